Context: an optimization exercise on an open-source flow, tuned for small area, a short achievable clock period and few clock cycles. The choices shown serve that exercise and are no tape-out recipe.
RTL that was checked went through simulation tests only; none was proved equivalent to the original.
The runs stand in the order in which they began. Some may have run side by side, so a run need not build on the results above it, and the first need not be the original design.
Some runs may be left out. An edit can pass the tests and still lose a function that they never use.
Only the layout flow was run in run 2; the RTL was not checked for function there.
Power is estimated from default activity; no workload was simulated.

[design.v]
`default_nettype none
package ola_pkg;
  localparam int LIST_DEPTH_DEF = 32;
  localparam int VAL_W          = 32;
  localparam int KIND_W         = 2;
  localparam int STATUS_W       = 3;
  localparam logic [KIND_W-1:0] KIND_APPEND = 2'd0;
  localparam logic [KIND_W-1:0] KIND_REMOVE = 2'd1;
  localparam logic [KIND_W-1:0] KIND_DUMP   = 2'd2;
  localparam logic [STATUS_W-1:0] ST_APPENDED  = 3'd0;
  localparam logic [STATUS_W-1:0] ST_REMOVED   = 3'd1;
  localparam logic [STATUS_W-1:0] ST_NOT_FOUND = 3'd2;
  localparam logic [STATUS_W-1:0] ST_EMPTY     = 3'd3;
  localparam logic [STATUS_W-1:0] ST_FULL      = 3'd4;
  typedef struct packed {
    logic append;    
    logic compare;   
    logic remove;    
    logic rotate;    
  } cell_ctl_t;
endpackage
`default_nettype wire
`default_nettype none
module ola_cell (
  input  wire                        clk,
  input  wire                        ld,        
  input  wire                        sh,        
  input  wire                        m_en,      
  input  wire                        occ,       
  input  wire [ola_pkg::VAL_W-1:0]   ld_val,
  input  wire                        ld_m,
  input  wire [ola_pkg::VAL_W-1:0]   nxt_val,
  input  wire                        nxt_raw,
  input  wire [ola_pkg::VAL_W-1:0]   cmp_val,   
  output logic [ola_pkg::VAL_W-1:0]  value,
  output logic                       raw,       
  output logic                       match
);
  logic [ola_pkg::VAL_W-1:0] value_r;
  logic                      match_r;
  assign value = value_r;
  assign match = match_r;
  assign raw   = occ && (value_r == cmp_val);
  always_ff @(posedge clk) begin
    if (ld) begin
      value_r <= ld_val;
    end else if (sh) begin
      value_r <= nxt_val;
    end
    if (m_en) begin
      match_r <= ld ? ld_m : (sh ? nxt_raw : raw);
    end
  end
endmodule
`default_nettype wire
`default_nettype none
module ordered_list_append_remove (
  input  wire                                clk,
  input  wire                                rst_n,
  input  wire                                in_valid,
  output logic                               in_stall,
  input  wire        [ola_pkg::KIND_W-1:0]   in_kind,
  input  wire signed [ola_pkg::VAL_W-1:0]    in_value,
  output logic                               out_valid,
  input  wire                                out_stall,
  output logic       [ola_pkg::STATUS_W-1:0] out_status,
  output logic signed [ola_pkg::VAL_W-1:0]   out_entry,
  output logic                               out_last
);
  localparam int N  = ola_pkg::LIST_DEPTH_DEF;
  localparam int W  = ola_pkg::VAL_W;
  localparam int CW = $clog2(N + 1);
  logic                       p1_v, p2_v;
  logic [ola_pkg::KIND_W-1:0] p1_k, p2_k;
  logic [W-1:0]               p1_val, p2_val;
  logic [CW-1:0]              cnt_r, cnt_nxt;
  logic [CW-1:0]              dleft_r;       
  logic [W-1:0]               val  [N+1];
  logic [N:0]                 raw;
  logic [N-1:0]               m_r;
  logic [N-1:0]               pre;
  logic [N-1:0]               ld, sh, occ;
  logic                          o_v, k_v;
  logic [ola_pkg::STATUS_W-1:0]  o_st, k_st, w_st;
  logic [W-1:0]                  o_e, k_e, w_e;
  logic                          o_l, k_l, w_l;
  logic room, empty, full, dlast, done, adv;
  logic app_do, rem_do, rot_do, found, w_v;
  logic [W-1:0] ld_val;
  logic ld_m, fwd;
  assign room  = !k_v;
  assign empty = (cnt_r == '0);
  assign full  = (cnt_r == CW'(N));
  assign dlast = (dleft_r == '0);
  assign app_do = p2_v && room && (p2_k == ola_pkg::KIND_APPEND) && !full;
  assign rem_do = p2_v && room && (p2_k == ola_pkg::KIND_REMOVE);
  assign rot_do = p2_v && room && (p2_k == ola_pkg::KIND_DUMP) && !empty;
  assign done = p2_v && room && ((p2_k != ola_pkg::KIND_DUMP) || empty || dlast);
  assign adv  = !p2_v || done;
  assign in_stall = p1_v && !adv;
  always_comb begin
    pre[0] = m_r[0];
    for (int i = 1; i < N; i++) pre[i] = pre[i-1] | m_r[i];
  end
  assign found = pre[N-1];
  always_comb begin
    for (int i = 0; i < N; i++) begin
      occ[i] = (cnt_r > CW'(i));
      ld[i]  = (app_do && (cnt_r == CW'(i))) || (rot_do && (cnt_r == CW'(i + 1)));
      sh[i]  = (rem_do && pre[i]) || rot_do;
    end
  end
  assign ld_val = p2_k[1] ? val[0] : p2_val;
  assign fwd    = (p2_val == p1_val);
  assign ld_m   = p2_k[1] ? raw[0] : fwd;
  assign val[N] = '0;
  assign raw[N] = 1'b0;
  genvar gi;
  generate
    for (gi = 0; gi < N; gi++) begin : g_slot
      ola_cell u_cell (
        .clk     (clk),
        .ld      (ld[gi]),
        .sh      (sh[gi]),
        .m_en    (adv),
        .occ     (occ[gi]),
        .ld_val  (ld_val),
        .ld_m    (ld_m),
        .nxt_val (val[gi+1]),
        .nxt_raw (raw[gi+1]),
        .cmp_val (p1_val),
        .value   (val[gi]),
        .raw     (raw[gi]),
        .match   (m_r[gi])
      );
    end
  endgenerate
  always_comb begin
    w_v  = p2_v && room && (p2_k != 2'd3);
    w_e  = p2_val;
    w_l  = 1'b1;
    w_st = ola_pkg::ST_APPENDED;
    cnt_nxt = cnt_r;
    case (p2_k)
      ola_pkg::KIND_APPEND: begin
        w_st = full ? ola_pkg::ST_FULL : ola_pkg::ST_APPENDED;
        if (app_do) cnt_nxt = cnt_r + 1'b1;
      end
      ola_pkg::KIND_REMOVE: begin
        w_st = empty ? ola_pkg::ST_EMPTY : (found ? ola_pkg::ST_REMOVED : ola_pkg::ST_NOT_FOUND);
        if (rem_do && found) cnt_nxt = cnt_r - 1'b1;
      end
      ola_pkg::KIND_DUMP: begin
        if (empty) begin
          w_st = ola_pkg::ST_EMPTY;
        end else begin
          w_e = val[0];
          w_l = dlast;
        end
      end
      default: begin
      end
    endcase
  end
  assign out_valid  = o_v;
  assign out_status = o_st;
  assign out_entry  = o_e;
  assign out_last   = o_l;
  always_ff @(posedge clk) begin
    if (!rst_n) begin
      p1_v    <= 1'b0;
      p2_v    <= 1'b0;
      cnt_r   <= '0;
      dleft_r <= '0;
      o_v     <= 1'b0;
      k_v     <= 1'b0;
    end else begin
      if (!in_stall) p1_v <= in_valid;
      if (adv) p2_v <= p1_v;
      cnt_r <= cnt_nxt;
      if (adv) dleft_r <= cnt_nxt - 1'b1;
      else if (rot_do) dleft_r <= dleft_r - 1'b1;
      if (k_v) begin
        if (!out_stall) k_v <= 1'b0;
      end else if (w_v && o_v && out_stall) begin
        k_v <= 1'b1;
      end
      if (k_v) o_v <= 1'b1;
      else if (w_v) o_v <= 1'b1;
      else if (!out_stall) o_v <= 1'b0;
    end
  end
  always_ff @(posedge clk) begin
    if (!in_stall) begin
      p1_k   <= in_kind;
      p1_val <= in_value;
    end
    if (adv) begin
      p2_k   <= p1_k;
      p2_val <= p1_val;
    end
    if (!o_v || !out_stall) begin
      if (k_v) begin
        o_st <= k_st;
        o_e  <= k_e;
        o_l  <= k_l;
      end else begin
        o_st <= w_st;
        o_e  <= w_e;
        o_l  <= w_l;
      end
    end
    if (!k_v) begin
      k_st <= w_st;
      k_e  <= w_e;
      k_l  <= w_l;
    end
  end
endmodule
`default_nettype wire
[config.mk]
export PLATFORM = sky130hd
export DESIGN_NAME = ordered_list_append_remove
export DESIGN_NICKNAME = ordered_list_append_remove
export VERILOG_FILES = /design/flow/design.v
export SDC_FILE = /design/flow/constraint.sdc
export NUM_CORES = 4
export LEC_CHECK = 0
export CAP_MARGIN = 20
export CORE_MARGIN = 2
export CORE_UTILIZATION = 40
export SLEW_MARGIN = 20
[run.sh]
#!/bin/bash
# synth_recipe.tcl (not shown) runs the flow's synth.tcl, then flattens the netlist and writes it again
# the make line also repeats each setting of config.mk as NAME=value (left out here)
make -C /OpenROAD-flow-scripts/flow DESIGN_CONFIG=/design/flow/config.mk WORK_HOME=/design/flow/orfs CLKGATE_MAP_FILE= SYNTH_SCRIPT=/design/flow/synth_recipe.tcl finish
[constraint.sdc]
create_clock -name core_clock -period 5.5 [get_ports {clk}]
set_input_delay 1.1000 -clock core_clock [delete_from_list [all_inputs] [get_ports {clk}]]
set_output_delay 1.1000 -clock core_clock [all_outputs]
set_load 0.01 [all_outputs]
==> run notes, run 1 <==
DRT Pass-1 Iters 6; Tightest Pin Transition 1220 ps; Hold Path Depth 2; Hold-fix buffers, CTS 0; Synth top area share 56.5%; Filler cells 14,031; Reg-to-Reg End g_slot[9].u_cell.value_r[26]; clock share of power 42.0%; CTS buffer count 132; CTS HTree Levels 4; GRT overflow 0; setup TNS 0 ps; Post-DP HPWL approximately 160,000 um; period utilisation layout 78.7%; Tot GR Track Use between 20 and 30%; P_int 0.0156 W; HP Class flop to flop; CP Launch Type flop; post-synth top area cell edfxtp_1; CTS tree built; Final GP Congestion roughly 0.98; most frequent cell after synthesis edfxtp_1; overall power 0.0209 W; Final Hold Fails 0; Warnings, synthesis 4; CTS Sinks 1,212; Critical Path End Type output pin; Vias roughly 47,000; Die X 397 um; nets@finish 5,698; Initial Utilization 40.1%; pin count of the biggest net entering global routing between 70 and 80; number of port buffers 75; EDFF count, synth 1,160; Distinct cells, synth 67; 1st-iter DRT viols 6,576; Sw Pwr around 0.0053 W; unrepaired setup endpoints after global routing no; critical path startpoint cnt_r[0]; Logic pwr share 8.5%; Slew Limit Fails 0; hold wc startpoint k_e[28]; Async SR Flop Fraction 0%; list of most frequent post-synthesis cells edfxtp_1 (1,160), nor2_1 (1,015), a21oi_1 (979); max_slew headroom 17.6%; Clock transition at path regs 60 ps; Min Clock Period, post-route around 4300 ps; Area growth syn-to-layout 13.5%; CTS max path bufs 3; post-CTS setup buffer count 0; Worst Hold Path EP k_e[28]; worst setup path category flop to output pin; synthesized area about 62,000 um2; sequential-to-total area share from yosys stat about three fifths; post-synthesis cell count 5,716; maximum vdd drop 0.000327 V; Core Area 154,000 um2; DRC violations left 0; crit-path max FO 16; Detailed Route WL 237,000 um; Post-Layout Cell Count 7,807; Top FF cell, synth edfxtp_1; sw frac approximately 25%; reg-to-reg startpoint cnt_r[0]; Syn Nets 5,760; R2R depth 10; Synth Register Bits roughly 1,200; crit path DAT ~3200 ps; achievable frequency approximately 230 MHz; full die area between 150,000 and 200,000 um2; vias in the first global route 45,036; Lkg Pwr 23.1 nW; Via density 6.05; first-pass GRT wire length 332,000 um; cell area power density 298 nW/um2; largest cells by area after synthesis edfxtp_1 (56%), xor2_1 (8.3%), a21oi_1 (7.9%); clk_skew 40.6 ps; R2R Setup Slk 1430 ps; antenna violations before repair 5; Ports 76; status complete, no violations; maxcap violations 0; dpl cells about 7,600; Die Y 397 um; wire length per cell 30.4 um; Post-DRT Antenna Nets 0; Reg power frac between 40% and 50%; # rows about 140; clock tree root buffer cell clkbuf_16; WP data required 4400 ps; # setup viols final 0; Syn Area/Cell 10.8 um2; Post-CTS Resized 0; ratio of cells with drive above 1 in the final layout 9.06%; latest clock arrival within the worst-skew pair 800 ps
-- logic make-up (layout without fill, tap and decap cells) --
kind of cell / Yosys count / after routing / share of synthesized area [%]
flip-flops: 1212 / 1212 / 58.2
adder cells (fa/ha/maj): 6 / 6 / 0.122
AND/OR/NAND/NOR: 1615 / 1615 / 11.6
multiplexers: 94 / 94 / 1.54
buffers and inverters: 508 / 552 / 3.18
XOR/XNOR: 1061 / 1061 / 15.1
AO/OA/AOI/OAI: 1220 / 1220 / 10.3
other: 0 / 3 / 0
-- layer usage --
metal  share of wire, %  up-vias  global-route usage [%]
li1                   -    20140                       -
met1                 38    23231                    38.7
met2                 44     3115                    45.7
met3                 12      758                    7.03
met4                5.7        2                    14.9
met5             0.0055        -                       0
-- sequential cells by signal, indices dropped and copies added, names as in the netlist --
signal and count:
cnt_r 6, dleft_r 6, g_slot.u_cell.match_r 32, g_slot.u_cell.value_r 1024, k_e 32, k_l 1
k_st 3, k_v 1, o_e 32, o_l 1, o_st 3, o_v 1
p1_k 2, p1_v 1, p1_val 32, p2_k 2, p2_v 1, p2_val 32
-- worst max-delay path, cell delays in order, from the launching register on --
cell and delay (ps):
dfxtp_1 450, inv_1 170, ha_1 290, buf_4 250, a21oi_4 170, o221a_2 380, nand2_2 100, inv_1 90
clkdlybuf4s50_1 530
-- stage by stage --
| stage | utilization (%) | worst slack (ps) | area, um2 | hold WS (ps) |
|---|---|---|---|---|
| 5_1_grt | 45.6 | 1040 | 70000 | 494 |
| 6_report | 45.6 | 1170 | 70000 | 469 |
| 4_1_cts | 45.5 | 1150 | 70000 | 475 |
| 3_3_place_gp | 42.8 | 1540 | 65700 | 448 |
| 2_1_floorplan | - | 587 | 61700 | 400 |
| 3_5_place_dp | 42.8 | 1470 | 65800 | 449 |
-- power groups by stage --
stage / Clock (W) / Sequential [W] / Combinational (W)
after floorplan: 0 / 0.0104 / 0.000872
after global routing: 0.00913 / 0.0103 / 0.00180
after detailed placement: 0 / 0.0105 / 0.00170
final: 0.00876 / 0.0103 / 0.00178
after CTS: 0.00879 / 0.0103 / 0.00171
after global placement: 0 / 0.0105 / 0.00169
-- cell type report --
type,count,area [um2],share of cell area [%]
Antenna cell,3,7.51,0.0107
Clock buffer,172,3580,5.11
Clock inverter,68,552,0.788
Inverter,19,72.6,0.104
Multi-Input combinational cell,3996,24700,35.3
Sequential cell,1212,35900,51.2
Tap cell,2044,2560,3.65
Timing Repair Buffer,293,2650,3.78
-- how the worst max path moves through the flow --
stage,endpoint,slack [ps],cells after the start
6_report,in_stall,1170,8
3_3_place_gp,g_slot[20].u_cell.match_r,1540,8
3_5_place_dp,g_slot[21].u_cell.value_r[21],1470,8
5_1_grt,in_stall,1040,8
4_1_cts,in_stall,1150,6
2_1_floorplan,dleft_r[4],590,15
-- cells in the final DEF, fill, tap and decap left out, drive strengths merged, types with 9 or more instances in the layout --
| cell | instances |
|---|---|
| nor2 | 1015 |
| o21ai | 153 |
| or3 | 13 |
| clkbuf | 172 |
| nand2b | 9 |
| or2 | 9 |
| nor4 | 174 |
| xnor2 | 479 |
| clkdlybuf4s50 | 75 |
| and2 | 9 |
| nand4 | 156 |
| dfxtp | 52 |
| edfxtp | 1160 |
| buf | 218 |
| xor2 | 582 |
| nor3 | 33 |
| nand3 | 36 |
| clkinv | 53 |
| mux2i | 86 |
| a21oi | 980 |
| inv | 24 |
| o22ai | 22 |
| nand2 | 144 |
Testbench counts, summed over its fixed seeds: cycles 22,379.
==> run 2: changes to the inputs <==
--- a/design.v
+++ b/design.v
@@ -42,11 +42,9 @@
   assign match = match_r;
   assign raw   = occ && (value_r == cmp_val);
   always_ff @(posedge clk) begin
-    if (ld) begin
-      value_r <= ld_val;
-    end else if (sh) begin
-      value_r <= nxt_val;
-    end
+    value_r <= ({ola_pkg::VAL_W{ld}} & ld_val) |
+               ({ola_pkg::VAL_W{sh}} & nxt_val) |
+               ({ola_pkg::VAL_W{!ld && !sh}} & value_r);
     if (m_en) begin
       match_r <= ld ? ld_m : (sh ? nxt_raw : raw);
     end
@@ -70,9 +68,9 @@
   localparam int N  = ola_pkg::LIST_DEPTH_DEF;
   localparam int W  = ola_pkg::VAL_W;
   localparam int CW = $clog2(N + 1);
-  logic                       p1_v, p2_v;
-  logic [ola_pkg::KIND_W-1:0] p1_k, p2_k;
-  logic [W-1:0]               p1_val, p2_val;
+  logic                       p2_v;
+  logic [ola_pkg::KIND_W-1:0] p2_k;
+  logic [W-1:0]               p2_val;
   logic [CW-1:0]              cnt_r, cnt_nxt;
   logic [CW-1:0]              dleft_r;       
   logic [W-1:0]               val  [N+1];
@@ -80,38 +78,49 @@
   logic [N-1:0]               m_r;
   logic [N-1:0]               pre;
   logic [N-1:0]               ld, sh, occ;
+  logic [N:0]                 tl_r, tl_nxt;  
+  logic                       p2_app, p2_rem, p2_dmp;
   logic                          o_v, k_v;
   logic [ola_pkg::STATUS_W-1:0]  o_st, k_st, w_st;
   logic [W-1:0]                  o_e, k_e, w_e;
   logic                          o_l, k_l, w_l;
-  logic room, empty, full, dlast, done, adv;
+  logic room, empty, full, dlast, done;
+  logic adv_r, take;
   logic app_do, rem_do, rot_do, found, w_v;
   logic [W-1:0] ld_val;
   logic ld_m, fwd;
+  logic p2_v_n, k_v_n, adv_n, dlast_n;
+  logic dec, nx0, nx1;
+  logic [ola_pkg::KIND_W-1:0] p2_k_n;
   assign room  = !k_v;
   assign empty = (cnt_r == '0);
   assign full  = (cnt_r == CW'(N));
   assign dlast = (dleft_r == '0);
-  assign app_do = p2_v && room && (p2_k == ola_pkg::KIND_APPEND) && !full;
-  assign rem_do = p2_v && room && (p2_k == ola_pkg::KIND_REMOVE);
-  assign rot_do = p2_v && room && (p2_k == ola_pkg::KIND_DUMP) && !empty;
-  assign done = p2_v && room && ((p2_k != ola_pkg::KIND_DUMP) || empty || dlast);
-  assign adv  = !p2_v || done;
-  assign in_stall = p1_v && !adv;
-  always_comb begin
-    pre[0] = m_r[0];
-    for (int i = 1; i < N; i++) pre[i] = pre[i-1] | m_r[i];
+  assign app_do = p2_app && room && !full;
+  assign rem_do = p2_rem && room;
+  assign rot_do = p2_dmp && room && !empty;
+  assign done     = p2_v && room && ((p2_k != ola_pkg::KIND_DUMP) || empty || dlast);
+  assign in_stall = !adv_r;
+  assign take     = in_valid && adv_r;
+  always_comb begin
+    logic [N-1:0] p;
+    p = m_r;
+    for (int d = 1; d < N; d = d * 2) begin
+      for (int i = N - 1; i >= d; i--) p[i] = p[i] | p[i-d];
+    end
+    pre = p;
   end
   assign found = pre[N-1];
+  assign dec   = rem_do && found;
   always_comb begin
     for (int i = 0; i < N; i++) begin
       occ[i] = (cnt_r > CW'(i));
-      ld[i]  = (app_do && (cnt_r == CW'(i))) || (rot_do && (cnt_r == CW'(i + 1)));
-      sh[i]  = (rem_do && pre[i]) || rot_do;
+      ld[i]  = (app_do && tl_r[i]) || (rot_do && tl_r[i+1]);
+      sh[i]  = (rem_do && pre[i]) || (rot_do && (cnt_r > CW'(i + 1)));
     end
   end
   assign ld_val = p2_k[1] ? val[0] : p2_val;
-  assign fwd    = (p2_val == p1_val);
+  assign fwd    = (p2_val == in_value);
   assign ld_m   = p2_k[1] ? raw[0] : fwd;
   assign val[N] = '0;
   assign raw[N] = 1'b0;
@@ -122,13 +131,13 @@
         .clk     (clk),
         .ld      (ld[gi]),
         .sh      (sh[gi]),
-        .m_en    (adv),
+        .m_en    (adv_r),
         .occ     (occ[gi]),
         .ld_val  (ld_val),
         .ld_m    (ld_m),
         .nxt_val (val[gi+1]),
         .nxt_raw (raw[gi+1]),
-        .cmp_val (p1_val),
+        .cmp_val (in_value),
         .value   (val[gi]),
         .raw     (raw[gi]),
         .match   (m_r[gi])
@@ -141,14 +150,17 @@
     w_l  = 1'b1;
     w_st = ola_pkg::ST_APPENDED;
     cnt_nxt = cnt_r;
+    tl_nxt  = tl_r;
     case (p2_k)
       ola_pkg::KIND_APPEND: begin
         w_st = full ? ola_pkg::ST_FULL : ola_pkg::ST_APPENDED;
         if (app_do) cnt_nxt = cnt_r + 1'b1;
+        if (app_do) tl_nxt = {tl_r[N-1:0], 1'b0};
       end
       ola_pkg::KIND_REMOVE: begin
         w_st = empty ? ola_pkg::ST_EMPTY : (found ? ola_pkg::ST_REMOVED : ola_pkg::ST_NOT_FOUND);
         if (rem_do && found) cnt_nxt = cnt_r - 1'b1;
+        if (rem_do && found) tl_nxt = {1'b0, tl_r[N:1]};
       end
       ola_pkg::KIND_DUMP: begin
         if (empty) begin
@@ -162,42 +174,53 @@
       end
     endcase
   end
+  always_comb begin
+    p2_v_n  = adv_r ? in_valid : p2_v;
+    p2_k_n  = adv_r ? in_kind : p2_k;
+    k_v_n   = k_v ? out_stall : (w_v && o_v && out_stall);
+    nx0     = (tl_r[0] && !app_do) || (tl_r[1] && dec);
+    nx1     = (tl_r[1] && !app_do && !dec) || (tl_r[0] && app_do) || (tl_r[2] && dec);
+    dlast_n = adv_r ? nx1 : (rot_do ? (dleft_r == CW'(1)) : dlast);
+    adv_n   = !p2_v_n || (!k_v_n && ((p2_k_n != ola_pkg::KIND_DUMP) || nx0 || dlast_n));
+  end
   assign out_valid  = o_v;
   assign out_status = o_st;
   assign out_entry  = o_e;
   assign out_last   = o_l;
   always_ff @(posedge clk) begin
     if (!rst_n) begin
-      p1_v    <= 1'b0;
       p2_v    <= 1'b0;
       cnt_r   <= '0;
+      tl_r    <= (N+1)'(1);
+      p2_app  <= 1'b0;
+      p2_rem  <= 1'b0;
+      p2_dmp  <= 1'b0;
       dleft_r <= '0;
       o_v     <= 1'b0;
       k_v     <= 1'b0;
+      adv_r   <= 1'b1;
     end else begin
-      if (!in_stall) p1_v <= in_valid;
-      if (adv) p2_v <= p1_v;
-      cnt_r <= cnt_nxt;
-      if (adv) dleft_r <= cnt_nxt - 1'b1;
+      p2_v    <= p2_v_n;
+      cnt_r   <= cnt_nxt;
+      tl_r    <= tl_nxt;
+      if (adv_r) begin
+        p2_app <= in_valid && (in_kind == ola_pkg::KIND_APPEND);
+        p2_rem <= in_valid && (in_kind == ola_pkg::KIND_REMOVE);
+        p2_dmp <= in_valid && (in_kind == ola_pkg::KIND_DUMP);
+      end
+      if (adv_r) dleft_r <= app_do ? cnt_r : (dec ? cnt_r - 2'd2 : cnt_r - 1'b1);
       else if (rot_do) dleft_r <= dleft_r - 1'b1;
-      if (k_v) begin
-        if (!out_stall) k_v <= 1'b0;
-      end else if (w_v && o_v && out_stall) begin
-        k_v <= 1'b1;
-      end
+      k_v     <= k_v_n;
+      adv_r   <= adv_n;
       if (k_v) o_v <= 1'b1;
       else if (w_v) o_v <= 1'b1;
       else if (!out_stall) o_v <= 1'b0;
     end
   end
   always_ff @(posedge clk) begin
-    if (!in_stall) begin
-      p1_k   <= in_kind;
-      p1_val <= in_value;
-    end
-    if (adv) begin
-      p2_k   <= p1_k;
-      p2_val <= p1_val;
+    if (adv_r) begin
+      p2_k   <= in_kind;
+      p2_val <= in_value;
     end
     if (!o_v || !out_stall) begin
       if (k_v) begin
--- a/config.mk
+++ b/config.mk
@@ -8,4 +8,5 @@
 export CAP_MARGIN = 20
 export CORE_MARGIN = 2
 export CORE_UTILIZATION = 40
+export SETUP_SLACK_MARGIN = 2.8
 export SLEW_MARGIN = 20
==> run 2 against run 1 <==
Still clean on timing, DRC and antenna. Area after synthesis is 5.2% lower. Non-clock buffer count up 146. Flip-flop and latch count increased by 2. Combinational power up 87%. Clock skew shrank 7.3 ps. Utilization is 1.9 points higher. Critical path type is now input pin to flop.
==> run notes, run 2 <==
synthesized area 58,500 um2 (-5.2%); delay-heaviest family, CP simple AND/OR/NAND/NOR gates; Final Hold Fails 0 (unchanged); vias in the first global route 47,894 (+6.3%); wire length per cell 29.8 um (-1.8%); HP Class flop to flop; number of port buffers 75 (unchanged); Core Area 145,000 um2 (-5.4%); max_slew headroom 25.6% (+8.0 points); crit-path max FO 34 (+18); largest cells by area after synthesis dfxtp_1 (38%), a221o_1 (17%), xor2_1 (14%); most common cell after layout, fill and taps aside dfxtp_1; crit path DAT 3400 ps (+170 ps); first-pass GRT wire length 340,000 um (+2.6%); Hold-fix buffers, CTS 0 (unchanged); reg-to-reg startpoint p2_k[1]; CP max stage cell nor4_1; most frequent cells in the layout dfxtp_1 (1,108), nor2_1 (1,030), a221o_1 (992); Area growth syn-to-layout 18.0%; CTS tree built; Die Y 386 um (-2.6%); CP Launch Type input pin; cell area power density 332 nW/um2 (+12%); period utilisation layout 50.0% (-29 points); Ports 76 (unchanged); Synth top area share 38.1% (-18 points); Async SR Flop Fraction 0% (unchanged); R2R depth 4 (-6); Critical Path End Type flop; maximum vdd drop 0.000277 V (-15%); post-synth top area cell dfxtp_1; clk_skew 33.3 ps (-7.30 ps); ratio of cells with drive above 1 in the final layout 14.3% (+5.2 points); full die area 149,000 um2 (-5.2%); Top FF cell, synth dfxtp_1; CTS buffer count 136 (+3.0%); pin count of the biggest net entering global routing 82 (+3.8%); # rows 140 (-2.8%); Tightest Pin Transition 1090 ps (-132 ps); # setup viols final 0 (unchanged); critical path startpoint in_value[2]; most frequent cell after synthesis dfxtp_1; Tot GR Track Use 30.5% (+0.98 points); Largest register FFs 1,024 (unchanged); Warnings, synthesis 4 (unchanged); achievable frequency 364 MHz (+58%); CP max stage delay 840 ps (+310 ps); CTS HTree Levels 4 (unchanged); 1st-iter DRT viols 7,174 (+9.1%); Vias 51,933 (+9.9%); Slew Limit Fails 0 (unchanged); Top reg by flops g_slot.u_cell.value_r; Synth Register Bits 1,214 (+0.17%); Ant. Diodes 0 (-3); Largest regs g_slot.u_cell.value_r (1024), tl_r (33); Logic pwr share 14.5% (+6.0 points); clock tree root buffer cell clkbuf_16; Via density 6.48 (+7.1%); Post-DRT Antenna Nets 0 (unchanged); worst hold slack 465 ps (-3.73 ps); Detailed Route WL 239,000 um (+0.77%); GRT overflow 0 (unchanged); Initial Utilization 40.2% (+0.077 points); Stages on worst setup path 8 (unchanged); Syn Nets 6,051 (+5.1%); WP data required 6150 ps (+1750 ps); clock share of power 40.5% (-1.5 points); DRC violations left 0 (unchanged); Min Clock Period, post-route 2750 ps (-1580 ps); Final GP Congestion 0.975 (about the same); maxcap violations 0 (unchanged); Critical path buffers and inverters 2 (-2); P_int 0.0160 W (+2.8%); post-synthesis cell count 6,002 (+5.0%); antenna violations before repair 1 (-4); R2R Setup Slk 2780 ps (+1350 ps); status complete, no violations; Clock transition at path regs 60 ps (about the same); Syn Area/Cell 9.74 um2 (-9.7%); CTS max path bufs 3 (unchanged); Post-DP HPWL 157,000 um (about the same); list of most frequent post-synthesis cells dfxtp_1 (1,114), nor2_1 (1,069), a221o_1 (992); Filler cells 13,252 (-5.6%); CP endpoint g_slot[2].u_cell.match_r; unrepaired setup endpoints after global routing yes; sw frac 30.2% (+4.8 points); setup TNS 0 ps (unchanged); sequential-to-total area share from yosys stat 43.3% (-15 points); Sw Pwr 0.00693 W (+31%); nets@finish 6,034 (+5.9%); Reg-to-Reg End g_slot[5].u_cell.value_r[29]; EDFF count, synth 100 (-91%); cell mode on critical path nor4_1; latest clock arrival within the worst-skew pair 820 ps (+20 ps); Reg power frac 45.1% (-4.4 points); Distinct cells, synth 68 (+1.5%); worst setup path category input pin to flop; DRT Pass-1 Iters 6 (unchanged); Die X 386 um (-2.6%); CP Cell Sequence buf_2 > buf_12 > xor2_1 > nor4_1 > o21ai_0 > nor4_1 > a211oi_1 > a21oi_1; CTS Sinks 1,214 (+0.17%); Lkg Pwr 28.6 nW (+23%)
==> run 2: layer usage <==
layer / GRT usage, % / wire length [um]
met5: 0 / 11
met4: 13.2 / 11600
met3: 6.85 / 26300
met2: 46.2 / 104000
met1: 41.7 / 97300
==> run 2: metrics by stage <==
step / power [W] / instances / worst slack (ps) / cell area (um2) / util (%)
after global routing: 0.0234 / 8012 / 2760 / 69000 / 47.4
final: 0.0229 / 8012 / 2750 / 69000 / 47.4
after global placement: 0.0135 / 7602 / 1420 / 61400 / 42.2
after floorplan: 0.0120 / 6002 / 2780 / 59000 / -
after detailed placement: 0.0136 / 7603 / 1450 / 61400 / 42.2
after CTS: 0.0228 / 7940 / 2780 / 67600 / 46.5
==> run 2: final cells by class <==
cell class	count	area, um2	share of cell area (%)
clock buffer	217	4130	5.99
clock inverter	31	345	0.501
inverter	25	116	0.169
multi-input combinational	4169	31700	46.0
sequential	1214	25300	36.7
tap	1917	2400	3.48
timing repair buffer	439	4920	7.14
==> run 2: cells by family (layout without fill, tap and decap cells) <==
family | count (synthesis) | count (layout) | synth area share (%)
compound gates | 1274 | 1277 | 21.0
xor+xnor | 1064 | 1064 | 15.9
fa+ha+maj | 11 | 11 | 0.235
buf+inv | 629 | 712 | 4.61
flops | 1214 | 1214 | 43.3
mux | 128 | 128 | 2.20
simple gates | 1682 | 1689 | 12.8
==> run 2: worst register-to-register path: stages, from the launching register on <==
cell and delay [ps]:
dfxtp_4 680, mux2i_4 1040, buf_4 520, nor2_1 100, a221o_1 270
==> run 2: what timing repair did <==
item / in CTS / in global routing
pin swaps: 28 / 21
setup buffers: 72 / 52
endpoints found under the setup margin: 1186 / 931
resized for setup: 229 / 154
gates cloned: 17 / 20
==> run 2: how the worst min path moves through the flow <==
stage | startpoint | endpoint | cells past startpoint
after detailed placement | k_e[24] | k_e[24] | 2
after CTS | k_e[24] | k_e[24] | 2
after floorplan | k_st[2] | k_st[2] | 2
final | k_e[24] | k_e[24] | 2
after global routing | k_st[0] | k_st[0] | 2
after global placement | k_e[14] | k_e[14] | 2
==> run 2: power by group through the flow <==
stage | Sequential, W | Clock (W) | Combinational, W
after CTS | 0.0103 | 0.00930 | 0.00314
final | 0.0103 | 0.00928 | 0.00332
after detailed placement | 0.0105 | 0 | 0.00307
after global routing | 0.0104 | 0.00966 | 0.00338
after floorplan | 0.0102 | 0 | 0.00186
after global placement | 0.0105 | 0 | 0.00304
==> run 3: changes to the inputs <==
--- a/design.v
+++ b/design.v
@@ -85,7 +85,7 @@
   logic [W-1:0]                  o_e, k_e, w_e;
   logic                          o_l, k_l, w_l;
   logic room, empty, full, dlast, done;
-  logic adv_r, take;
+  logic adv_r, stall_r, take;
   logic app_do, rem_do, rot_do, found, w_v;
   logic [W-1:0] ld_val;
   logic ld_m, fwd;
@@ -100,7 +100,7 @@
   assign rem_do = p2_rem && room;
   assign rot_do = p2_dmp && room && !empty;
   assign done     = p2_v && room && ((p2_k != ola_pkg::KIND_DUMP) || empty || dlast);
-  assign in_stall = !adv_r;
+  assign in_stall = stall_r;
   assign take     = in_valid && adv_r;
   always_comb begin
     logic [N-1:0] p;
@@ -116,7 +116,7 @@
     for (int i = 0; i < N; i++) begin
       occ[i] = (cnt_r > CW'(i));
       ld[i]  = (app_do && tl_r[i]) || (rot_do && tl_r[i+1]);
-      sh[i]  = (rem_do && pre[i]) || (rot_do && (cnt_r > CW'(i + 1)));
+      sh[i]  = (rem_do && pre[i]) || (rot_do && !tl_r[i+1]);
     end
   end
   assign ld_val = p2_k[1] ? val[0] : p2_val;
@@ -199,6 +199,7 @@
       o_v     <= 1'b0;
       k_v     <= 1'b0;
       adv_r   <= 1'b1;
+      stall_r <= 1'b0;
     end else begin
       p2_v    <= p2_v_n;
       cnt_r   <= cnt_nxt;
@@ -212,6 +213,7 @@
       else if (rot_do) dleft_r <= dleft_r - 1'b1;
       k_v     <= k_v_n;
       adv_r   <= adv_n;
+      stall_r <= !adv_n;
       if (k_v) o_v <= 1'b1;
       else if (w_v) o_v <= 1'b1;
       else if (!out_stall) o_v <= 1'b0;
--- a/config.mk
+++ b/config.mk
@@ -7,6 +7,7 @@
 export LEC_CHECK = 0
 export CAP_MARGIN = 20
 export CORE_MARGIN = 2
-export CORE_UTILIZATION = 40
-export SETUP_SLACK_MARGIN = 2.8
+export CORE_UTILIZATION = 60
+export PLACE_DENSITY = 0.72
+export SETUP_SLACK_MARGIN = 2.9
 export SLEW_MARGIN = 20
==> run 3 against run 2 <==
Still clean on timing, DRC and antenna. Sequential power rose by 25%. Clock skew grew 7.0 ps. Worst hold slack lost 1.1 ps. Flip-flop and latch count is 1 higher. Critical endpoint is now g_slot[28].u_cell.value_r[8]. Largest cell class unchanged. Largest power group unchanged.
==> run notes, run 3 <==
number of port buffers 75 (unchanged); full die area 99,400 um2 (-33%); WP data required 6200 ps (+50 ps); DRC violations left 0 (unchanged); largest family of logic cells by synthesized area compound AO/OA/AOI/OAI gates; Post-DRT Antenna Nets 0 (unchanged); latest clock arrival within the worst-skew pair 780 ps (-40 ps); nets@finish 6,157 (+2.0%); Sw Pwr 0.00909 W (+31%); Tightest Pin Transition 948 ps (-145 ps); Largest regs g_slot.u_cell.value_r (1024), tl_r (33); vias in the first global route 49,098 (+2.5%); worst setup path category flop to flop; Clock transition at path regs 60 ps (about the same); CTS tree built; clk_skew 40.3 ps (+6.98 ps); Ports 76 (unchanged); status complete, no violations; Synth Register Bits 1,215 (+0.082%); Lkg Pwr 28.2 nW (-1.2%); Synth top area share 38.4% (+0.25 points); routed wl met2 98,600 um (-4.8%); Syn Area/Cell 9.60 um2 (-1.5%); # rows 114 (-19%); mux contribution to synthesized area 2.14% (-0.065 points); maximum vdd drop 0.000338 V (+22%); overall power 0.0274 W (+20%); most frequent cells in the layout dfxtp_1 (1,108), nor2_1 (1,043), a221o_1 (992); # setup viols final 0 (unchanged); HP Class flop to flop; setup TNS 0 ps (unchanged); post-synthesis adder-cell area fraction 0.215% (-0.020 points); first-pass GRT wire length 333,000 um (-2.3%); CTS Sinks 1,215 (+0.082%); Placement Setup Slack 1600 ps (+154 ps); Syn Nets 6,105 (+0.89%); achievable frequency 354 MHz (-2.6%); Simple-Gate Fraction of Synth Area 13.2% (+0.42 points); Hold-fix buffers, CTS 0 (unchanged); max_slew headroom 36.7% (+11 points); post-synthesis xor/xnor area fraction 16.1% (+0.14 points); CTS HTree Levels 4 (unchanged); Tot GR Track Use 44.7% (+14 points); post-synthesis compound-gate area fraction 20.3% (-0.64 points); top sig layer met5; wire length per cell 32.7 um (+9.7%); Via density 7.34 (+13%); clock share of power 32.2% (-8.3 points); pin count of the biggest net entering global routing 64 (-22%); Final Hold Fails 0 (unchanged); unrepaired setup endpoints after global routing yes; Core Area 96,300 um2 (-34%); list of most frequent post-synthesis cells dfxtp_1 (1,115), nor2_1 (1,078), a221o_1 (992); Detailed Route WL 245,000 um (+2.5%); Critical Path End Type flop; setup ws final 2680 ps (-72.4 ps); final core utilization 72.7% (+25 points); cell area power density 392 nW/um2 (+18%); ratio of cells with drive above 1 in the final layout 15.5% (+1.2 points); DRT Pass-1 Iters 10 (+4); maxcap violations 0 (unchanged); post-synthesis cell count 6,057 (+0.92%); M1 WL 86,200 um (-11%); Distinct cells, synth 70 (+2.9%); CP Launch Type flop; GRT overflow 0 (unchanged); crit path DAT 3520 ps (+120 ps); Logic pwr share 20.9% (+6.4 points); Min Clock Period, post-route 2820 ps (+72.4 ps); clock tree root buffer cell clkbuf_16; largest cells by area after synthesis dfxtp_1 (38%), a221o_1 (17%), xor2_1 (10%); Warnings, synthesis 4 (unchanged); Area growth syn-to-layout 20.4%; EDFF count, synth 100 (unchanged); 1st-iter DRT viols 9,551 (+33%); Top FF cell, synth dfxtp_1; most common cell after layout, fill and taps aside dfxtp_1; Largest register FFs 1,024 (unchanged); CTS buffer count 130 (-4.4%); Top reg by flops g_slot.u_cell.value_r; Reg power frac 47.0% (+1.9 points); sw frac 33.1% (+2.9 points); period utilisation layout 51.3% (+1.3 points); Post-DP HPWL 147,000 um (-6.4%); crit-path max FO 34 (unchanged); Die Y 315 um (-18%); synthesized area 58,100 um2 (-0.57%); most frequent cell after synthesis dfxtp_1; Slew Limit Fails 0 (unchanged); antenna violations before repair 7 (+6); Initial Utilization 60.4% (+20 points); CTS max path bufs 3 (unchanged); Async SR Flop Fraction 0% (unchanged); sequential-to-total area share from yosys stat 43.6% (+0.28 points); Filler cells 6,687 (-50%); P_int 0.0183 W (+15%); Final GP Congestion 1.02 (+4.2%); Vias 54,966 (+5.8%); met3 wire len 39,400 um (+50%); post-synth top area cell dfxtp_1; Die X 315 um (-18%)
[run 3: changes by cell type after synthesis, moves of 32 or more]
cell       delta
xnor2_1     +248
xor2_1      -245
nand4_1      +62
clkbuf_1     +59
nor4_1       -53
o2bb2ai_1    -33
a311oi_1     +32
[run 3: power groups by stage]
stage               registers (W)  logic, W  clock network, W
CTS                        0.0127   0.00526           0.00877
global placement           0.0129   0.00496                 0
detailed placement         0.0129   0.00509                 0
global route               0.0130   0.00589           0.00914
floorplan                  0.0120   0.00367                 0
finish                     0.0129   0.00572           0.00883
[run 3: final cells by class]
cell class / instances / area, um2 / share of cell area (%)
Timing Repair Buffer: 532 / 6490 / 9.27
Antenna cell: 1 / 2.50 / 0.00358
Tap cell: 1276 / 1600 / 2.28
Clock inverter: 29 / 253 / 0.361
Sequential cell: 1215 / 25300 / 36.2
Clock buffer: 207 / 3960 / 5.66
Multi-Input combinational cell: 4206 / 32200 / 46.1
Inverter: 24 / 97.6 / 0.139
[run 3: worst max-delay path: stages, from the launching register on]
cell and delay (ps):
dfxtp_4 410, nor2_1 200, buf_4 360, a21oi_4 120, buf_12 160, buf_4 170
a22oi_2 220, buf_6 320, inv_1 120, nor2_4 200, buf_12 160, clkbuf_16 150
a221o_1 150
[run 3: repair_timing]
| action | 4_1_cts | 5_1_grt |
|---|---|---|
| setup endpoints to repair | 1197 | 1041 |
| gates cloned | 16 | 51 |
| setup buffers | 89 | 101 |
| resized for setup | 298 | 248 |
| pin swaps | 32 | 74 |
[run 3: metal layers]
layer  up-vias  GRT usage, %
met5         -             0
met4        12          26.3
met3      1378          14.0
met2      4952          63.8
met1     26130          59.2
li1      22494             -
[run 3: metrics by stage]
step | hold WS [ps] | instance area (um2) | cells
6_report | 464 | 70000 | 7490
5_1_grt | 490 | 70000 | 7490
2_1_floorplan | 431 | 59100 | 6057
3_3_place_gp | 442 | 60300 | 6990
3_5_place_dp | 455 | 60500 | 6996
4_1_cts | 469 | 66900 | 7337
[run 3: path summary, 6_finish.rpt]
path	startpoint	end	slack, ps	cells past startpoint
setup / recovery	cnt_r[4]	g_slot[28].u_cell.value_r[8]	2680	12
hold / removal	k_e[17]	k_e[17]	460	2
setup reg to reg	cnt_r[4]	g_slot[28].u_cell.value_r[8]	2680	12
hold reg to reg	k_e[17]	k_e[17]	460	2
[run 3: logic make-up (layout without fill, tap and decap cells)]
family / Yosys count / count (layout)
muxes: 123 / 123
DFF: 1215 / 1215
xor gates and xnor gates: 1067 / 1067
AOI/OAI and AO/OA: 1265 / 1271
adders and majority gates: 10 / 10
other: 0 / 1
and+or+nand+nor: 1730 / 1735
buffers and inverters: 647 / 792
Testbench counts for the RTL of run 3, summed over its fixed seeds: cycles 22,371.
==> run 4: changes to the inputs <==
--- a/config.mk
+++ b/config.mk
@@ -7,7 +7,6 @@
 export LEC_CHECK = 0
 export CAP_MARGIN = 20
 export CORE_MARGIN = 2
-export CORE_UTILIZATION = 60
-export PLACE_DENSITY = 0.72
-export SETUP_SLACK_MARGIN = 2.9
+export CORE_UTILIZATION = 40
+export SETUP_SLACK_MARGIN = 2.8
 export SLEW_MARGIN = 20
==> run 4 against run 3 <==
Still clean. Via count shrank 4.5%. Register-to-register slack better by 70 ps. Area after synthesis unchanged. Wire length increased by 1.1%. Final area shrank 1.8%.
==> run notes, run 4 <==
status complete, no violations; antenna violations before repair 9 (+2); pin count of the biggest net entering global routing 75 (+17%); setup TNS 0 ps (unchanged); most common cell after layout, fill and taps aside dfxtp_1; cell area power density 404 nW/um2 (+3.0%); Area growth syn-to-layout 18.2%; Simple-Gate Fraction of Synth Area 13.2% (unchanged); Via density 6.53 (-11%); wire length per cell 30.8 um (-5.8%); CP Launch Type input pin; Vias 52,474 (-4.5%); Tightest Pin Transition 1010 ps (+63.5 ps); Filler cells 13,298 (+99%); synthesized area 58,100 um2 (unchanged); HP Class flop to flop; latest clock arrival within the worst-skew pair 790 ps (about the same); period utilisation layout 50.0% (-1.3 points); Top reg by flops g_slot.u_cell.value_r; Largest regs g_slot.u_cell.value_r (1024), tl_r (33); DRC violations left 0 (unchanged); Min Clock Period, post-route 2750 ps (-70.3 ps); Async SR Flop Fraction 0% (unchanged); post-synthesis xor/xnor area fraction 16.1% (unchanged); # rows 139 (+22%); Post-DP HPWL 160,000 um (+8.3%); EDFF count, synth 100 (unchanged); maxcap violations 0 (unchanged); Synth top area share 38.4% (unchanged); largest family of logic cells by synthesized area compound AO/OA/AOI/OAI gates; post-synthesis compound-gate area fraction 20.3% (unchanged); CTS max path bufs 3 (unchanged); list of most frequent post-synthesis cells dfxtp_1 (1,115), nor2_1 (1,078), a221o_1 (992); Initial Utilization 40.4% (-20 points); Design Area, Final 68,700 um2 (-1.8%); Ant. Diodes 0 (-1); ratio of cells with drive above 1 in the final layout 13.8% (-1.7 points); Distinct cells, synth 70 (unchanged); first-pass GRT wire length 349,000 um (+5.0%); Detailed Route WL 247,000 um (+1.1%); Post-DRT Antenna Nets 0 (unchanged); post-synth top area cell dfxtp_1; clk_skew 35.5 ps (-4.80 ps); Synth Register Bits 1,215 (unchanged); unrepaired setup endpoints after global routing yes; achievable frequency 363 MHz (+2.6%); max_slew headroom 31.2% (-5.6 points); maximum vdd drop 0.000316 V (-6.6%); WP data required 6130 ps (-70 ps); Ports 76 (unchanged); worst setup path category input pin to flop; Top FF cell, synth dfxtp_1; Final Hold Fails 0 (unchanged); Warnings, synthesis 4 (unchanged); post-synthesis cell count 6,057 (unchanged); sequential-to-total area share from yosys stat 43.6% (unchanged); Slew Limit Fails 0 (unchanged); nets@finish 6,075 (-1.3%); full die area 148,000 um2 (+49%); 1st-iter DRT viols 7,167 (-25%); Core Area 144,000 um2 (+50%); DRT Pass-1 Iters 7 (-3); Die X 385 um (+22%); Tot GR Track Use 31.8% (-13 points); CTS tree built; # setup viols final 0 (unchanged); largest cells by area after synthesis dfxtp_1 (38%), a221o_1 (17%), xor2_1 (10%); Final GP Congestion 0.977 (-3.9%); CTS buffer count 136 (+4.6%); Lkg Pwr 27.4 nW (-2.9%); crit-path max FO 18 (-47%); CTS HTree Levels 4 (unchanged); Largest register FFs 1,024 (unchanged); Placed Area 61,200 um2 (+1.1%); GRT overflow 0 (unchanged); CTS Sinks 1,215 (unchanged); mux contribution to synthesized area 2.14% (unchanged); most frequent cell after synthesis dfxtp_1; most frequent cells in the layout dfxtp_1 (1,107), nor2_1 (1,055), a221o_1 (992); clock tree root buffer cell clkbuf_16; Clock transition at path regs 60 ps (about the same); Syn Nets 6,105 (unchanged); number of port buffers 75 (unchanged); overall power 0.0277 W (+1.1%); Syn Area/Cell 9.60 um2 (unchanged); Die Y 385 um (+22%); crit path DAT 3390 ps (-130 ps); post-synthesis adder-cell area fraction 0.215% (unchanged); Hold-fix buffers, CTS 0 (unchanged); Critical Path End Type flop; vias in the first global route 48,067 (-2.1%)
[run 4: cell counts after synthesis]
Identical to the previous run, type by type.
[run 4: power by group]
part	leakage (nW)	switching, W	internal [W]	total [W]
registers	10.3	0.00228	0.0106	0.0129
logic	14.9	0.00293	0.00261	0.00553
clock network	2.22	0.00394	0.00537	0.00931
total	27.4	0.00915	0.0186	0.0277
[run 4: what timing repair did]
| action | 4_1_cts | 5_1_grt |
|---|---|---|
| endpoints found under the setup margin | 1212 | 903 |
| gates resized for setup | 218 | 122 |
| hold endpoints to repair | 0 | 0 |
| gates cloned | 12 | 20 |
| pin swaps | 20 | 23 |
| setup buffers | 73 | 60 |
[run 4: cells by family after synthesis]
group | count (synthesis)
compound gates | 1265
simple gates | 1730
fa+ha+maj | 10
mux | 123
flops | 1215
xor+xnor | 1067
buf+inv | 647
[run 4: layout make-up]
| type | count | area [um2] | share of cell area [%] |
|---|---|---|---|
| clock inverter | 48 | 454 | 0.661 |
| tap | 1903 | 2380 | 3.47 |
| inverter | 24 | 97.6 | 0.142 |
| timing repair buffer | 446 | 4730 | 6.89 |
| sequential | 1215 | 25400 | 36.9 |
| clock buffer | 196 | 4020 | 5.85 |
| multi-input combinational | 4204 | 31700 | 46.1 |
[run 4: path summary, 6_finish.rpt]
kind	startpoint	end	slack, ps	depth (start not counted)
setup reg to reg	cnt_r[5]	g_slot[15].u_cell.match_r	2750	7
hold / removal	k_e[13]	k_e[13]	460	2
setup / recovery	in_value[9]	g_slot[0].u_cell.match_r	2750	8
hold reg to reg	k_e[13]	k_e[13]	460	2
[run 4: worst max-delay path, cell delays in order]
cell	delay, ps
clkbuf_8	350
buf_8	320
xor2_1	160
nor4_2	390
nand3_1	200
nor3_2	350
a22oi_1	210
mux2i_1	190
[run 4: through the flow]
stage               worst slack [ps]  utilization [%]  cells  hold WS (ps)
finish                          2750             47.7   8036           463
global route                    2700             47.7   8036           498
CTS                             2800             46.7   7956           469
detailed placement              1200             42.5   7627           454
global placement                 940             42.4   7622           445
floorplan                       2760                -   6057           431
[run 4: routing by layer]
layer	routed length (um)	vias up	GRT usage [%]
li1	-	22288	-
met1	100000	25677	43.9
met2	102000	3710	45.7
met3	32100	787	8.85
met4	13200	12	14.8
met5	71	-	0
==> run 5: changes to the inputs <==
--- a/design.v
+++ b/design.v
@@ -25,6 +25,7 @@
   input  wire                        clk,
   input  wire                        ld,        
   input  wire                        sh,        
+  input  wire                        hd,        
   input  wire                        m_en,      
   input  wire                        occ,       
   input  wire [ola_pkg::VAL_W-1:0]   ld_val,
@@ -44,7 +45,7 @@
   always_ff @(posedge clk) begin
     value_r <= ({ola_pkg::VAL_W{ld}} & ld_val) |
                ({ola_pkg::VAL_W{sh}} & nxt_val) |
-               ({ola_pkg::VAL_W{!ld && !sh}} & value_r);
+               ({ola_pkg::VAL_W{hd}} & value_r);
     if (m_en) begin
       match_r <= ld ? ld_m : (sh ? nxt_raw : raw);
     end
@@ -77,7 +78,7 @@
   logic [N:0]                 raw;
   logic [N-1:0]               m_r;
   logic [N-1:0]               pre;
-  logic [N-1:0]               ld, sh, occ;
+  logic [N-1:0]               ld, sh, hd, occ;
   logic [N:0]                 tl_r, tl_nxt;  
   logic                       p2_app, p2_rem, p2_dmp;
   logic                          o_v, k_v;
@@ -93,8 +94,8 @@
   logic dec, nx0, nx1;
   logic [ola_pkg::KIND_W-1:0] p2_k_n;
   assign room  = !k_v;
-  assign empty = (cnt_r == '0);
-  assign full  = (cnt_r == CW'(N));
+  assign empty = tl_r[0];
+  assign full  = tl_r[N];
   assign dlast = (dleft_r == '0);
   assign app_do = p2_app && room && !full;
   assign rem_do = p2_rem && room;
@@ -117,6 +118,7 @@
       occ[i] = (cnt_r > CW'(i));
       ld[i]  = (app_do && tl_r[i]) || (rot_do && tl_r[i+1]);
       sh[i]  = (rem_do && pre[i]) || (rot_do && !tl_r[i+1]);
+      hd[i]  = !(rot_do || (app_do && tl_r[i]) || (rem_do && pre[i]));
     end
   end
   assign ld_val = p2_k[1] ? val[0] : p2_val;
@@ -131,6 +133,7 @@
         .clk     (clk),
         .ld      (ld[gi]),
         .sh      (sh[gi]),
+        .hd      (hd[gi]),
         .m_en    (adv_r),
         .occ     (occ[gi]),
         .ld_val  (ld_val),
==> run 5 against run 4 <==
Global-route usage up 1.6 points. Final area up 0.68%. First-iteration DRC count up 18%. Non-clock buffer count up 17. Combinational power down 43%. Sequential power down 23%. Via count up 1.7%.
==> run notes, run 5 <==
Tightest Pin Transition 1170 ps (+162 ps); Lkg Pwr 26.9 nW (-2.0%); R2R Setup Slk 2610 ps (-140 ps); clock share of power 42.1% (+8.5 points); reg-to-reg startpoint g_slot[13].u_cell.match_r; top sig layer met5; met3 wire len 33,600 um (+4.5%); CTS HTree Levels 4 (unchanged); period utilisation layout 52.6% (+2.6 points); status complete, no violations; maximum vdd drop 0.000364 V (+15%); sequential-to-total area share from yosys stat 43.8% (+0.28 points); Reg-to-Reg End g_slot[29].u_cell.value_r[3]; HP Class flop to flop; R2R depth 12 (+5); Via density 6.62 (+1.3%); latest clock arrival within the worst-skew pair 810 ps (+20 ps); hold wc startpoint k_st[0]; GRT overflow 0 (unchanged); Core Area 143,000 um2 (-0.36%); Distinct cells, synth 83 (+19%); CTS Sinks 1,215 (unchanged); Syn Nets 6,116 (+0.18%); CP Launch Type flop; unrepaired setup endpoints after global routing yes; Syn Area/Cell 9.52 um2 (-0.83%); full die area 147,000 um2 (-0.64%); CTS buffer count 138 (+1.5%); Top reg by flops g_slot.u_cell.value_r; Post-Layout Cell Count 8,068 (+0.40%); Async SR Flop Fraction 0% (unchanged); Hold-fix buffers, CTS 0 (unchanged); Warnings, synthesis 4 (unchanged); Critical Path End Type flop; Post-DRT Antenna Nets 0 (unchanged); Min Clock Period, post-route 2890 ps (+142 ps); Hold Path Depth 2 (unchanged); Slew Limit Fails 0 (unchanged); most frequent cells in the layout dfxtp_1 (1,106), xor2_1 (750), nor2_1 (545); Largest register FFs 1,024 (unchanged); DRC violations left 0 (unchanged); synthesized area 57,800 um2 (-0.65%); Reg power frac 43.9% (-2.6 points); max_slew headroom 20.1% (-11 points); Top FF cell, synth dfxtp_1; largest cells by area after synthesis dfxtp_1 (39%), xor2_1 (11%), a221o_1 (8.9%); clock tree root buffer cell clkbuf_16; most common cell after layout, fill and taps aside dfxtp_1; M1 WL 102,000 um (+1.8%); Ports 76 (unchanged); # setup viols final 0 (unchanged); achievable frequency 346 MHz (-4.9%); Vias 53,372 (+1.7%); dpl cells 7,641 (+0.18%); Design Area, Final 69,200 um2 (+0.68%); post-synthesis cell count 6,068 (+0.18%); pin count of the biggest net entering global routing 74 (-1.3%); most frequent cell after synthesis dfxtp_1; crit-path max FO 8 (-10); Detailed Route WL 261,000 um (+5.3%); sw frac 29.6% (-3.4 points); Clock transition at path regs 60 ps (about the same); P_int 0.0159 W (-14%); Sw Pwr 0.00670 W (-27%); Largest regs g_slot.u_cell.value_r (1024), tl_r (33); Synth Register Bits 1,215 (unchanged); vias in the first global route 48,633 (+1.2%); Synth top area share 38.6% (+0.25 points); cell area power density 327 nW/um2 (-19%); antenna violations before repair 7 (-2); 1st-iter DRT viols 8,446 (+18%); Die Y 384 um (-0.32%); Logic pwr share 14.0% (-5.9 points); CTS tree built; # rows 139 (unchanged); post-synth top area cell dfxtp_1; Final Hold Fails 0 (unchanged); clk_skew 27.5 ps (-7.94 ps); Placed Area 61,100 um2 (-0.14%); ratio of cells with drive above 1 in the final layout 14.4% (+0.55 points); DRT Pass-1 Iters 7 (unchanged); Post-DP HPWL 167,000 um (+4.4%); worst setup path category flop to flop; wire length per cell 32.3 um (+4.9%); crit path DAT 3630 ps (+240 ps); EDFF count, synth 100 (unchanged); Final GP Congestion 0.988 (+1.1%); routed wl met2 108,000 um (+6.0%); Tot GR Track Use 33.4% (+1.6 points); Worst Hold Path EP k_st[0]; number of port buffers 75 (unchanged); Area growth syn-to-layout 19.8%; Initial Utilization 40.3% (-0.11 points); CTS max path bufs 3 (unchanged); nets@finish 6,101 (+0.43%); WP data required 6240 ps (+110 ps); first-pass GRT wire length 362,000 um (+3.7%); Die X 384 um (-0.32%); maxcap violations 0 (unchanged); setup TNS 0 ps (unchanged); list of most frequent post-synthesis cells dfxtp_1 (1,115), xor2_1 (750), o21ai_0 (573)
## run 5: worst max-delay path by stage
stage / start / endpoint / slack [ps] / depth (start not counted)
2_1_floorplan: in_value[11] / g_slot[0].u_cell.match_r / 2710 / 9
3_3_place_gp: in_value[20] / g_slot[31].u_cell.match_r / 1530 / 8
3_5_place_dp: in_value[20] / g_slot[31].u_cell.match_r / 1450 / 8
4_1_cts: g_slot[13].u_cell.match_r / g_slot[29].u_cell.match_r / 2660 / 11
5_1_grt: g_slot[12].u_cell.match_r / g_slot[29].u_cell.value_r[21] / 2570 / 12
6_report: g_slot[13].u_cell.match_r / g_slot[29].u_cell.value_r[3] / 2610 / 12
## run 5: routing by layer
layer	GRT usage (%)	vias up
li1	-	22413
met1	45.2	26077
met2	47.8	3970
met3	9.07	910
met4	18.8	2
met5	0	-
## run 5: critical path, cell delays in order, from the launching register on
cell and delay, ps:
edfxtp_1 400, or3_4 420, or4_4 480, buf_6 160, o21ai_4 130, buf_6 140
buf_6 90, o211ai_1 70, buf_4 190, buf_12 150, nor2_4 240, clkbuf_16 220
a221o_1 130
## run 5: power groups by stage
stage	Combinational, W	Clock, W	Sequential (W)
after global routing	0.00318	0.00989	0.00994
final	0.00317	0.00953	0.00991
after floorplan	0.00154	0	0.00982
after detailed placement	0.00281	0	0.0101
after CTS	0.00292	0.00952	0.00989
after global placement	0.00275	0	0.0101
## run 5: final cells by class
| class | instances | area, um2 |
|---|---|---|
| Inverter | 17 | 63.8 |
| Clock inverter | 45 | 472 |
| Clock buffer | 204 | 4110 |
| Sequential cell | 1215 | 25300 |
| Antenna cell | 3 | 7.51 |
| Fill cell | 13094 | 74300 |
| Tap cell | 1903 | 2380 |
| Timing Repair Buffer | 463 | 5170 |
| Multi-Input combinational cell | 4218 | 31600 |
## run 5: cell families (layout without fill, tap and decap cells)
family,after synthesis,count (layout),share of synthesized area [%]
other,0,3,0
xor gates and xnor gates,1069,1069,16.2
muxes,121,121,2.10
DFF,1215,1215,43.8
adders and majority gates,10,10,0.217
buffers and inverters,642,729,4.48
and+or+nand+nor,1245,1246,10.2
AOI/OAI and AO/OA,1766,1772,22.9
## run 5: metrics by stage
stage / power [W] / utilization (%) / setup slack, ps / hold WS [ps]
3_5_place_dp: 0.0129 / 42.6 / 1450 / 456
2_1_floorplan: 0.0114 / - / 2710 / 430
5_1_grt: 0.0230 / 48.2 / 2570 / 492
6_report: 0.0226 / 48.2 / 2610 / 456
4_1_cts: 0.0223 / 47.0 / 2660 / 470
3_3_place_gp: 0.0128 / 42.5 / 1530 / 445
## run 5: what timing repair did
item                                   in CTS  in global routing
setup buffers                              85                 40
gates resized for setup                   195                202
pin swaps                                  38                 88
cloned                                     18                 31
endpoints found under the hold margin       0                  0
setup endpoints to repair                1187                631
Testbench counts for the RTL of run 5, summed over its fixed seeds: cycles 22,371.
==> run 6: changes to the inputs <==
--- a/config.mk
+++ b/config.mk
@@ -8,5 +8,8 @@
 export CAP_MARGIN = 20
 export CORE_MARGIN = 2
 export CORE_UTILIZATION = 40
+export CTS_BUF_LIST = sky130_fd_sc_hd__clkbuf_16
+export CTS_CLUSTER_DIAMETER = 60
+export CTS_CLUSTER_SIZE = 20
 export SETUP_SLACK_MARGIN = 2.8
 export SLEW_MARGIN = 20
==> run 6 against run 5 <==
Critical path depth decreased by 1. Count of clock-buffer cells in the layout decreased by 88. Register-to-register slack improved by 30 ps. Clock power decreased by 9.8%. Non-clock buffer count decreased by 6. Cell count decreased by 0.53%. Clock skew increased by 16 ps. Worst hold slack improved by 3.2 ps. Via count decreased by 0.62%. Setup slack improved by 28 ps. Sequential power about the same. Critical endpoint is now g_slot[27].u_cell.value_r[2]. Highest routed layer unchanged.
==> run notes, run 6 <==
status complete, no violations; GRT overflow 0 (unchanged); Die X 384 um (unchanged); GR met3 Demand/Resource 8.41% (-0.66 points); unrepaired setup endpoints after global routing yes; WP data required 6190 ps (-50 ps); Ports 76 (unchanged); R2R Setup Slk 2630 ps (+30 ps); sequential-to-total area share from yosys stat 43.8% (unchanged); Syn Area/Cell 9.52 um2 (unchanged); # setup viols final 0 (unchanged); Slew Limit Fails 0 (unchanged); pin count of the biggest net entering global routing 74 (unchanged); worst setup path category flop to flop; setup TNS 0 ps (unchanged); Most Crowded Layer GR met2; Warnings, synthesis 4 (unchanged); cell area power density 317 nW/um2 (-2.9%); Synth Register Bits 1,215 (unchanged); full die area 147,000 um2 (unchanged); 1st-iter DRT viols 7,847 (-7.1%); list of most frequent post-synthesis cells dfxtp_1 (1,115), xor2_1 (750), o21ai_0 (573); max_slew headroom 23.4% (+3.3 points); Clock transition at path regs 70 ps (about the same); ratio of cells with drive above 1 in the final layout 13.8% (-0.59 points); antenna violations before repair 6 (-1); Via density 6.61 (about the same); Hold-fix buffers, CTS 0 (unchanged); first-pass GRT wire length 361,000 um (-0.20%); Tightest Pin Transition 1120 ps (-48.3 ps); Final Hold Fails 0 (unchanged); HP Class flop to flop; period utilisation layout 52.1% (-0.50 points); Detailed Route WL 258,000 um (-1.2%); largest cells by area after synthesis dfxtp_1 (39%), xor2_1 (11%), a221o_1 (8.9%); maximum vdd drop 0.000256 V (-30%); DRT Pass-1 Iters 6 (-1); CTS max path bufs 3 (unchanged); Async SR Flop Fraction 0% (unchanged); Synth top area share 38.6% (unchanged); reg-to-reg startpoint g_slot[13].u_cell.match_r; maxcap violations 0 (unchanged); achievable frequency 349 MHz (+0.96%); nets@finish 6,066 (-0.57%); Reg-to-Reg End g_slot[27].u_cell.value_r[2]; latest clock arrival within the worst-skew pair 770 ps (-40 ps); hold wc startpoint k_st[0]; number of port buffers 75 (unchanged); CTS HTree Levels 3 (-1); Min Clock Period, post-route 2870 ps (-27.6 ps); Top FF cell, synth dfxtp_1; Post-DP HPWL 167,000 um (unchanged); Critical Path End Type flop; post-synthesis cell count 6,068 (unchanged); crit-path max FO 8 (unchanged); CTS Sinks 1,215 (unchanged); most frequent cell after synthesis dfxtp_1; vias in the first global route 48,484 (-0.31%); EDFF count, synth 100 (unchanged); grt met2 use 47.8% (+0.050 points); clock tree root buffer cell clkbuf_16; FF/Latch Area 25,300 um2 (unchanged); clk_skew 43.3 ps (+15.8 ps); setup ws final 2630 ps (+27.6 ps); Vias 53,041 (-0.62%); wire length per cell 32.1 um (-0.63%); Multi-input gate area 31,400 um2 (-0.61%); Largest regs g_slot.u_cell.value_r (1024), tl_r (33); synthesized area 57,800 um2 (unchanged); most common cell after layout, fill and taps aside dfxtp_1; CTS tree built; Worst Hold Path EP k_st[0]; Placement Setup Slack 1450 ps (unchanged); Initial Utilization 40.3% (unchanged); met1 Track Usage GR 45.3% (+0.079 points); R2R depth 11 (-1); Hold Path Depth 2 (unchanged); post-synth top area cell dfxtp_1; Die Y 384 um (unchanged); Largest register FFs 1,024 (unchanged); # rows 139 (unchanged); Core Area 143,000 um2 (unchanged); Filler cells 13,143 (+0.37%); most frequent cells in the layout dfxtp_1 (1,106), xor2_1 (750), o21ai_0 (568); DRC violations left 0 (unchanged); Post-DRT Antenna Nets 0 (unchanged); Syn Nets 6,116 (unchanged); Top reg by flops g_slot.u_cell.value_r; worst hold slack 460 ps (+3.22 ps); crit path DAT 3560 ps (-70 ps); final core utilization 47.6% (-0.65 points); Lkg Pwr 26.4 nW (-1.5%); CTS buffer count 112 (-19%); CP Launch Type flop; Distinct cells, synth 83 (unchanged); Final GP Congestion 0.988 (unchanged); Tot GR Track Use 33.3% (-0.12 points); Area growth syn-to-layout 18.2%
[run 6: cell counts after synthesis]
No cell type changed its count.
[run 6: cell families (layout without fill, tap and decap cells)]
family                   after synthesis  after routing  synth area share, %
buffers and inverters                642            686                 4.48
other                                  0              6                    0
flip-flops                          1215           1215                 43.8
AO/OA/AOI/OAI                       1766           1769                 22.9
multiplexers                         121            121                 2.10
adder cells (fa/ha/maj)               10             10                0.217
XOR/XNOR                            1069           1069                 16.2
AND/OR/NAND/NOR                     1245           1246                 10.2
[run 6: per-layer routing]
metal,part of all wire (%),vias up
met2,42,3870
met4,6.5,4
met3,12,883
met5,0.012,-
met1,40,25943
li1,-,22341
[run 6: stage by stage]
step	cells	area (um2)	total power, W
2_1_floorplan	6068	58300	0.0114
3_3_place_gp	7633	60900	0.0128
3_5_place_dp	7641	61100	0.0129
4_1_cts	7968	67200	0.0214
5_1_grt	8020	68200	0.0220
6_report	8025	68200	0.0217
[run 6: critical path, cell delays in order, from the launching register on]
cell      delay (ps)
edfxtp_1         410
or3_4            420
or4_4            500
buf_12           160
nor4_4           220
o22ai_4          140
buf_12           160
a221oi_4         240
buf_6            180
buf_12           110
buf_16           120
a221o_1          130
[run 6: worst max-delay path by stage]
stage / start / endpoint / slack [ps]
after floorplan: in_value[11] / g_slot[0].u_cell.match_r / 2710
after detailed placement: in_value[20] / g_slot[31].u_cell.match_r / 1450
after CTS: g_slot[21].u_cell.match_r / g_slot[29].u_cell.value_r[17] / 2610
after global placement: in_value[20] / g_slot[31].u_cell.match_r / 1530
after global routing: g_slot[12].u_cell.match_r / g_slot[27].u_cell.value_r[12] / 2560
final: g_slot[13].u_cell.match_r / g_slot[27].u_cell.value_r[2] / 2630
[run 6: timing repair]
action	in CTS	in global routing
cloned	22	8
pin swaps	51	31
gates resized for setup	224	101
setup buffers	93	42
setup endpoints to repair	1186	663
endpoints found under the hold margin	0	0
[run 6: cell type report]
| type | instances | area share, % |
|---|---|---|
| clock inverters | 96 | 1.62 |
| repair buffers | 457 | 7.33 |
| flip-flops and latches | 1215 | 37.1 |
| diodes | 6 | 0.0220 |
| clock buffers | 116 | 4.25 |
| well taps | 1903 | 3.49 |
| multi-input cells | 4215 | 46.1 |
| inverters | 17 | 0.0935 |
[run 6: power by group]
group | leakage [nW] | switching, W | internal [W] | total, W
logic | 14.4 | 0.00213 | 0.00104 | 0.00316
registers | 10.1 | 0.000581 | 0.00932 | 0.00990
clock network | 1.95 | 0.00427 | 0.00433 | 0.00860
==> run 7: changes to the inputs <==
--- a/design.v
+++ b/design.v
@@ -26,7 +26,6 @@
   input  wire                        ld,        
   input  wire                        sh,        
   input  wire                        hd,        
-  input  wire                        m_en,      
   input  wire                        occ,       
   input  wire [ola_pkg::VAL_W-1:0]   ld_val,
   input  wire                        ld_m,
@@ -46,9 +45,7 @@
     value_r <= ({ola_pkg::VAL_W{ld}} & ld_val) |
                ({ola_pkg::VAL_W{sh}} & nxt_val) |
                ({ola_pkg::VAL_W{hd}} & value_r);
-    if (m_en) begin
-      match_r <= ld ? ld_m : (sh ? nxt_raw : raw);
-    end
+    match_r <= ld ? ld_m : (sh ? nxt_raw : raw);
   end
 endmodule
 `default_nettype wire
@@ -81,6 +78,8 @@
   logic [N-1:0]               ld, sh, hd, occ;
   logic [N:0]                 tl_r, tl_nxt;  
   logic                       p2_app, p2_rem, p2_dmp;
+  logic                       ex_r;          
+  logic [ola_pkg::STATUS_W-1:0] ex_st;       
   logic                          o_v, k_v;
   logic [ola_pkg::STATUS_W-1:0]  o_st, k_st, w_st;
   logic [W-1:0]                  o_e, k_e, w_e;
@@ -97,8 +96,8 @@
   assign empty = tl_r[0];
   assign full  = tl_r[N];
   assign dlast = (dleft_r == '0);
-  assign app_do = p2_app && room && !full;
-  assign rem_do = p2_rem && room;
+  assign app_do = p2_app && !ex_r && !full;
+  assign rem_do = p2_rem && !ex_r;
   assign rot_do = p2_dmp && room && !empty;
   assign done     = p2_v && room && ((p2_k != ola_pkg::KIND_DUMP) || empty || dlast);
   assign in_stall = stall_r;
@@ -134,7 +133,6 @@
         .ld      (ld[gi]),
         .sh      (sh[gi]),
         .hd      (hd[gi]),
-        .m_en    (adv_r),
         .occ     (occ[gi]),
         .ld_val  (ld_val),
         .ld_m    (ld_m),
@@ -156,12 +154,12 @@
     tl_nxt  = tl_r;
     case (p2_k)
       ola_pkg::KIND_APPEND: begin
-        w_st = full ? ola_pkg::ST_FULL : ola_pkg::ST_APPENDED;
+        w_st = ex_r ? ex_st : (full ? ola_pkg::ST_FULL : ola_pkg::ST_APPENDED);
         if (app_do) cnt_nxt = cnt_r + 1'b1;
         if (app_do) tl_nxt = {tl_r[N-1:0], 1'b0};
       end
       ola_pkg::KIND_REMOVE: begin
-        w_st = empty ? ola_pkg::ST_EMPTY : (found ? ola_pkg::ST_REMOVED : ola_pkg::ST_NOT_FOUND);
+        w_st = ex_r ? ex_st : (empty ? ola_pkg::ST_EMPTY : (found ? ola_pkg::ST_REMOVED : ola_pkg::ST_NOT_FOUND));
         if (rem_do && found) cnt_nxt = cnt_r - 1'b1;
         if (rem_do && found) tl_nxt = {1'b0, tl_r[N:1]};
       end
@@ -198,6 +196,7 @@
       p2_app  <= 1'b0;
       p2_rem  <= 1'b0;
       p2_dmp  <= 1'b0;
+      ex_r    <= 1'b0;
       dleft_r <= '0;
       o_v     <= 1'b0;
       k_v     <= 1'b0;
@@ -207,6 +206,8 @@
       p2_v    <= p2_v_n;
       cnt_r   <= cnt_nxt;
       tl_r    <= tl_nxt;
+      if (adv_r) ex_r <= 1'b0;
+      else if (p2_app || p2_rem) ex_r <= 1'b1;
       if (adv_r) begin
         p2_app <= in_valid && (in_kind == ola_pkg::KIND_APPEND);
         p2_rem <= in_valid && (in_kind == ola_pkg::KIND_REMOVE);
@@ -238,6 +239,7 @@
         o_l  <= w_l;
       end
     end
+    if (!ex_r) ex_st <= w_st;
     if (!k_v) begin
       k_st <= w_st;
       k_e  <= w_e;
--- a/config.mk
+++ b/config.mk
@@ -8,8 +8,5 @@
 export CAP_MARGIN = 20
 export CORE_MARGIN = 2
 export CORE_UTILIZATION = 40
-export CTS_BUF_LIST = sky130_fd_sc_hd__clkbuf_16
-export CTS_CLUSTER_DIAMETER = 60
-export CTS_CLUSTER_SIZE = 20
 export SETUP_SLACK_MARGIN = 2.8
 export SLEW_MARGIN = 20
==> run 7 against run 6 <==
Global-route usage is 0.96 points lower. Fmax is 5.5% higher. Clock skew is 5.2 ps lower. Combinational power is 15% lower. Count of clock-buffer cells in the layout is 73 higher. Power is 0.66% higher. Area after synthesis is 0.47% lower. Die area is 0.47% lower. Critical endpoint is now g_slot[5].u_cell.match_r.
==> run notes, run 7 <==
status complete, no violations; Filler cells 13,420 (+2.1%); Warnings, synthesis 4 (unchanged); final core utilization 46.3% (-1.2 points); Lkg Pwr 24.9 nW (-5.9%); CTS max path bufs 3 (unchanged); Initial Utilization 40.2% (-0.092 points); Area growth syn-to-layout 15.4%; Final GP Congestion 0.964 (-2.4%); full die area 147,000 um2 (-0.47%); Post-DP HPWL 161,000 um (-3.5%); Core Area 143,000 um2 (-0.24%); cell mode on critical path buf_4; crit path DAT 3420 ps (-140 ps); clock share of power 42.9% (+3.2 points); CP Launch Type input pin; Distinct cells, synth 74 (-11%); Via density 6.54 (-0.99%); latest clock arrival within the worst-skew pair 800 ps (+30 ps); most common cell after layout, fill and taps aside dfxtp_1; CTS buffer count 133 (+19%); GRT overflow 0 (unchanged); FF/Latch Area 25,100 um2 (-0.84%); delay-heaviest family, CP buffers and inverters; DRC violations left 0 (unchanged); Reg power frac 44.8% (-0.9 points); CTS Sinks 1,219 (+0.33%); DRT Pass-1 Iters 8 (+2); HP Class flop to flop; Die Y 383 um (-0.23%); Placement Setup Slack 1520 ps (+66.5 ps); # setup viols final 0 (unchanged); list of most frequent post-synthesis cells dfxtp_1 (1,148), xor2_1 (737), o21ai_0 (596); most frequent cells in the layout dfxtp_1 (1,138), xor2_1 (737), o21ai_0 (596); Async SR Flop Fraction 0% (unchanged); unrepaired setup endpoints after global routing yes; Min Clock Period, post-route 2720 ps (-148 ps); Top FF cell, synth dfxtp_1; P_int 0.0156 W (+6.0%); post-synth top area cell dfxtp_1; EDFF count, synth 71 (-29%); CTS tree built; max_slew headroom 24.8% (+1.4 points); Multi-input gate area 31,200 um2 (-0.78%); period utilisation layout 49.4% (-2.7 points); # rows 139 (unchanged); setup ws final 2780 ps (+148 ps); Synth Register Bits 1,219 (+0.33%); Top reg by flops g_slot.u_cell.value_r; Post-DRT Antenna Nets 0 (unchanged); Tot GR Track Use 32.4% (-0.96 points); post-synthesis cell count 6,059 (-0.15%); Largest regs g_slot.u_cell.value_r (1024), tl_r (33); achievable frequency 368 MHz (+5.5%); ratio of cells with drive above 1 in the final layout 11.6% (-2.2 points); 1st-iter DRT viols 7,446 (-5.1%); largest cells by area after synthesis dfxtp_1 (40%), xor2_1 (11%), a221o_1 (7.8%); vias in the first global route 48,172 (-0.64%); Logic pwr share 12.3% (-2.3 points); CP max stage cell nor3_1; Clock transition at path regs 60 ps (about the same); synthesized area 57,500 um2 (-0.47%); sw frac 28.6% (-3.6 points); wire length per cell 31.3 um (-2.4%); antenna violations before repair 15 (+9); Largest register FFs 1,024 (unchanged); Detailed Route WL 248,000 um (-3.7%); most frequent cell after synthesis dfxtp_1; sequential-to-total area share from yosys stat 43.7% (-0.16 points); Critical Path End Type flop; Vias 51,809 (-2.3%); WP data required 6200 ps (about the same); CTS HTree Levels 4 (+1); cell area power density 329 nW/um2 (+3.6%); Slew Limit Fails 0 (unchanged); Syn Area/Cell 9.49 um2 (-0.32%); Critical path buffers and inverters 3 (-2); setup TNS 0 ps (unchanged); first-pass GRT wire length 350,000 um (-3.0%); CP Cell Sequence buf_6 > buf_4 > buf_4 > xnor2_1 > nand4_1 > nor3_1 > nand3_1 > mux2_2 > mux2i_1; Ports 76 (unchanged); crit-path max FO 14 (+6); Final Hold Fails 0 (unchanged); nets@finish 5,958 (-1.8%); CP max stage delay 460 ps (-40 ps); clock tree root buffer cell clkbuf_16; Die X 383 um (-0.23%); maxcap violations 0 (unchanged); Synth top area share 40.0% (+1.3 points); clk_skew 38.2 ps (-5.16 ps); maximum vdd drop 0.000341 V (+33%); pin count of the biggest net entering global routing 72 (-2.7%); Sw Pwr 0.00624 W (-10%); worst setup path category input pin to flop; Syn Nets 6,107 (-0.15%); Tightest Pin Transition 1120 ps (-2.97 ps); number of port buffers 75 (unchanged)
-- run 7: cell type report --
| type | instances | area share [%] |
|---|---|---|
| repair buffers | 329 | 4.61 |
| flip-flops and latches | 1219 | 37.9 |
| inverters | 18 | 0.109 |
| clock inverters | 46 | 0.917 |
| diodes | 4 | 0.0151 |
| well taps | 1903 | 3.59 |
| clock buffers | 189 | 5.83 |
| multi-input cells | 4209 | 47.0 |
-- run 7: layer usage --
| metal | track usage (%) | wire length (um) | part of all wire [%] | up-vias |
|---|---|---|---|---|
| met5 | 0 | 28 | 0.011 | - |
| li1 | - | - | - | 22118 |
| met4 | 18.0 | 15600 | 6.3 | 4 |
| met1 | 42.7 | 97600 | 39 | 25469 |
| met2 | 48.4 | 107000 | 43 | 3372 |
| met3 | 7.57 | 27700 | 11 | 846 |
-- run 7: worst min-delay path, cell delays in order, from the launching register on --
cell,delay [ps]
dfxtp_1,310
nand2_1,40
o21ai_0,80
-- run 7: logic make-up after synthesis --
group / synth area share, %
simple gates: 9.85
mux: 2.30
flops: 43.7
compound gates: 23.3
fa+ha+maj: 0.218
xor+xnor: 16.2
buf+inv: 4.48
-- run 7: timing repair --
item	4_1_cts	5_1_grt
hold endpoints to repair	0	0
pin swaps	10	9
gates resized for setup	127	83
setup buffers	31	11
cloned	3	5
hold buffers	0	0
setup endpoints to repair	1170	466
-- run 7: worst paths after layout --
| path | slack (ps) | start | cells after the start | endpoint |
|---|---|---|---|---|
| setup reg to reg | 2790 | p2_k[1] | 5 | g_slot[25].u_cell.value_r[12] |
| hold reg to reg | 470 | k_e[19] | 2 | k_e[19] |
| setup / recovery | 2780 | in_value[10] | 9 | g_slot[5].u_cell.match_r |
| hold / removal | 470 | k_e[19] | 2 | k_e[19] |
-- run 7: per-stage QoR --
| stage | hold WS (ps) | instances | total power [W] | area (um2) |
|---|---|---|---|---|
| after floorplan | 431 | 6059 | 0.0111 | 57800 |
| after global placement | 447 | 7626 | 0.0124 | 60600 |
| after detailed placement | 457 | 7628 | 0.0124 | 60600 |
| after CTS | 473 | 7897 | 0.0217 | 65700 |
| after global routing | 500 | 7913 | 0.0222 | 66300 |
| final | 470 | 7917 | 0.0218 | 66300 |
-- run 7: power groups by stage --
stage | Sequential, W | Combinational, W | Clock, W
finish | 0.00976 | 0.00269 | 0.00935
global route | 0.00979 | 0.00271 | 0.00974
CTS | 0.00975 | 0.00253 | 0.00938
detailed placement | 0.00995 | 0.00249 | 0
global placement | 0.00994 | 0.00246 | 0
floorplan | 0.00973 | 0.00135 | 0
Testbench counts for the RTL of run 7, summed over its fixed seeds: cycles 22,371.
==> run 8: changes to the inputs <==
--- a/config.mk
+++ b/config.mk
@@ -8,5 +8,8 @@
 export CAP_MARGIN = 20
 export CORE_MARGIN = 2
 export CORE_UTILIZATION = 40
+export CTS_BUF_LIST = sky130_fd_sc_hd__clkbuf_16
+export CTS_CLUSTER_DIAMETER = 100
+export CTS_CLUSTER_SIZE = 20
 export SETUP_SLACK_MARGIN = 2.8
 export SLEW_MARGIN = 20
==> run 8 against run 7 <==
Still clean. Area after synthesis stayed put. Sequential power hardly changed. Flip-flop and latch count did not move. Combinational power is essentially flat. Critical path depth is 1 lower. Die area is the same. Clock power fell by 41%. Setup slack got worse by 4.8 ps. Via count down 1.0%. Utilization shrank 1.8 points. Highest routed layer unchanged.
==> run notes, run 8 <==
vias in the first global route 47,562 (-1.3%); R2R depth 9 (+4); Async SR Flop Fraction 0% (unchanged); DRC violations left 0 (unchanged); synthesized area 57,500 um2 (unchanged); Design Area, Final 63,800 um2 (-3.8%); clock tree root buffer cell clkbuf_16; Tot GR Track Use 32.2% (-0.13 points); Min Clock Period, post-route 2720 ps (+4.83 ps); cell mode on critical path mux2i_1; Synth Register Bits 1,219 (unchanged); CP Cell Sequence buf_4 > buf_12 > xor2_1 > nor4_1 > nand3_1 > nor4_2 > mux2i_1 > mux2i_1; post-synth top area cell dfxtp_1; overall power 0.0180 W (-18%); CTS buffer count 71 (-47%); Die X 383 um (unchanged); Post-DP HPWL 161,000 um (unchanged); Clock transition at path regs 90 ps (+30 ps); Synth top area share 40.0% (unchanged); reg-to-reg startpoint g_slot[26].u_cell.match_r; Initial Utilization 40.2% (unchanged); nets@finish 5,897 (-1.0%); setup TNS 0 ps (unchanged); 1st-iter DRT viols 6,931 (-6.9%); CTS Sinks 1,219 (unchanged); Distinct cells, synth 74 (unchanged); CP Launch Type input pin; setup ws final 2780 ps (-4.83 ps); first-pass GRT wire length 349,000 um (-0.29%); hold wc startpoint k_e[14]; R2R Setup Slk 2790 ps (about the same); post-synthesis cell count 6,059 (unchanged); Hold-fix buffers, CTS 0 (unchanged); wire length per cell 31.7 um (+1.2%); Top FF cell, synth dfxtp_1; CP max stage cell nor4_1; HP Class flop to flop; Critical Path End Type flop; crit-path max FO 23 (+9); Syn Nets 6,107 (unchanged); CTS HTree Levels 3 (-1); max_slew headroom 16.1% (-8.7 points); Final GP Congestion 0.964 (unchanged); Lkg Pwr 23.7 nW (-4.9%); Tightest Pin Transition 1250 ps (+131 ps); antenna violations before repair 13 (-2); # setup viols final 0 (unchanged); worst setup path category input pin to flop; clk_skew 41.5 ps (+3.33 ps); DRT Pass-1 Iters 7 (-1); ratio of cells with drive above 1 in the final layout 9.82% (-1.8 points); Top reg by flops g_slot.u_cell.value_r; Slew Limit Fails 0 (unchanged); cell area power density 282 nW/um2 (-14%); Via density 6.60 (+0.84%); Worst Hold Path EP k_e[14]; period utilisation layout 49.5% (+0.088 points); Vias 51,286 (-1.0%); sequential-to-total area share from yosys stat 43.7% (unchanged); status complete, no violations; Core Area 143,000 um2 (unchanged); Post-DRT Antenna Nets 0 (unchanged); Largest register FFs 1,024 (unchanged); GRT overflow 0 (unchanged); most frequent cell after synthesis dfxtp_1; list of most frequent post-synthesis cells dfxtp_1 (1,148), xor2_1 (737), o21ai_0 (596); most common cell after layout, fill and taps aside dfxtp_1; CTS tree built; maximum vdd drop 0.000219 V (-36%); final core utilization 44.6% (-1.8 points); Syn Area/Cell 9.49 um2 (unchanged); maxcap violations 0 (unchanged); Area growth syn-to-layout 11.0%; Warnings, synthesis 4 (unchanged); WP data required 6150 ps (-50 ps); Detailed Route WL 247,000 um (-0.61%); Placement Setup Slack 1520 ps (unchanged); EDFF count, synth 71 (unchanged); Reg-to-Reg End g_slot[30].u_cell.value_r[19]; Largest regs g_slot.u_cell.value_r (1024), tl_r (33); most frequent cells in the layout dfxtp_1 (1,136), xor2_1 (737), o21ai_0 (596); number of port buffers 75 (unchanged); CTS max path bufs 3 (unchanged); Final Hold Fails 0 (unchanged); crit path DAT 3370 ps (-50 ps); Die Y 383 um (unchanged); Ports 76 (unchanged); pin count of the biggest net entering global routing 72 (unchanged); latest clock arrival within the worst-skew pair 720 ps (-80 ps); Hold Path Depth 2 (unchanged); CP max stage delay 450 ps (about the same); achievable frequency 367 MHz (-0.18%); Placed Area 60,600 um2 (unchanged); unrepaired setup endpoints after global routing yes; largest cells by area after synthesis dfxtp_1 (40%), xor2_1 (11%), a221o_1 (7.8%); # rows 139 (unchanged); full die area 147,000 um2 (unchanged)
[run 8: cell types whose count changed in the layout (fill, tap and decap cells not counted), moves of 5 or more]
cell and delta:
bufinv_16 -12, clkbuf_1 -30, clkbuf_16 -69, clkbuf_8 -22, clkdlybuf4s50_1 +5, clkinv_2 -19, dlygate4sd2_1 -9, inv_1 +12
inv_6 -6
[run 8: power by group]
part           leakage [nW]  internal (W)  switching, W  total [W]
sequential             10.0       0.00926      0.000488    0.00975
combinational          12.6      0.000813       0.00186    0.00268
clock                 0.976       0.00239       0.00316    0.00555
[run 8: how the worst max path moves through the flow]
stage	from	to	slack (ps)	cells past startpoint
6_report	in_value[28]	g_slot[24].u_cell.match_r	2780	8
5_1_grt	g_slot[24].u_cell.match_r	g_slot[30].u_cell.value_r[22]	2720	9
4_1_cts	g_slot[26].u_cell.match_r	g_slot[30].u_cell.value_r[22]	2690	9
3_5_place_dp	in_value[24]	g_slot[24].u_cell.match_r	1520	8
3_3_place_gp	in_value[8]	g_slot[16].u_cell.match_r	1530	8
2_1_floorplan	in_value[21]	g_slot[30].u_cell.match_r	2800	9
[run 8: worst max-delay path, delay by kind of cell]
kind,cells,cell delay [ps]
muxes,2,280
buffers and inverters,2,670
and+or+nand+nor,3,1080
xor gates and xnor gates,1,170
[run 8: what timing repair did]
item                                     CTS  global route
setup buffers                             34             8
gates resized for setup                  139            71
cloned                                     7             2
endpoints found under the setup margin  1162           522
pin swaps                                 13             9
[run 8: through the flow]
step | cells | hold WS [ps]
final | 7772 | 474
after global routing | 7767 | 506
after CTS | 7756 | 478
after detailed placement | 7628 | 457
after global placement | 7626 | 447
after floorplan | 6059 | 431
[run 8: cell type report]
class                   instances  area [um2]
inverters                      18        72.6
clock buffers                  73        1830
flip-flops and latches       1219       25100
fillers                     13649       79300
repair buffers                329        3100
diodes                          6        15.0
clock inverters                14        67.6
multi-input cells            4210       31200
well taps                    1903        2380
[run 8: kinds of logic after synthesis]
kind of cell	Yosys count	synth area share, %
buf+inv	635	4.48
mux	131	2.30
flops	1219	43.7
fa+ha+maj	10	0.218
simple gates	1179	9.85
xor+xnor	1064	16.2
compound gates	1821	23.3
[run 8: routing by layer]
metal | up-vias | wire length, um | GRT usage [%] | part of all wire, %
met5 | - | 47 | 0 | 0.019
met4 | 8 | 16200 | 17.9 | 6.6
met3 | 847 | 25900 | 7.60 | 10
met2 | 3209 | 106000 | 48.5 | 43
met1 | 25331 | 98100 | 42.4 | 40
li1 | 21891 | - | - | -
==> run 9: changes to the inputs <==
--- a/config.mk
+++ b/config.mk
@@ -8,8 +8,5 @@
 export CAP_MARGIN = 20
 export CORE_MARGIN = 2
 export CORE_UTILIZATION = 40
-export CTS_BUF_LIST = sky130_fd_sc_hd__clkbuf_16
-export CTS_CLUSTER_DIAMETER = 100
-export CTS_CLUSTER_SIZE = 20
-export SETUP_SLACK_MARGIN = 2.8
+export SETUP_SLACK_MARGIN = 3.0
 export SLEW_MARGIN = 20
==> run 9 against run 8 <==
Final area increased by 9.3%. Clock skew grew 4.5 ps. Area after synthesis stayed put. Clock power grew 73%. Fmax up 3.7%. Synthesized cell count unchanged. Critical path depth increased by 3. Critical endpoint is now tl_r[22]. Largest cell class unchanged.
==> run notes, run 9 <==
HP Class flop to flop; Top FF cell, synth dfxtp_1; Warnings, synthesis 4 (unchanged); Tightest Pin Transition 1030 ps (-219 ps); maxcap violations 0 (unchanged); nets@finish 6,112 (+3.6%); DRT Pass-1 Iters 7 (unchanged); CTS HTree Levels 4 (+1); Async SR Flop Fraction 0% (unchanged); Via density 6.62 (+0.37%); CP Cell Sequence or4_4 > buf_6 > buf_6 > nor4_4 > and4_4 > buf_6 > o31ai_4 > buf_6 > clkbuf_16 > buf_12 > a311oi_1; setup ws final 2870 ps (+96.6 ps); Largest regs g_slot.u_cell.value_r (1024), tl_r (33); post-synthesis compound-gate area fraction 23.3% (unchanged); Largest register FFs 1,024 (unchanged); full die area 147,000 um2 (unchanged); most frequent cells in the layout dfxtp_1 (1,130), xor2_1 (736), o21ai_0 (562); # setup viols final 0 (unchanged); Min Clock Period, post-route 2630 ps (-96.6 ps); Tot GR Track Use 33.9% (+1.7 points); Vias 53,530 (+4.4%); Placement Setup Slack 1660 ps (+147 ps); CP max stage cell or4_4; largest family of logic cells by synthesized area compound AO/OA/AOI/OAI gates; Most Crowded Layer GR met2; clock tree root buffer cell clkbuf_16; Distinct cells, synth 74 (unchanged); Syn Area/Cell 9.49 um2 (unchanged); maximum vdd drop 0.000263 V (+20%); Lkg Pwr 26.4 nW (+11%); mux contribution to synthesized area 2.30% (unchanged); final core utilization 48.7% (+4.2 points); Ports 76 (unchanged); Slew Limit Fails 0 (unchanged); Syn Nets 6,107 (unchanged); crit-path max FO 8 (-65%); cell area power density 320 nW/um2 (+14%); Hold-fix buffers, CTS 0 (unchanged); status complete, no violations; pin count of the biggest net entering global routing 71 (-1.4%); DRC violations left 0 (unchanged); Clock transition at path regs 60 ps (-30 ps); CP max stage delay 520 ps (+70 ps); Post-DP HPWL 170,000 um (+5.9%); Core Area 143,000 um2 (unchanged); CTS Sinks 1,219 (unchanged); cell mode on critical path buf_6; CP Launch Type flop; Detailed Route WL 265,000 um (+7.5%); antenna violations before repair 11 (-2); ratio of cells with drive above 1 in the final layout 16.9% (+7.1 points); Critical Path End Type flop; largest cells by area after synthesis dfxtp_1 (40%), xor2_1 (11%), a221o_1 (7.8%); most frequent cell after synthesis dfxtp_1; worst setup path category flop to flop; EDFF count, synth 71 (unchanged); CTS tree built; Area growth syn-to-layout 21.3%; Final GP Congestion 0.981 (+1.7%); latest clock arrival within the worst-skew pair 810 ps (+90 ps); Initial Utilization 40.2% (unchanged); synthesized area 57,500 um2 (unchanged); period utilisation layout 47.7% (-1.8 points); post-synth top area cell dfxtp_1; number of port buffers 75 (unchanged); post-synthesis xor/xnor area fraction 16.2% (unchanged); clk_skew 45.9 ps (+4.45 ps); post-synthesis cell count 6,059 (unchanged); 1st-iter DRT viols 8,171 (+18%); max_slew headroom 30.8% (+15 points); sequential-to-total area share from yosys stat 43.7% (unchanged); met1 Track Usage GR 47.3% (+4.9 points); list of most frequent post-synthesis cells dfxtp_1 (1,148), xor2_1 (737), o21ai_0 (596); most common cell after layout, fill and taps aside dfxtp_1; setup TNS 0 ps (unchanged); post-synthesis adder-cell area fraction 0.218% (unchanged); Post-DRT Antenna Nets 0 (unchanged); GRT overflow 0 (unchanged); Synth top area share 40.0% (unchanged); first-pass GRT wire length 365,000 um (+4.5%); # rows 139 (unchanged); CTS buffer count 139 (+96%); WP data required 6190 ps (+40 ps); Die Y 383 um (unchanged); wire length per cell 32.8 um (+3.4%); unrepaired setup endpoints after global routing yes; Synth Register Bits 1,219 (unchanged); Top reg by flops g_slot.u_cell.value_r; achievable frequency 381 MHz (+3.7%); Filler cells 13,053 (-4.4%); GR met3 Demand/Resource 7.96% (+0.36 points); crit path DAT 3320 ps (-50 ps); Final Hold Fails 0 (unchanged); Die X 383 um (unchanged); vias in the first global route 48,547 (+2.1%); grt met2 use 48.8% (+0.38 points); Simple-Gate Fraction of Synth Area 9.85% (unchanged); CTS max path bufs 3 (unchanged)
## run 9: metrics by stage
step | hold WS (ps) | instances | cell area, um2 | total power [W]
floorplan | 431 | 6059 | 58400 | 0.0111
global placement | 449 | 7630 | 60800 | 0.0125
detailed placement | 454 | 7638 | 60900 | 0.0125
CTS | 470 | 7985 | 67300 | 0.0221
global route | 500 | 8079 | 69700 | 0.0227
finish | 467 | 8082 | 69700 | 0.0223
## run 9: worst paths after layout
path                                  start  endpoint  slack, ps  depth (start not counted)
setup reg to reg  g_slot[27].u_cell.match_r  tl_r[22]       2870                         11
hold / removal                       k_e[2]    k_e[2]        470                          2
hold reg to reg                      k_e[2]    k_e[2]        470                          2
setup / recovery  g_slot[27].u_cell.match_r  tl_r[22]       2870                         11
## run 9: repair_timing
| item | 4_1_cts | 5_1_grt |
|---|---|---|
| resized for setup | 339 | 305 |
| hold endpoints to repair | 0 | 0 |
| pin swaps | 29 | 77 |
| endpoints found under the setup margin | 1084 | 628 |
| gates cloned | 14 | 37 |
| setup buffers | 80 | 57 |
## run 9: logic make-up (layout without fill, tap and decap cells)
kind of cell               count (synthesis)  after routing
xor gates and xnor gates                1064           1064
DFF                                     1219           1219
adders and majority gates                 10             10
AOI/OAI and AO/OA                       1821           1824
muxes                                    131            131
buffers and inverters                    635            748
and+or+nand+nor                         1179           1180
other                                      0              3
## run 9: layout make-up
cell class | instances | area [um2] | share of cell area (%)
antenna | 3 | 7.51 | 0.0108
clock buffer | 210 | 4230 | 6.07
clock inverter | 43 | 480 | 0.689
inverter | 18 | 78.8 | 0.113
multi-input combinational | 4209 | 32000 | 45.9
sequential | 1219 | 25200 | 36.1
tap | 1903 | 2380 | 3.41
timing repair buffer | 477 | 5410 | 7.75
## run 9: critical path, delay by kind of cell (launching register included)
| kind | cells | cell delay [ps] |
|---|---|---|
| AO/OA/AOI/OAI | 2 | 280 |
| buffers and inverters | 6 | 870 |
| AND/OR/NAND/NOR | 3 | 1000 |
| flip-flops | 1 | 340 |
## run 9: report_power, final
| group | internal, W | switching [W] |
|---|---|---|
| sequential | 0.00927 | 0.000536 |
| clock | 0.00558 | 0.00404 |
| combinational | 0.000918 | 0.00197 |
## run 9: routing by layer
metal / share of wire [%] / routed length (um)
met5: 0.020 / 54
met3: 12 / 32900
met1: 40 / 107000
met2: 42 / 111000
met4: 5.4 / 14200
==> run 10: changes to the inputs <==
--- a/design.v
+++ b/design.v
@@ -26,7 +26,6 @@
   input  wire                        ld,        
   input  wire                        sh,        
   input  wire                        hd,        
-  input  wire                        occ,       
   input  wire [ola_pkg::VAL_W-1:0]   ld_val,
   input  wire                        ld_m,
   input  wire [ola_pkg::VAL_W-1:0]   nxt_val,
@@ -40,7 +39,7 @@
   logic                      match_r;
   assign value = value_r;
   assign match = match_r;
-  assign raw   = occ && (value_r == cmp_val);
+  assign raw   = (value_r == cmp_val);
   always_ff @(posedge clk) begin
     value_r <= ({ola_pkg::VAL_W{ld}} & ld_val) |
                ({ola_pkg::VAL_W{sh}} & nxt_val) |
@@ -110,7 +109,7 @@
     end
     pre = p;
   end
-  assign found = pre[N-1];
+  assign found = |(m_r & occ);
   assign dec   = rem_do && found;
   always_comb begin
     for (int i = 0; i < N; i++) begin
@@ -133,7 +132,6 @@
         .ld      (ld[gi]),
         .sh      (sh[gi]),
         .hd      (hd[gi]),
-        .occ     (occ[gi]),
         .ld_val  (ld_val),
         .ld_m    (ld_m),
         .nxt_val (val[gi+1]),
--- a/config.mk
+++ b/config.mk
@@ -8,5 +8,8 @@
 export CAP_MARGIN = 20
 export CORE_MARGIN = 2
 export CORE_UTILIZATION = 40
-export SETUP_SLACK_MARGIN = 3.0
+export CTS_BUF_LIST = sky130_fd_sc_hd__clkbuf_16
+export CTS_CLUSTER_DIAMETER = 100
+export CTS_CLUSTER_SIZE = 20
+export SETUP_SLACK_MARGIN = 2.8
 export SLEW_MARGIN = 20
==> run 10 against run 9 <==
Power shrank 21%. Via count is 1.3% lower. Die area about the same. Cell count is 1.6% lower. Register-to-register slack got worse by 550 ps. Largest cell class unchanged. Largest power group unchanged.
==> run notes, run 10 <==
Post-DRT Antenna Nets 0 (unchanged); crit-path max FO 7 (-1); HP Class flop to flop; most common cell after layout, fill and taps aside dfxtp_1; Hold-fix buffers, CTS 0 (unchanged); Die Y 383 um (about the same); status complete, no violations; pin count of the biggest net entering global routing 72 (+1.4%); R2R depth 10 (-1); 1st-iter DRT viols 8,899 (+8.9%); Syn Nets 6,173 (+1.1%); most frequent cells in the layout dfxtp_1 (1,130), xor2_1 (599), o21ai_0 (581); nets@finish 6,079 (-0.54%); CP max stage delay 460 ps (-60 ps); Largest regs g_slot.u_cell.value_r (1024), tl_r (33); Tightest Pin Transition 1070 ps (+31.4 ps); first-pass GRT wire length 355,000 um (-2.8%); Core Area 143,000 um2 (unchanged); DRC violations left 0 (unchanged); Critical path buffers and inverters 1 (-5); latest clock arrival within the worst-skew pair 710 ps (-100 ps); # rows 139 (unchanged); sequential-to-total area share from yosys stat 43.7% (about the same); clk_skew 41.1 ps (-4.81 ps); max_slew headroom 28.9% (-1.8 points); final core utilization 46.3% (-2.4 points); DRT Pass-1 Iters 15 (+8); Reg power frac 53.0% (+9.1 points); wire length per cell 32.0 um (-2.3%); post-synthesis cell count 6,123 (+1.1%); period utilisation layout 57.7% (+9.9 points); hold wc startpoint k_e[30]; Post-DP HPWL 161,000 um (-5.5%); Post-Layout Cell Count 7,953 (-1.6%); Clock transition at path regs 90 ps (+30 ps); full die area 147,000 um2 (about the same); GRT overflow 0 (unchanged); Logic pwr share 14.9% (+1.9 points); Ports 76 (unchanged); Lkg Pwr 25.0 nW (-5.3%); WP data required 5970 ps (-220 ps); maxcap violations 0 (unchanged); Syn Area/Cell 9.38 um2 (-1.1%); Stages on worst setup path 10 (-1); CTS Sinks 1,219 (unchanged); Final GP Congestion 0.983 (+0.22%); ratio of cells with drive above 1 in the final layout 13.8% (-3.1 points); CP Cell Sequence inv_2 > ha_1 > nor2b_1 > o21bai_1 > a22oi_1 > and4_1 > nand2_1 > or3_4 > a221o_1 > mux2_4; critical path startpoint cnt_r[2]; Die X 383 um (about the same); Slew Limit Fails 0 (unchanged); CTS max path bufs 3 (unchanged); Vias 52,833 (-1.3%); clock tree root buffer cell clkbuf_16; Area growth syn-to-layout 15.5%; EDFF count, synth 71 (unchanged); dpl cells 7,707 (+0.90%); setup TNS 0 ps (unchanged); CTS buffer count 71 (-49%); Distinct cells, synth 72 (-2.7%); synthesized area 57,400 um2 (about the same); Synth Register Bits 1,219 (unchanged); Largest register FFs 1,024 (unchanged); maximum vdd drop 0.000289 V (+9.8%); Top reg by flops g_slot.u_cell.value_r; antenna violations before repair 7 (-4); Design Area, Final 66,300 um2 (-4.9%); unrepaired setup endpoints after global routing yes; P_int 0.0123 W (-22%); list of most frequent post-synthesis cells dfxtp_1 (1,148), o21ai_0 (680), a22oi_1 (602); largest cells by area after synthesis dfxtp_1 (40%), xor2_1 (9.1%), a22oi_1 (7.9%); Final Hold Fails 0 (unchanged); crit path DAT 3640 ps (+320 ps); CTS tree built; Via density 6.64 (+0.30%); Warnings, synthesis 4 (unchanged); clock share of power 32.1% (-11 points); # setup viols final 0 (unchanged); number of port buffers 75 (unchanged); CTS HTree Levels 3 (-1); Placed Area 60,700 um2 (-0.29%); Top FF cell, synth dfxtp_1; Tot GR Track Use 32.8% (-1.1 points); CP Launch Type flop; Async SR Flop Fraction 0% (unchanged); CP max stage cell or3_4; delay-heaviest family, CP simple AND/OR/NAND/NOR gates; post-synth top area cell dfxtp_1; Min Clock Period, post-route 3170 ps (+546 ps); achievable frequency 315 MHz (-17%); worst hold slack 472 ps (+5.01 ps); reg-to-reg startpoint cnt_r[2]; Sw Pwr 0.00539 W (-18%); Synth top area share 40.0% (about the same); Critical Path End Type flop; cell area power density 266 nW/um2 (-17%); Detailed Route WL 255,000 um (-3.9%); most frequent cell after synthesis dfxtp_1; Hold Path Depth 2 (unchanged); Filler cells 13,332 (+2.1%); vias in the first global route 48,419 (-0.26%); worst setup path category flop to flop; sw frac 30.5% (+1.2 points); Initial Utilization 40.1% (about the same)
## run 10: power by group through the flow
stage,logic [W],registers [W],clock network [W]
2_1_floorplan,0.00106,0.00943,0
3_3_place_gp,0.00226,0.00955,0
3_5_place_dp,0.00230,0.00955,0
4_1_cts,0.00243,0.00934,0.00568
5_1_grt,0.00260,0.00937,0.00597
6_report,0.00264,0.00935,0.00567
## run 10: routing by layer
| metal | share of wire [%] | global-route usage, % |
|---|---|---|
| met3 | 13 | 8.80 |
| met5 | 0.015 | 0 |
| met2 | 41 | 47.3 |
| met1 | 39 | 43.7 |
| met4 | 7.0 | 19.1 |
## run 10: final timing paths
check / to / slack [ps]
setup reg to reg: o_st[0] / 2330
hold reg to reg: k_e[30] / 470
setup / recovery: o_st[0] / 2330
hold / removal: k_e[30] / 470
## run 10: cell type report
type	instances	area [um2]	share of cell area, %
Clock buffer	75	1880	2.83
Multi-Input combinational cell	4150	31600	47.6
Tap cell	1903	2380	3.59
Timing Repair Buffer	408	4560	6.88
Inverter	179	682	1.03
Antenna cell	1	2.50	0.00377
Sequential cell	1219	25200	37.9
Clock inverter	18	101	0.153
## run 10: what timing repair did
action,4_1_cts,5_1_grt
resized for setup,164,372
setup endpoints to repair,935,770
pin swaps,35,177
hold endpoints to repair,0,0
setup buffers,77,31
cloned,15,29
## run 10: cell families after synthesis
kind of cell | share of synthesized area [%]
and+or+nand+nor | 8.47
DFF | 43.7
xor gates and xnor gates | 16.3
buffers and inverters | 5.06
muxes | 2.49
adders and majority gates | 0.261
AOI/OAI and AO/OA | 23.7
## run 10: worst register-to-register path: stages (launching register included)
cell and delay, ps:
dfxtp_4 390, inv_2 160, ha_1 210, nor2b_1 200
o21bai_1 110, a22oi_1 270, and4_1 320, nand2_1 230
or3_4 460, a221o_1 340, mux2_4 280
## run 10: stage by stage
stage	setup WS, ps	power [W]
after floorplan	2650	0.0105
after global placement	1670	0.0118
after detailed placement	1640	0.0119
after CTS	2440	0.0174
after global routing	2250	0.0179
final	2330	0.0177
Testbench counts for the RTL of run 10, summed over its fixed seeds: cycles 22,371.
==> run 11: changes to the inputs <==
--- a/design.v
+++ b/design.v
@@ -26,6 +26,7 @@
   input  wire                        ld,        
   input  wire                        sh,        
   input  wire                        hd,        
+  input  wire                        occ,       
   input  wire [ola_pkg::VAL_W-1:0]   ld_val,
   input  wire                        ld_m,
   input  wire [ola_pkg::VAL_W-1:0]   nxt_val,
@@ -39,7 +40,7 @@
   logic                      match_r;
   assign value = value_r;
   assign match = match_r;
-  assign raw   = (value_r == cmp_val);
+  assign raw   = occ && (value_r == cmp_val);
   always_ff @(posedge clk) begin
     value_r <= ({ola_pkg::VAL_W{ld}} & ld_val) |
                ({ola_pkg::VAL_W{sh}} & nxt_val) |
@@ -109,7 +110,7 @@
     end
     pre = p;
   end
-  assign found = |(m_r & occ);
+  assign found = pre[N-1];
   assign dec   = rem_do && found;
   always_comb begin
     for (int i = 0; i < N; i++) begin
@@ -132,6 +133,7 @@
         .ld      (ld[gi]),
         .sh      (sh[gi]),
         .hd      (hd[gi]),
+        .occ     (occ[gi]),
         .ld_val  (ld_val),
         .ld_m    (ld_m),
         .nxt_val (val[gi+1]),
--- a/config.mk
+++ b/config.mk
@@ -11,5 +11,5 @@
 export CTS_BUF_LIST = sky130_fd_sc_hd__clkbuf_16
 export CTS_CLUSTER_DIAMETER = 100
 export CTS_CLUSTER_SIZE = 20
-export SETUP_SLACK_MARGIN = 2.8
+export SETUP_SLACK_MARGIN = 2.6
 export SLEW_MARGIN = 20
==> run 11 against run 10 <==
Critical path type is now input pin to flop. Worst hold slack better by 2.8 ps. Highest routed layer unchanged. Largest power group unchanged. Final area shrank 4.5%. Flip-flop and latch count did not move. Die area about the same.
==> run notes, run 11 <==
period utilisation layout 53.5% (-4.1 points); maxcap violations 0 (unchanged); Tot GR Track Use 32.7% (-0.073 points); Post-DRT Antenna Nets 0 (unchanged); Vias 51,678 (-2.2%); Tightest Pin Transition 1250 ps (+185 ps); pin count of the biggest net entering global routing 74 (+2.8%); Design Area, Final 63,300 um2 (-4.5%); most frequent cells in the layout dfxtp_1 (1,143), xor2_1 (737), o21ai_0 (596); CTS max path bufs 3 (unchanged); CP Launch Type input pin; Die Y 383 um (about the same); status complete, no violations; setup TNS 0 ps (unchanged); sequential-to-total area share from yosys stat 43.7% (about the same); Async SR Flop Fraction 0% (unchanged); Initial Utilization 40.2% (about the same); Via density 6.66 (+0.29%); DRT Pass-1 Iters 6 (-9); Post-DP HPWL 164,000 um (+2.0%); clk_skew 48.4 ps (+7.29 ps); Final Hold Fails 0 (unchanged); list of most frequent post-synthesis cells dfxtp_1 (1,148), xor2_1 (737), o21ai_0 (596); first-pass GRT wire length 354,000 um (-0.29%); worst hold slack 475 ps (+2.80 ps); post-synthesis cell count 6,059 (-1.0%); full die area 147,000 um2 (about the same); worst setup path category input pin to flop; crit-path max FO 13 (+6); unrepaired setup endpoints after global routing yes; Ports 76 (unchanged); Filler cells 13,644 (+2.3%); wire length per cell 32.1 um (+0.25%); CTS buffer count 70 (-1.4%); clock tree root buffer cell clkbuf_16; most frequent cell after synthesis dfxtp_1; Synth Register Bits 1,219 (unchanged); latest clock arrival within the worst-skew pair 750 ps (+40 ps); 1st-iter DRT viols 7,631 (-14%); Core Area 143,000 um2 (unchanged); Syn Nets 6,107 (-1.1%); # rows 139 (unchanged); largest cells by area after synthesis dfxtp_1 (40%), xor2_1 (11%), a221o_1 (7.8%); Placed Area 60,700 um2 (about the same); DRC violations left 0 (unchanged); dpl cells 7,631 (-0.99%); CTS tree built; Slew Limit Fails 0 (unchanged); Critical Path End Type flop; synthesized area 57,500 um2 (about the same); Warnings, synthesis 4 (unchanged); antenna violations before repair 11 (+4); maximum vdd drop 0.000217 V (-25%); Synth top area share 40.0% (about the same); Final GP Congestion 1.00 (+1.9%); # setup viols final 0 (unchanged); overall power 0.0181 W (+2.4%); Min Clock Period, post-route 2940 ps (-227 ps); CTS Sinks 1,219 (unchanged); Post-Layout Cell Count 7,757 (-2.5%); most common cell after layout, fill and taps aside dfxtp_1; vias in the first global route 48,113 (-0.63%); CTS HTree Levels 3 (unchanged); EDFF count, synth 71 (unchanged); Hold-fix buffers, CTS 0 (unchanged); number of port buffers 75 (unchanged); Area growth syn-to-layout 10.1%; Die X 383 um (about the same); Top FF cell, synth dfxtp_1; Syn Area/Cell 9.49 um2 (+1.1%); Largest regs g_slot.u_cell.value_r (1024), tl_r (33); Detailed Route WL 249,000 um (-2.2%); HP Class flop to flop; Clock transition at path regs 90 ps (about the same); WP data required 6190 ps (+220 ps); ratio of cells with drive above 1 in the final layout 9.10% (-4.7 points); achievable frequency 340 MHz (+7.7%); Distinct cells, synth 74 (+2.8%); max_slew headroom 14.8% (-14 points); post-synth top area cell dfxtp_1; GRT overflow 0 (unchanged); crit path DAT 3630 ps (about the same); Top reg by flops g_slot.u_cell.value_r; nets@finish 5,879 (-3.3%); Largest register FFs 1,024 (unchanged); cell area power density 286 nW/um2 (+7.3%); Lkg Pwr 23.4 nW (-6.3%)
==> run 11: cell count changes in the layout (fill, tap and decap cells not counted), sizes merged, moves of 41 or more <==
| cell | previous run | this run |
|---|---|---|
| nor2 | 323 | 540 |
| inv | 192 | 31 |
| xor2 | 599 | 737 |
| nand2 | 244 | 153 |
| a221o | 259 | 448 |
| a222oi | 156 | 0 |
| o21ai | 708 | 603 |
| buf | 342 | 268 |
| xnor2 | 467 | 327 |
| a21oi | 73 | 32 |
==> run 11: layout make-up <==
| type | instances | area (um2) | area share, % |
|---|---|---|---|
| Timing Repair Buffer | 315 | 2830 | 4.47 |
| Inverter | 18 | 71.3 | 0.113 |
| Clock inverter | 15 | 76.3 | 0.121 |
| Clock buffer | 73 | 1830 | 2.89 |
| Multi-Input combinational cell | 4207 | 31000 | 48.9 |
| Sequential cell | 1219 | 25100 | 39.7 |
| Tap cell | 1903 | 2380 | 3.76 |
| Antenna cell | 7 | 17.5 | 0.0277 |
==> run 11: per-layer routing <==
layer | GRT usage, % | vias up | wire length (um)
li1 | - | 21833 | -
met1 | 43.6 | 25427 | 98500
met2 | 48.2 | 3528 | 105000
met3 | 7.61 | 888 | 28600
met4 | 18.9 | 2 | 17100
met5 | 0 | - | 13
==> run 11: kinds of logic (layout without fill, tap and decap cells) <==
family | after synthesis | in the layout | share of synthesized area [%]
AOI/OAI and AO/OA | 1821 | 1822 | 23.3
DFF | 1219 | 1219 | 43.7
and+or+nand+nor | 1179 | 1180 | 9.85
xor gates and xnor gates | 1064 | 1064 | 16.2
buffers and inverters | 635 | 421 | 4.48
muxes | 131 | 131 | 2.30
adders and majority gates | 10 | 10 | 0.218
other | 0 | 7 | 0
==> run 11: power breakdown <==
part | leakage [nW] | switching, W | internal [W]
sequential | 10.0 | 0.000514 | 0.00926
clock | 0.976 | 0.00319 | 0.00239
combinational | 12.4 | 0.00189 | 0.000837
==> run 11: worst max-delay path: stages <==
cell	delay, ps
buf_4	350
buf_4	420
xnor2_1	160
nand4_1	140
nor4_1	510
nand4_1	300
nor2_2	410
o31a_1	190
==> run 11: what timing repair did <==
item	4_1_cts	5_1_grt
pin swaps	6	5
setup endpoints to repair	726	258
setup buffers	17	10
gates resized for setup	50	41
cloned	2	0
==> run 11: worst paths after layout <==
path	from	to	slack, ps	cells past startpoint
setup / recovery	in_value[25]	g_slot[22].u_cell.match_r	2560	8
hold / removal	k_e[0]	k_e[0]	470	2
setup reg to reg	p2_k[1]	g_slot[8].u_cell.value_r[16]	2560	4
hold reg to reg	k_e[0]	k_e[0]	470	2
==> run 11: per-stage QoR <==
stage	setup WS, ps	utilization, %
final	2560	44.2
after global routing	2520	44.2
after CTS	2610	44.0
after detailed placement	1380	42.4
after global placement	1370	42.3
after floorplan	2600	-
Testbench counts for the RTL of run 11, summed over its fixed seeds: cycles 22,371.
==> run 12: changes to the inputs <==
--- a/config.mk
+++ b/config.mk
@@ -11,5 +11,5 @@
 export CTS_BUF_LIST = sky130_fd_sc_hd__clkbuf_16
 export CTS_CLUSTER_DIAMETER = 100
 export CTS_CLUSTER_SIZE = 20
-export SETUP_SLACK_MARGIN = 2.6
+export SETUP_SLACK_MARGIN = 2.7
 export SLEW_MARGIN = 20
==> run 12 against run 11 <==
Power increased by 0.59%. Clock power increased by 2%. Utilization increased by 0.55 points. Global-route usage increased by 0.40 points. Still clean. Register-to-register slack improved by 70 ps.
==> run notes, run 12 <==
DRC violations left 0 (unchanged); Die Y 383 um (unchanged); nets@finish 5,912 (+0.56%); full die area 147,000 um2 (unchanged); vias in the first global route 47,700 (-0.86%); clk_skew 39.5 ps (-8.95 ps); setup TNS 0 ps (unchanged); most frequent cells in the layout dfxtp_1 (1,141), xor2_1 (737), o21ai_0 (595); Distinct cells, synth 74 (unchanged); clock tree root buffer cell clkbuf_16; Tightest Pin Transition 1220 ps (-34.5 ps); wire length per cell 32.6 um (+1.4%); Clock transition at path regs 90 ps (about the same); Synth Register Bits 1,219 (unchanged); CTS tree built; Slew Limit Fails 0 (unchanged); max_slew headroom 17.2% (+2.3 points); # rows 139 (unchanged); crit-path max FO 10 (-3); 1st-iter DRT viols 7,130 (-6.6%); EDFF count, synth 71 (unchanged); WP data required 6140 ps (-50 ps); Die X 383 um (unchanged); CTS buffer count 72 (+2.9%); Hold Path Depth 2 (unchanged); CP max stage cell o31ai_1; Filler cells 13,605 (-0.29%); CP max stage delay 750 ps (+240 ps); setup ws final 2630 ps (+71.8 ps); Largest regs g_slot.u_cell.value_r (1024), tl_r (33); Worst Hold Path EP k_e[30]; ratio of cells with drive above 1 in the final layout 9.91% (+0.81 points); CTS Sinks 1,219 (unchanged); maximum vdd drop 0.000242 V (+12%); R2R depth 10 (+6); Via density 6.61 (-0.86%); list of most frequent post-synthesis cells dfxtp_1 (1,148), xor2_1 (737), o21ai_0 (596); CTS max path bufs 3 (unchanged); Warnings, synthesis 4 (unchanged); Ports 76 (unchanged); Lkg Pwr 23.8 nW (+1.6%); Largest register FFs 1,024 (unchanged); Post-DP HPWL 165,000 um (+0.77%); Critical Path End Type flop; DRT Pass-1 Iters 9 (+3); Final GP Congestion 0.964 (-3.8%); hold wc startpoint k_e[30]; unrepaired setup endpoints after global routing yes; Multi-input gate area 31,200 um2 (+0.83%); antenna violations before repair 8 (-3); Synth top area share 40.0% (unchanged); period utilisation layout 52.2% (-1.3 points); first-pass GRT wire length 357,000 um (+0.93%); Syn Area/Cell 9.49 um2 (unchanged); R2R Setup Slk 2630 ps (+70 ps); # setup viols final 0 (unchanged); number of port buffers 75 (unchanged); post-synthesis cell count 6,059 (unchanged); Async SR Flop Fraction 0% (unchanged); Placement Setup Slack 1300 ps (-81.1 ps); Top FF cell, synth dfxtp_1; Detailed Route WL 254,000 um (+1.8%); synthesized area 57,500 um2 (unchanged); most common cell after layout, fill and taps aside dfxtp_1; CTS HTree Levels 3 (unchanged); most frequent cell after synthesis dfxtp_1; maxcap violations 0 (unchanged); latest clock arrival within the worst-skew pair 730 ps (-20 ps); Min Clock Period, post-route 2870 ps (-71.8 ps); Post-DRT Antenna Nets 0 (unchanged); Hold-fix buffers, CTS 0 (unchanged); Top reg by flops g_slot.u_cell.value_r; sequential-to-total area share from yosys stat 43.7% (unchanged); CP Launch Type flop; Area growth syn-to-layout 11.5%; status complete, no violations; largest cells by area after synthesis dfxtp_1 (40%), xor2_1 (11%), a221o_1 (7.8%); pin count of the biggest net entering global routing 74 (unchanged); CP Cell Sequence buf_4 > clkinvlp_4 > ha_2 > buf_8 > buf_4 > o31ai_1 > nand4_1 > nor3_1 > mux2i_1 > mux2i_1; reg-to-reg startpoint cnt_r[1]; Syn Nets 6,107 (unchanged); achievable frequency 348 MHz (+2.5%); post-synth top area cell dfxtp_1; GRT overflow 0 (unchanged); Initial Utilization 40.2% (unchanged); Core Area 143,000 um2 (unchanged); crit path DAT 3520 ps (-110 ps); FF/Latch Area 25,100 um2 (about the same); Tot GR Track Use 33.1% (+0.40 points); HP Class flop to flop; worst setup path category flop to flop; Final Hold Fails 0 (unchanged); Reg-to-Reg End g_slot[13].u_cell.match_r; Vias 51,447 (-0.45%); cell area power density 284 nW/um2 (-0.63%)
[run 12: worst max path at each step]
stage	from	end	slack, ps	depth (start not counted)
floorplan	in_value[1]	g_slot[16].u_cell.match_r	2680	8
global placement	in_value[18]	g_slot[21].u_cell.match_r	1260	9
detailed placement	in_value[18]	g_slot[21].u_cell.match_r	1300	9
CTS	ex_r	g_slot[28].u_cell.value_r[9]	2700	8
global route	in_value[17]	g_slot[11].u_cell.match_r	2600	10
finish	cnt_r[1]	g_slot[13].u_cell.match_r	2630	10
[run 12: cell families (layout without fill, tap and decap cells)]
kind of cell	Yosys count	after routing	share of synthesized area (%)
AND/OR/NAND/NOR	1179	1182	9.85
adder cells (fa/ha/maj)	10	10	0.218
other	0	2	0
multiplexers	131	131	2.30
flip-flops	1219	1219	43.7
buffers and inverters	635	451	4.48
AO/OA/AOI/OAI	1821	1827	23.3
XOR/XNOR	1064	1064	16.2
[run 12: what timing repair did]
action                     in CTS  in global routing
resized for setup             102                 65
setup buffers                  20                 28
setup endpoints to repair     781                550
pin swaps                      12                 11
cloned                         10                  7
[run 12: per-stage QoR]
step | utilization [%] | hold WS, ps | power [W] | instance area, um2 | instances
4_1_cts | 44.3 | 477 | 0.0180 | 63400 | 7751
5_1_grt | 44.8 | 503 | 0.0186 | 64100 | 7787
6_report | 44.8 | 474 | 0.0182 | 64100 | 7789
3_5_place_dp | 42.4 | 456 | 0.0125 | 60600 | 7627
2_1_floorplan | - | 431 | 0.0111 | 57700 | 6059
3_3_place_gp | 42.3 | 443 | 0.0125 | 60600 | 7625
[run 12: power by group]
part	leakage (nW)	switching, W	internal, W	total (W)
registers	10.0	0.000505	0.00926	0.00977
logic	12.7	0.00189	0.000823	0.00272
clock network	1.03	0.00323	0.00247	0.00571
[run 12: cell type report]
cell class | count | area share, %
Sequential cell | 1219 | 39.2
Multi-Input combinational cell | 4214 | 48.7
Timing Repair Buffer | 339 | 5.11
Clock buffer | 75 | 2.93
Antenna cell | 2 | 0.00781
Inverter | 18 | 0.111
Tap cell | 1903 | 3.71
Clock inverter | 19 | 0.191
[run 12: critical path: cells and delay by family, from the launching register on]
kind            cells  cell delay (ps)
compound gates      1              750
fa+ha+maj           1              210
buf+inv             4              650
flops               1              310
mux                 2              300
simple gates        2              570
[run 12: metal layers]
| metal | GRT usage, % | wire length [um] | vias up |
|---|---|---|---|
| li1 | - | - | 21915 |
| met1 | 44.5 | 102000 | 25486 |
| met2 | 50.0 | 109000 | 3264 |
| met3 | 6.88 | 26500 | 772 |
| met4 | 16.9 | 15300 | 10 |
| met5 | 0 | 72 | - |
==> run 13: changes to the inputs <==
--- a/config.mk
+++ b/config.mk
@@ -11,5 +11,6 @@
 export CTS_BUF_LIST = sky130_fd_sc_hd__clkbuf_16
 export CTS_CLUSTER_DIAMETER = 100
 export CTS_CLUSTER_SIZE = 20
-export SETUP_SLACK_MARGIN = 2.7
+export PLACE_DENSITY = 0.7
+export SETUP_SLACK_MARGIN = 2.8
 export SLEW_MARGIN = 20
==> run 13 against run 12 <==
Largest power group unchanged. Final area rose by 0.24%. Sequential share of layout area fell by 0.076 points. Highest routed layer unchanged. Still clean on timing, DRC and antenna. Worst hold slack got worse by 1.6 ps. Clock skew rose by 22 ps. Flip-flop and latch count unchanged. Non-clock buffer count decreased by 7. Wire length shrank 3.9%. Synthesized cell count unchanged.
==> run notes, run 13 <==
status complete, no violations; CTS max path bufs 3 (unchanged); nets@finish 5,902 (-0.17%); M1 WL 89,800 um (-12%); critical path startpoint g_slot[1].u_cell.match_r; clk_skew 61.5 ps (+22.0 ps); list of most frequent post-synthesis cells dfxtp_1 (1,148), xor2_1 (737), o21ai_0 (596); top sig layer met5; DRT Pass-1 Iters 8 (-1); Filler cells 13,353 (-1.9%); Initial Utilization 40.2% (unchanged); worst setup path category flop to flop; unrepaired setup endpoints after global routing yes; Tot GR Track Use 31.6% (-1.5 points); full die area 147,000 um2 (unchanged); Ports 76 (unchanged); most frequent cells in the layout dfxtp_1 (1,138), xor2_1 (737), o21ai_0 (596); wire length per cell 31.3 um (-3.8%); first-pass GRT wire length 346,000 um (-3.1%); CP Launch Type flop; Die X 383 um (unchanged); most common cell after layout, fill and taps aside dfxtp_1; setup TNS 0 ps (unchanged); pin count of the biggest net entering global routing 74 (unchanged); maxcap violations 0 (unchanged); setup ws final 2750 ps (+118 ps); Placement Setup Slack 1340 ps (+38.9 ps); Final Hold Fails 0 (unchanged); Async SR Flop Fraction 0% (unchanged); DRC violations left 0 (unchanged); Largest register FFs 1,024 (unchanged); ratio of cells with drive above 1 in the final layout 9.78% (-0.13 points); number of port buffers 75 (unchanged); CTS Sinks 1,219 (unchanged); maximum vdd drop 0.000255 V (+5.3%); Area growth syn-to-layout 11.8%; Synth top area share 40.0% (unchanged); synthesized area 57,500 um2 (unchanged); crit-path max FO 7 (-3); R2R depth 7 (-3); CTS HTree Levels 3 (unchanged); Hold-fix buffers, CTS 0 (unchanged); CTS buffer count 70 (-2.8%); Post-DP HPWL 158,000 um (-4.1%); Syn Area/Cell 9.49 um2 (unchanged); dpl cells 7,615 (-0.16%); Post-DRT Antenna Nets 0 (unchanged); Min Clock Period, post-route 2750 ps (-118 ps); crit path DAT 3410 ps (-110 ps); Largest regs g_slot.u_cell.value_r (1024), tl_r (33); FF/Latch Area 25,100 um2 (about the same); Hold Path Depth 2 (unchanged); Detailed Route WL 244,000 um (-3.9%); Distinct cells, synth 74 (unchanged); Core Area 143,000 um2 (unchanged); latest clock arrival within the worst-skew pair 750 ps (+20 ps); routed wl met2 100,000 um (-8.5%); Slew Limit Fails 0 (unchanged); reg-to-reg startpoint g_slot[1].u_cell.match_r; Warnings, synthesis 4 (unchanged); achievable frequency 363 MHz (+4.3%); clock tree root buffer cell clkbuf_16; Tightest Pin Transition 1270 ps (+54.5 ps); post-synthesis cell count 6,059 (unchanged); Placed Area 60,800 um2 (+0.20%); most frequent cell after synthesis dfxtp_1; Die Y 383 um (unchanged); Syn Nets 6,107 (unchanged); # rows 139 (unchanged); sequential-to-total area share from yosys stat 43.7% (unchanged); Post-Layout Cell Count 7,782 (-0.090%); GRT overflow 0 (unchanged); CTS tree built; # setup viols final 0 (unchanged); Top FF cell, synth dfxtp_1; antenna violations before repair 14 (+6); met3 wire len 34,700 um (+31%); EDFF count, synth 71 (unchanged); Critical Path End Type flop; Synth Register Bits 1,219 (unchanged); Clock transition at path regs 100 ps (about the same); max_slew headroom 13.5% (-3.7 points); Lkg Pwr 23.9 nW (+0.73%); period utilisation layout 50.1% (-2.1 points); vias in the first global route 48,748 (+2.2%); Design Area, Final 64,200 um2 (+0.24%); Via density 6.80 (+3.0%); post-synth top area cell dfxtp_1; hold wc startpoint k_e[12]; 1st-iter DRT viols 8,888 (+25%); WP data required 6150 ps (about the same); Vias 52,950 (+2.9%); Multi-input gate area 31,200 um2 (about the same); HP Class flop to flop; Top reg by flops g_slot.u_cell.value_r; Final GP Congestion 1.02 (+6.3%); largest cells by area after synthesis dfxtp_1 (40%), xor2_1 (11%), a221o_1 (7.8%); cell area power density 282 nW/um2 (-0.74%)
[run 13: layout make-up]
| cell class | instances | share of cell area, % |
|---|---|---|
| Inverter | 18 | 0.113 |
| Antenna cell | 7 | 0.0273 |
| Sequential cell | 1219 | 39.1 |
| Tap cell | 1903 | 3.71 |
| Multi-Input combinational cell | 4213 | 48.6 |
| Clock inverter | 16 | 0.129 |
| Clock buffer | 74 | 2.88 |
| Timing Repair Buffer | 332 | 5.42 |
[run 13: path summary, 6_finish.rpt]
kind	slack, ps	endpoint
hold / removal	470	k_e[12]
setup reg to reg	2750	dleft_r[1]
setup / recovery	2750	dleft_r[1]
hold reg to reg	470	k_e[12]
[run 13: logic make-up after synthesis]
logic type,share of synthesized area [%]
compound gates,23.3
flops,43.7
simple gates,9.85
xor+xnor,16.2
buf+inv,4.48
mux,2.30
fa+ha+maj,0.218
[run 13: metrics by stage]
stage                     total power [W]  utilization [%]  hold WS, ps
after floorplan                    0.0111                -          431
after global routing               0.0184             44.9          497
after global placement             0.0124             42.3          441
after detailed placement           0.0125             42.4          455
after CTS                          0.0178             44.4          478
final                              0.0181             44.9          473
[run 13: report_power, final]
part | leakage (nW) | switching (W) | internal, W
clock | 0.997 | 0.00316 | 0.00242
sequential | 10.0 | 0.000503 | 0.00926
combinational | 12.9 | 0.00189 | 0.000864
total | 23.9 | 0.00556 | 0.0125
[run 13: repair_timing]
item | 4_1_cts | 5_1_grt
setup buffers | 44 | 13
setup endpoints to repair | 1172 | 587
pin swaps | 11 | 11
gates resized for setup | 104 | 115
gates cloned | 7 | 6
[run 13: layer usage]
metal  up-vias  track usage [%]
li1      21897                -
met1     25517             41.1
met2      4416             45.3
met3      1116             9.42
met4         4             20.6
met5         -                0
[run 13: critical path, stage by stage (launching register included)]
cell and delay (ps):
dfxtp_1 560, nor4_4 90, buf_4 190, and2_2 260, and4_4 270, nor2_2 580, o21ai_0 310, o311a_1 390
==> run 14: changes to the inputs <==
--- a/config.mk
+++ b/config.mk
@@ -11,6 +11,5 @@
 export CTS_BUF_LIST = sky130_fd_sc_hd__clkbuf_16
 export CTS_CLUSTER_DIAMETER = 100
 export CTS_CLUSTER_SIZE = 20
-export PLACE_DENSITY = 0.7
-export SETUP_SLACK_MARGIN = 2.8
+export SETUP_SLACK_MARGIN = 2.9
 export SLEW_MARGIN = 20
==> run 14 against run 13 <==
Still clean. Flip-flop and latch count unchanged. Setup slack better by 61 ps. Register-to-register slack gained 60 ps. Area after synthesis did not move. Fmax up 2.3%. Synthesized cell count unchanged. Combinational power grew 1%. Critical path depth decreased by 1. Sequential power about the same. Final area up 2.0%. Largest cell class unchanged.
==> run notes, run 14 <==
wire length per cell 33.1 um (+5.8%); number of port buffers 75 (unchanged); Top reg by flops g_slot.u_cell.value_r; post-synth top area cell dfxtp_1; CP Cell Sequence clkinvlp_4 > nand2_8 > o21ai_0 > a21oi_4 > a22oi_1 > o21ai_0; maxcap violations 0 (unchanged); unrepaired setup endpoints after global routing yes; Final Hold Fails 0 (unchanged); DRT Pass-1 Iters 7 (-1); # setup viols final 0 (unchanged); Slew Limit Fails 0 (unchanged); Vias 51,773 (-2.2%); Largest regs g_slot.u_cell.value_r (1024), tl_r (33); Syn Area/Cell 9.49 um2 (unchanged); full die area 147,000 um2 (unchanged); Min Clock Period, post-route 2690 ps (-61.0 ps); Area growth syn-to-layout 14.0%; nets@finish 5,951 (+0.83%); CTS buffer count 70 (unchanged); Warnings, synthesis 4 (unchanged); vias in the first global route 48,012 (-1.5%); Distinct cells, synth 74 (unchanged); Largest register FFs 1,024 (unchanged); Hold-fix buffers, CTS 0 (unchanged); hold wc startpoint k_e[31]; synthesized area 57,500 um2 (unchanged); pin count of the biggest net entering global routing 74 (unchanged); CTS HTree Levels 3 (unchanged); clock tree root buffer cell clkbuf_16; CTS Sinks 1,219 (unchanged); CTS max path bufs 3 (unchanged); crit path DAT 3330 ps (-80 ps); GRT overflow 0 (unchanged); CP Launch Type flop; period utilisation layout 49.0% (-1.1 points); max_slew headroom 19.5% (+6.1 points); most common cell after layout, fill and taps aside dfxtp_1; Post-DP HPWL 165,000 um (+4.3%); Post-DRT Antenna Nets 0 (unchanged); setup TNS 0 ps (unchanged); reg-to-reg startpoint ex_r; most frequent cell after synthesis dfxtp_1; CP max stage delay 860 ps (+280 ps); cell area power density 277 nW/um2 (-1.7%); HP Class flop to flop; worst setup path category flop to flop; Ports 76 (unchanged); EDFF count, synth 71 (unchanged); first-pass GRT wire length 362,000 um (+4.7%); cell mode on critical path o21ai_0; clk_skew 57.4 ps (-4.10 ps); Synth top area share 40.0% (unchanged); CTS tree built; worst hold slack 470 ps (-2.98 ps); WP data required 6140 ps (about the same); most frequent cells in the layout dfxtp_1 (1,133), xor2_1 (737), o21ai_0 (562); ratio of cells with drive above 1 in the final layout 11.6% (+1.8 points); sequential-to-total area share from yosys stat 43.7% (unchanged); Async SR Flop Fraction 0% (unchanged); status complete, no violations; latest clock arrival within the worst-skew pair 750 ps (about the same); 1st-iter DRT viols 7,772 (-13%); Tightest Pin Transition 1200 ps (-66.3 ps); Lkg Pwr 24.4 nW (+1.8%); Detailed Route WL 259,000 um (+6.4%); Die X 383 um (unchanged); Tot GR Track Use 33.8% (+2.2 points); CP max stage cell a21oi_4; Final GP Congestion 0.994 (-3.0%); Top FF cell, synth dfxtp_1; Clock transition at path regs 90 ps (about the same); DRC violations left 0 (unchanged); Filler cells 13,478 (+0.94%); Synth Register Bits 1,219 (unchanged); antenna violations before repair 8 (-6); achievable frequency 371 MHz (+2.3%); Initial Utilization 40.2% (unchanged); Critical Path End Type flop; FF/Latch Area 25,100 um2 (about the same); maximum vdd drop 0.000360 V (+41%); critical path startpoint ex_r; list of most frequent post-synthesis cells dfxtp_1 (1,148), xor2_1 (737), o21ai_0 (596); largest cells by area after synthesis dfxtp_1 (40%), xor2_1 (11%), a221o_1 (7.8%); Multi-input gate area 31,600 um2 (+1.1%); post-synthesis cell count 6,059 (unchanged); crit-path max FO 32 (+25); Core Area 143,000 um2 (unchanged); Die Y 383 um (unchanged); Syn Nets 6,107 (unchanged); Via density 6.62 (-2.8%); # rows 139 (unchanged)
==> run 14: cell counts after synthesis <==
Identical to the previous run, type by type.
==> run 14: worst paths after layout <==
check             depth (start not counted)  slack, ps                      endpoint
setup / recovery                          6       2810  g_slot[1].u_cell.value_r[22]
hold / removal                            2        470                       k_e[31]
setup reg to reg                          6       2810  g_slot[1].u_cell.value_r[22]
hold reg to reg                           2        470                       k_e[31]
==> run 14: kinds of logic after synthesis <==
group	Yosys count	share of synthesized area, %
fa+ha+maj	10	0.218
xor+xnor	1064	16.2
flops	1219	43.7
simple gates	1179	9.85
buf+inv	635	4.48
mux	131	2.30
compound gates	1821	23.3
==> run 14: through the flow <==
| stage | instances | power, W | utilization, % | area, um2 | setup slack [ps] |
|---|---|---|---|---|---|
| final | 7826 | 0.0182 | 45.8 | 65500 | 2810 |
| after global routing | 7823 | 0.0185 | 45.8 | 65500 | 2770 |
| after CTS | 7782 | 0.0180 | 44.8 | 64200 | 2690 |
| after detailed placement | 7611 | 0.0125 | 42.3 | 60600 | 1500 |
| after global placement | 7608 | 0.0125 | 42.3 | 60600 | 1600 |
| after floorplan | 6059 | 0.0111 | - | 58000 | 2860 |
==> run 14: area by class of cell <==
type                       instances  area share [%]
inverter                          18           0.116
antenna                            3          0.0115
timing repair buffer             386            6.79
clock inverter                    17           0.139
tap                             1903            3.63
multi-input combinational       4208            48.2
clock buffer                      72            2.75
sequential                      1219            38.4
==> run 14: layer usage <==
metal  GRT usage (%)  part of all wire, %  vias to the layer above
met5               0                0.038                        -
met4            18.8                  6.5                        8
met3            8.76                   12                      831
met2            49.5                   42                     3405
met1            45.1                   40                    25525
li1                -                    -                    22004
==> run 14: worst max-delay path, delay by kind of cell, from the launching register on <==
kind,cells,cell delay (ps)
compound gates,4,1450
flops,1,520
buf+inv,1,290
simple gates,1,280
==> run 14: report_power, final <==
group | internal (W) | leakage [nW] | switching [W]
clock | 0.00237 | 0.977 | 0.00320
sequential | 0.00926 | 10.1 | 0.000517
combinational | 0.000868 | 13.3 | 0.00194
total | 0.0125 | 24.4 | 0.00565
==> run 14: timing repair <==
action | CTS | global route
pin swaps | 13 | 39
endpoints found under the hold margin | 0 | 0
resized for setup | 227 | 201
cloned | 10 | 17
setup buffers | 72 | 22
endpoints found under the setup margin | 1146 | 627

==> re-timing with driven ports <==
Ports are ideal in the flow. The routed layouts listed here were re-timed in OpenROAD.
Step 1 sets driving cells, clkbuf_16 on the clock port and buf_2 on the other inputs (assumed; they add their load-dependent delay and slew).
Step 2, shift: input delay + t, output delay - t, t = (earliest + latest rising clock arrival at the registers) / 2. This alone moves slack from input paths to output paths.
a / b / c = ideal ports / drivers / drivers and shift; a / b = the first two.
run | t (ns) | slack for setup (ns) | worst hold slack (ns) | slew at the worst register clock pin (ns) | pins driven straight from the clock port
run 1 | 0.853 | 1.169 / 1.098 / 1.434 | 0.469 / 0.469 / 0.469 | 0.07 / 0.07 | 1
run 2 | 0.885 | 2.751 / 2.768 / 1.894 | 0.465 / 0.465 / 0.465 | 0.07 / 0.07 | 1
run 3 | 0.837 | 2.679 / 2.679 / 1.938 | 0.464 / 0.464 / 0.464 | 0.07 / 0.07 | 1
run 4 | 0.867 | 2.749 / 2.754 / 1.932 | 0.463 / 0.463 / 0.463 | 0.06 / 0.06 | 1
run 5 | 0.863 | 2.607 / 2.607 / 1.840 | 0.456 / 0.456 / 0.456 | 0.07 / 0.07 | 1
run 6 | 0.836 | 2.634 / 2.634 / 1.917 | 0.460 / 0.460 / 0.460 | 0.09 / 0.09 | 1
run 7 | 0.867 | 2.783 / 2.763 / 1.951 | 0.470 / 0.470 / 0.470 | 0.07 / 0.07 | 1
run 8 | 0.785 | 2.778 / 2.758 / 2.015 | 0.474 / 0.474 / 0.474 | 0.10 / 0.10 | 1
run 9 | 0.877 | 2.874 / 2.874 / 2.063 | 0.467 / 0.467 / 0.467 | 0.06 / 0.06 | 1
run 10 | 0.767 | 2.328 / 2.328 / 2.012 | 0.472 / 0.472 / 0.472 | 0.10 / 0.10 | 1
run 11 | 0.802 | 2.555 / 2.557 / 1.774 | 0.475 / 0.475 / 0.475 | 0.09 / 0.09 | 1
run 12 | 0.797 | 2.627 / 2.627 / 1.871 | 0.474 / 0.474 / 0.474 | 0.10 / 0.10 | 1
run 13 | 0.808 | 2.745 / 2.745 / 2.009 | 0.473 / 0.473 / 0.473 | 0.10 / 0.10 | 1
run 14 | 0.799 | 2.806 / 2.806 / 2.060 | 0.470 / 0.470 / 0.470 | 0.10 / 0.10 | 1
After both steps every run listed still meets setup and hold. The setup slack of run 2, which loses most, moves by +0.017 ns with the drivers and by -0.857 ns with both steps.
